Background: an optimization exercise with open tools, aiming at small area, a short achievable clock period and few clock cycles per item. Do not read the settings as production practice. Only simulation tests tie the RTL to the original design; equivalence was not proved. Order is by start time. A run may have started before the one above it ended, and the first run may already hold edits. Not every run is shown, and edits may drop behaviour that the tests do not exercise. Power is estimated from default activity; no workload was simulated.

## design/flow/constraint.sdc

```tcl
create_clock -name core_clock -period 13.0 [get_ports {clk}]
set_input_delay 2.6000 -clock core_clock [delete_from_list [all_inputs] [get_ports {clk}]]
set_output_delay 2.6000 -clock core_clock [all_outputs]
set_load 0.01 [all_outputs]
```

## design/flow/design.v

```verilog
`default_nettype none
module iir_biquad_cascade #(
  parameter int DATA_W       = 16,
  parameter int COEF_W       = 16,
  parameter int FRAC_BITS    = 14,
  parameter int NUM_SECTIONS = 4,
  parameter int ACC_W        = 36
) (
  input  logic                     clk,
  input  logic                     rst,
  input  logic                     in_valid,
  output logic                     in_ready,
  input  logic signed [DATA_W-1:0] din,
  output logic                     out_valid,
  output logic signed [DATA_W-1:0] dout,
  input  logic                     flush,
  input  logic                     coef_we,
  input  logic [7:0]               coef_addr,
  input  logic signed [COEF_W-1:0] coef_wdata
);
  localparam int PROD_W = DATA_W + COEF_W;
  localparam int NCOEF  = 5 * NUM_SECTIONS;
  localparam int CAW    = $clog2(NCOEF);
  localparam int SW     = (NUM_SECTIONS > 1) ? $clog2(NUM_SECTIONS) : 1;
  localparam logic [SW-1:0]            LAST_S  = SW'(NUM_SECTIONS - 1);
  localparam logic [7:0]               NCOEF_A = 8'(NCOEF);
  localparam logic signed [COEF_W-1:0] UNITY   = COEF_W'(1) << FRAC_BITS;
  localparam logic signed [ACC_W-1:0]  RND     = ACC_W'(1) << (FRAC_BITS - 1);
  localparam logic signed [ACC_W-1:0]  SAT_MAX = (ACC_W'(1) << (DATA_W - 1)) - ACC_W'(1);
  localparam logic signed [ACC_W-1:0]  SAT_MIN = ACC_W'(0) - (ACC_W'(1) << (DATA_W - 1));
  typedef enum logic [1:0] {IDLE = 2'd0, MAC = 2'd1, STORE = 2'd2} state_t;
  state_t state, state_next;
  logic   accept;
  logic signed [COEF_W-1:0] coef [NCOEF];
  logic signed [DATA_W-1:0] x1 [NUM_SECTIONS];
  logic signed [DATA_W-1:0] x2 [NUM_SECTIONS];
  logic signed [DATA_W-1:0] y1 [NUM_SECTIONS];
  logic signed [DATA_W-1:0] y2 [NUM_SECTIONS];
  logic signed [DATA_W-1:0] x_cur;
  logic signed [ACC_W-1:0]  acc;
  logic [SW-1:0]            s;
  logic [2:0]               t;
  logic signed [COEF_W-1:0] c_sel;
  logic signed [DATA_W-1:0] d_sel;
  logic signed [PROD_W-1:0] prod;
  logic signed [ACC_W-1:0]  prod_ext, acc_base, acc_next, acc_rnd, acc_shr;
  logic signed [DATA_W-1:0] y_sat;
  always_ff @(posedge clk or posedge rst) begin
    if (rst) state <= IDLE;
    else     state <= state_next;
  end
  always_comb begin
    state_next = state;
    accept     = 1'b0;
    case (state)
      IDLE:    if (in_valid) begin
                 accept     = 1'b1;
                 state_next = MAC;
               end
      MAC:     if (t == 3'd4) state_next = STORE;
      STORE:   state_next = (s == LAST_S) ? IDLE : MAC;
      default: state_next = IDLE;
    endcase
    if (flush) begin
      state_next = IDLE;
      accept     = 1'b0;
    end
  end
  assign in_ready = (state == IDLE);
  always_comb begin
    c_sel = coef[CAW'(int'(s) * 5 + int'(t))];
    case (t)
      3'd0:    d_sel = x_cur;
      3'd1:    d_sel = x1[s];
      3'd2:    d_sel = x2[s];
      3'd3:    d_sel = y1[s];
      default: d_sel = y2[s];
    endcase
    prod     = {{DATA_W{c_sel[COEF_W-1]}}, c_sel} * {{COEF_W{d_sel[DATA_W-1]}}, d_sel};
    prod_ext = {{(ACC_W - PROD_W){prod[PROD_W-1]}}, prod};
    acc_base = (t == 3'd0) ? '0 : acc;
    acc_next = (t >= 3'd3) ? acc_base - prod_ext : acc_base + prod_ext;
    acc_rnd  = acc + RND;
    acc_shr  = acc_rnd >>> FRAC_BITS;
    if (acc_shr > SAT_MAX)      y_sat = {1'b0, {(DATA_W-1){1'b1}}};
    else if (acc_shr < SAT_MIN) y_sat = {1'b1, {(DATA_W-1){1'b0}}};
    else                        y_sat = acc_shr[DATA_W-1:0];
  end
  always_ff @(posedge clk or posedge rst) begin
    if (rst) begin
      for (int i = 0; i < NCOEF; i++) coef[i] <= (i % 5 == 0) ? UNITY : '0;
      for (int i = 0; i < NUM_SECTIONS; i++) begin
        x1[i] <= '0; x2[i] <= '0; y1[i] <= '0; y2[i] <= '0;
      end
      x_cur         <= '0;
      acc           <= '0;
      s             <= '0;
      t             <= '0;
      out_valid <= 1'b0;
      dout      <= '0;
    end else begin
      out_valid <= 1'b0;
      if (in_ready && coef_we && (coef_addr < NCOEF_A))
        coef[coef_addr[CAW-1:0]] <= coef_wdata;
      if (flush) begin
        for (int i = 0; i < NUM_SECTIONS; i++) begin
          x1[i] <= '0; x2[i] <= '0; y1[i] <= '0; y2[i] <= '0;
        end
        t <= '0;
      end else begin
        case (state)
          IDLE: if (accept) begin
            x_cur <= din;
            s     <= '0;
            t     <= '0;
          end
          MAC: begin
            acc <= acc_next;
            t   <= (t == 3'd4) ? 3'd0 : t + 3'd1;
          end
          STORE: begin
            x2[s] <= x1[s];
            x1[s] <= x_cur;
            y2[s] <= y1[s];
            y1[s] <= y_sat;
            x_cur <= y_sat;
            t     <= '0;
            if (s == LAST_S) begin
              dout      <= y_sat;
              out_valid <= 1'b1;
            end else begin
              s <= s + SW'(1);
            end
          end
          default: ;
        endcase
      end
    end
  end
endmodule
`default_nettype wire
```

## design/flow/run.sh

```bash
#!/bin/bash
# synth_recipe.tcl (not shown) runs the flow's synth.tcl, then flattens the netlist and writes it again
# the make line also repeats each setting of config.mk as NAME=value (left out here)
make -C /OpenROAD-flow-scripts/flow DESIGN_CONFIG=/design/flow/config.mk WORK_HOME=/design/flow/orfs CLKGATE_MAP_FILE= SYNTH_SCRIPT=/design/flow/synth_recipe.tcl finish
```

## design/flow/config.mk

```make
export PLATFORM = sky130hd
export DESIGN_NAME = iir_biquad_cascade
export DESIGN_NICKNAME = iir_biquad_cascade
export VERILOG_FILES = /design/flow/design.v
export SDC_FILE = /design/flow/constraint.sdc
export NUM_CORES = 4
export LEC_CHECK = 0
export CAP_MARGIN = 20
export CORE_MARGIN = 2
export CORE_UTILIZATION = 40
export SLEW_MARGIN = 20
```

==> summary.md, run 1 <==
| Metric | Value |
|---|---|
| Number of CTS-inserted buffers | 73 |
| Setup repair after global routing missed its margin | false |
| Post-CTS clock slew at the launch and capture registers of the worst setup and hold paths | 0.06 ns |
| Global-route wire length before repair | 191,000 um |
| Area growth from synthesis to final layout | 11.2% |
| I/O Buffers | 62 |
| Post-detail-place hpwl | 78,300 um |
| Area fraction in and, or, nand and nor cells after synthesis | 13.5% |
| Area inside the core boundary | 105,000 um2 |
| Clk sink count | 652 |
| Insertion delay to the later sink of the worst-skew pair | 0.65 ns |
| Cell types occupying the most area after synthesis | sky130_fd_sc_hd__dfrtp_1 (38%), sky130_fd_sc_hd__fa_1 (13%), sky130_fd_sc_hd__mux2_2 (9.0%) |
| WL/cell | 20.9 um |
| Total number of yosys warnings | 6 |
| Count of placed standard cells including taps | 5,570 |
| Number of synthesized flops with an enable pin | 0 |
| Routability-driven placement congestion ratio | 0.854 |
| Proportion of synthesized chip area in sequential cells | 38.6% |
| Result of the run | timing/DRC/antenna clean |
| Dominant combinational cell family by area after synthesis | adder cells |
| I/O Pins | 63 |
| Synthesized instance count | 4,312 |
| Top Family by Delay on Critical Path | adder cells |
| Multiplexer area fraction after synthesis | 9.18% |
| Vias in the first global route | 32,606 |
| Number of endpoints failing setup at the final stage | 0 |
| Htree depth | 3 |
| Remaining antenna violation count after routing | 0 |
| Post-layout minimum cycle time | 12.22 ns |
| Syn nets | 4,759 |
| Cell area after synthesis | 42,300 um2 |
| Complex-gate fraction of the synthesized area | 14.2% |
| Global routing usage summed across all routing layers | 22.4% |
| Utilization after layout | 44.8% |
| Peak fanout along the critical path | 16 |
| Maximum number of pins on one net before global-route repair | 182 |
| Critical Path Start Type | flip-flop |
| Die footprint | 108,000 um2 |
| Maximum clock insertion buffer count | 3 |
| Detailed router's first-iteration violation count | 2,860 |
| Root Buffer | sky130_fd_sc_hd__clkbuf_16 |
| Path type of the worst setup path | flip-flop to flip-flop |
| Number of placement rows | 119 |
| Share of the synthesized netlist area taken by xor and xnor gates | 2.40% |
| Capturing element type of the critical path | flip-flop |
| Vertical die dimension | 329 um |
| Max stage delay cell, worst path | sky130_fd_sc_hd__o32a_4 |
| Post-synthesis cell type count | 85 |
| Synth top area share | 38.3% |
| Data required time of the critical path | 13.51 ns |
| Most common cell after layout, fill and taps aside | sky130_fd_sc_hd__nand2_1 |
| Final Slew Violations | 0 |
| Max Clk Rate | 81.8 MHz |
| Post-route insts no fill | 5,706 |
| Maximum Capacitance Violations | 0 |
| Ys flop type | sky130_fd_sc_hd__dfrtp_1 |
| Number of antenna violations at the first check in global routing | 1 |
| Iteration count of the initial detailed-routing pass | 6 |
| Clock tree from TritonCTS | built |
| Number of storage elements in the synthesis netlist | 652 |
| Worst slew pin tran | 1.12 ns |
| Commonest non-fill, non-tap cells in the layout | sky130_fd_sc_hd__nand2_1 (676), sky130_fd_sc_hd__dfrtp_1 (648), sky130_fd_sc_hd__mux2_2 (337), sky130_fd_sc_hd__inv_1 (334), sky130_fd_sc_hd__a21oi_1 (332) |
| Async set-or-reset flop fraction in the synthesized netlist | 100% |
| Congestion Overflow GR | 0 |
| Number of setup buffers added after CTS | 0 |
| Fin crit share | 94.0% |
| Total negative slack | 0 ns |
| Initial cell density of the core | 40.3% |
| Number of vias after detailed routing | 31,910 |
| CP max stage delay | 0.58 ns |
| Overall die width | 329 um |
| Adder and majority gate portion of the synthesized area | 16.6% |
| Net count, final | 4,702 |
| Hold violation total from the final report | 0 |
| Final wirelength | 119,000 um |
| CP Data Arrival Time | 12.73 ns |
| Post-detailed-route via-to-cell ratio | 5.59 |
| Post-CTS Hold Fix Bufs | 0 |
| Setup Skew | 0.0314 ns |
| Cell type contributing the most total cell area after synthesis | sky130_fd_sc_hd__dfrtp_1 |
| Worst slew margin relative to its limit | 25.0% |
| Drt drc | 0 |
| Critical path buffer and inverter count | 8 |
| Synthesized area per cell | 9.82 um2 |
| Fraction of final layout cells sized beyond drive strength 1 | 14.5% |
| Class of the worst hold path | flip-flop to flip-flop |
## state kept, by name, indices dropped and copies added, names as in the netlist, 3 cells and up
signal / cells
coef: 320
x1: 64
x2: 64
y1: 64
y2: 64
acc: 36
dout: 16
x_cur: 16
t: 3
## final cells by class
cell class / count / area [um2]
Inverter: 336 / 1260
Clock buffer: 112 / 2220
Tap cell: 1391 / 1740
Sequential cell: 652 / 16300
Antenna cell: 1 / 2.50
Clock inverter: 22 / 293
Multi-Input combinational cell: 3042 / 23900
Fill cell: 10110 / 58100
Timing Repair Buffer: 150 / 1360
## layer usage
metal / share of wire, % / up-vias / global-route usage [%]
met5: 0 / - / 0
met4: 2.2 / 0 / 5.65
met3: 5.1 / 155 / 2.52
met2: 48 / 896 / 37.1
met1: 45 / 16265 / 31.4
li1: - / 14594 / -
## kinds of logic after synthesis
logic type / Yosys count
and+or+nand+nor: 1286
AOI/OAI and AO/OA: 895
DFF: 652
buffers and inverters: 618
adders and majority gates: 402
muxes: 345
xor gates and xnor gates: 114
## metrics by stage
step	setup WS, ns	area (um2)	hold slack [ns]
after floorplan	1.49	42300	0.431
after global placement	0.685	44400	0.447
after detailed placement	0.353	44400	0.448
after CTS	0.296	46900	0.461
after global routing	0.0830	47000	0.478
final	0.782	47100	0.460
## worst register-to-register path, delay by kind of cell (launching register included)
kind,cells,cell delay (ns)
buffers and inverters,8,0.77
DFF,1,0.45
AOI/OAI and AO/OA,14,4.04
adders and majority gates,11,4.46
xor gates and xnor gates,2,0.42
and+or+nand+nor,11,2.00
## worst paths after layout
kind                            depth (start not counted)  slack (ns)     endpoint    start
max in group asynchronous                               5        8.27     y1[2][2]      rst
worst min register to register                          2        0.46      acc[12]  acc[12]
worst max register to register                         46        0.78      acc[34]     t[1]
worst max-delay path                                   46        0.78      acc[34]     t[1]
worst min-delay path                                    2        0.46      acc[12]  acc[12]
min in group asynchronous                               3        2.58  coef[16][0]      rst
## cells in the mapped netlist (8+ instances only)
master                     count
sky130_fd_sc_hd__a211oi_1     72
sky130_fd_sc_hd__a21o_1       23
sky130_fd_sc_hd__a21oi_1     334
sky130_fd_sc_hd__a221o_1      12
sky130_fd_sc_hd__a221oi_1     35
sky130_fd_sc_hd__a222oi_1     70
sky130_fd_sc_hd__a22o_1       36
sky130_fd_sc_hd__a22oi_1      67
sky130_fd_sc_hd__and2_1      140
sky130_fd_sc_hd__and3_1       11
sky130_fd_sc_hd__buf_1        21
sky130_fd_sc_hd__clkbuf_1    252
sky130_fd_sc_hd__dfrtp_1     648
sky130_fd_sc_hd__fa_1        265
sky130_fd_sc_hd__ha_1        137
sky130_fd_sc_hd__inv_1       336
sky130_fd_sc_hd__mux2_2      337
sky130_fd_sc_hd__nand2_1     681
sky130_fd_sc_hd__nand2b_1     23
sky130_fd_sc_hd__nand3_1      55
sky130_fd_sc_hd__nand4_1      27
sky130_fd_sc_hd__nor2_1      234
sky130_fd_sc_hd__nor2b_1      48
sky130_fd_sc_hd__nor3_1       26
sky130_fd_sc_hd__o21a_1       22
sky130_fd_sc_hd__o21ai_0     120
sky130_fd_sc_hd__o31ai_1      10
sky130_fd_sc_hd__o32a_1       15
sky130_fd_sc_hd__or3_1         8
sky130_fd_sc_hd__xnor2_1      65
sky130_fd_sc_hd__xor2_1       48
## what timing repair did
action,4_1_cts,5_1_grt
endpoints found under the hold margin,0,0
resized for setup,0,25
setup endpoints to repair,0,10
Testbench counts, summed over its fixed seeds: cycles 51,208, items 2,048.
Power of run 1 is not shown: default switching activity piles up to over one toggle a cycle in this logic, so the estimate is an artifact.
==> run 2: too many edits to list; what changed since run 1 <==
design/flow/design.v: 141 -> 3047 lines; modules unchanged: 0
  iir_biquad_cascade: edited, 139 -> 187 lines
  biquad_fb_sum: new, 1005 lines, not shown
  biquad_ff_sum: new, 1853 lines, shown in part
==> module iir_biquad_cascade as of run 2 <==
module iir_biquad_cascade (
  input  logic               clk,
  input  logic               rst,
  input  logic               in_valid,
  output logic               in_ready,
  input  logic signed [15:0] din,
  output logic               out_valid,
  output logic signed [15:0] dout,
  input  logic               flush,
  input  logic               coef_we,
  input  logic [7:0]         coef_addr,
  input  logic signed [15:0] coef_wdata
);
  localparam int NS = 4;
  function automatic logic [23:0] benc(input logic [15:0] c, input logic inv);
    logic [16:0] e;
    logic [7:0] ng, on, tw;
    e = {c, 1'b0};
    for (int i = 0; i < 8; i++) begin
      ng[i] = e[2*i+2] ^ inv;
      on[i] = e[2*i+1] ^ e[2*i];
      tw[i] = (e[2*i+2] & ~e[2*i+1] & ~e[2*i]) | (~e[2*i+2] & e[2*i+1] & e[2*i]);
    end
    benc = {ng, on, tw};
  endfunction
  logic ph;
  logic [NS-1:0] gm, gm_next;
  always_comb
    for (int k = 0; k < NS; k++) begin
      gm[k]      = (ph == k[0]);
      gm_next[k] = (~ph == k[0]);
    end
  logic [15:0] m1p [NS];
  logic [15:0] m1q [NS];
  logic [15:0] m2p [NS];
  logic [15:0] m2q [NS];
  logic [23:0] a1p [2];
  logic [23:0] a1q [2];
  logic signed [15:0] h0, h1, h2;
  logic signed [15:0] y1 [NS];
  logic signed [15:0] y2 [NS];
  logic [33:0] as [NS];
  logic [33:0] ac [NS];
  logic [33:0] ts [2];
  logic [33:0] tc [2];
  logic          av;      
  logic [NS-1:0] vf;      
  logic [NS-1:0] v1;      
  logic [NS-1:0] v2;      
  logic [NS-1:0] vg;
  logic accept;
  assign accept   = in_valid & ph & ~flush;
  assign in_ready = ph;
  logic [15:0] md [NS];
  logic [15:0] mg [NS];
  logic [15:0] ysel [NS];
  logic [23:0] e1 [NS];
  logic [23:0] e2 [NS];
  logic [33:0] ais [NS];
  logic [33:0] aic [NS];
  logic [33:0] f0 [NS];
  logic [33:0] f1 [NS];
  logic [15:0] ly [2];
  logic [33:0] lfs [2];
  logic [33:0] lfc [2];
  logic [33:0] r0 [2];
  logic [33:0] r1 [2];
  logic [33:0] sum [2];
  logic [15:0] y_new [2];
  always_comb begin
    vg = {v2[NS-2:0], av};
    for (int k = 0; k < NS; k++) begin
      ysel[k] = v2[k] ? y1[k] : y2[k];
      if (k == 0) begin
        md[k] = gm[k] ? h1 : h0;
        mg[k] = gm[k] ? h2 : ysel[k];
      end else begin
        md[k] = y1[k-1];
        mg[k] = gm[k] ? y2[k-1] : ysel[k];
      end
      e1[k]  = benc(m1p[k], 1'b0);
      e2[k]  = benc(m2p[k], ~gm[k]);
      ais[k] = gm[k] ? 34'd0 : as[k];
      aic[k] = gm[k] ? 34'd0 : ac[k];
    end
    for (int u = 0; u < 2; u++) begin
      ly[u]  = ph ? y1[2*u+1] : y1[2*u];
      lfs[u] = ph ? as[2*u+1] : as[2*u];
      lfc[u] = ph ? ac[2*u+1] : ac[2*u];
      sum[u] = ts[u] + tc[u];
      if (sum[u][33:29] == 5'b00000 || sum[u][33:29] == 5'b11111)
        y_new[u] = sum[u][29:14];
      else
        y_new[u] = sum[u][33] ? 16'h8000 : 16'h7fff;
    end
  end
  for (genvar k = 0; k < NS; k++) begin : g_sec
    biquad_ff_sum u_f (
      .c_neg(e1[k][23:16]), .c_one(e1[k][15:8]), .c_two(e1[k][7:0]),
      .e_neg(e2[k][23:16]), .e_one(e2[k][15:8]), .e_two(e2[k][7:0]),
      .d(md[k]), .g(mg[k]), .as(ais[k]), .ac(aic[k]), .s0(f0[k]), .s1(f1[k]));
  end
  for (genvar u = 0; u < 2; u++) begin : g_rec
    biquad_fb_sum u_r (
      .a1_neg(a1p[u][23:16]), .a1_one(a1p[u][15:8]), .a1_two(a1p[u][7:0]),
      .y(ly[u]), .fs(lfs[u]), .fc(lfc[u]), .s0(r0[u]), .s1(r1[u]));
  end
  always_ff @(posedge clk or posedge rst) begin
    if (rst) begin
      ph <= 1'b0;
      for (int k = 0; k < NS; k++) begin
        m1p[k] <= k[0] ? 16'd16384 : 16'd0;
        m1q[k] <= k[0] ? 16'd0 : 16'd16384;
        m2p[k] <= '0;
        m2q[k] <= '0;
      end
      for (int u = 0; u < 2; u++) begin
        a1p[u] <= '0;
        a1q[u] <= '0;
      end
    end else begin
      ph <= ~ph;
      for (int k = 0; k < NS; k++) begin
        if (coef_we && coef_addr == (gm_next[k] ? 8'(5*k+1) : 8'(5*k))) m1p[k] <= coef_wdata;
        else m1p[k] <= m1q[k];
        if (coef_we && coef_addr == (gm_next[k] ? 8'(5*k) : 8'(5*k+1))) m1q[k] <= coef_wdata;
        else m1q[k] <= m1p[k];
        if (coef_we && coef_addr == (gm_next[k] ? 8'(5*k+2) : 8'(5*k+4))) m2p[k] <= coef_wdata;
        else m2p[k] <= m2q[k];
        if (coef_we && coef_addr == (gm_next[k] ? 8'(5*k+4) : 8'(5*k+2))) m2q[k] <= coef_wdata;
        else m2q[k] <= m2p[k];
      end
      for (int u = 0; u < 2; u++) begin
        if (coef_we && coef_addr == (ph ? 8'(10*u+3) : 8'(10*u+8))) a1p[u] <= benc(coef_wdata, 1'b1);
        else a1p[u] <= a1q[u];
        if (coef_we && coef_addr == (ph ? 8'(10*u+8) : 8'(10*u+3))) a1q[u] <= benc(coef_wdata, 1'b1);
        else a1q[u] <= a1p[u];
      end
    end
  end
  always_ff @(posedge clk or posedge rst) begin
    if (rst) begin
      h0 <= '0; h1 <= '0; h2 <= '0;
      for (int k = 0; k < NS; k++) begin
        y1[k] <= '0; y2[k] <= '0;
      end
      av <= 1'b0;
      vf <= '0;
      v1 <= '0;
      v2 <= '0;
      out_valid <= 1'b0;
    end else if (flush) begin
      h0 <= '0; h1 <= '0; h2 <= '0;
      for (int k = 0; k < NS; k++) begin
        y1[k] <= '0; y2[k] <= '0;
      end
      av <= 1'b0;
      vf <= '0;
      v1 <= '0;
      v2 <= '0;
      out_valid <= 1'b0;
    end else begin
      if (accept) begin
        h0 <= din; h1 <= h0; h2 <= h1;
      end
      av <= accept;
      vf <= vg;
      v1 <= vf;
      v2 <= v1;
      out_valid <= v2[NS-1];
      for (int k = 0; k < NS; k++) begin
        if (v2[k]) begin
          y1[k] <= y_new[k/2]; y2[k] <= y1[k];
        end
      end
    end
  end
  always_ff @(posedge clk) begin
    for (int k = 0; k < NS; k++) begin
      as[k] <= f0[k]; ac[k] <= f1[k];
    end
    for (int u = 0; u < 2; u++) begin
      ts[u] <= r0[u]; tc[u] <= r1[u];
    end
  end
  assign dout = y1[NS-1];
endmodule
==> module biquad_ff_sum as of run 2, first 112 of 1853 lines <==
module biquad_ff_sum (
  input  wire [7:0] c_neg,
  input  wire [7:0] c_one,
  input  wire [7:0] c_two,
  input  wire [7:0] e_neg,
  input  wire [7:0] e_one,
  input  wire [7:0] e_two,
  input  wire [15:0] d,
  input  wire [15:0] g,
  input  wire [33:0] as,
  input  wire [33:0] ac,
  output wire [33:0] s0,
  output wire [33:0] s1
);
  wire ff_w1;
  wire ff_w2;
  wire ff_w3;
  wire ff_w4;
  wire ff_w5;
  wire ff_w6;
  wire ff_w7;
  wire ff_w8;
  wire ff_w9;
  wire ff_w10;
  wire ff_w11;
  wire ff_w12;
  wire ff_w13;
  wire ff_w14;
  wire ff_w15;
  wire ff_w16;
  wire ff_w17;
  wire ff_w18;
  wire ff_w19;
  wire ff_w20;
  wire ff_w21;
  wire ff_w22;
  wire ff_w23;
  wire ff_w24;
  wire ff_w25;
  wire ff_w26;
  wire ff_w27;
  wire ff_w28;
  wire ff_w29;
  wire ff_w30;
  wire ff_w31;
  wire ff_w32;
  wire ff_w33;
  wire ff_w34;
  wire ff_w35;
  wire ff_w36;
  wire ff_w37;
  wire ff_w38;
  wire ff_w39;
  wire ff_w40;
  wire ff_w41;
  wire ff_w42;
  wire ff_w43;
  wire ff_w44;
  wire ff_w45;
  wire ff_w46;
  wire ff_w47;
  wire ff_w48;
  wire ff_w49;
  wire ff_w50;
  wire ff_w51;
  wire ff_w52;
  wire ff_w53;
  wire ff_w54;
  wire ff_w55;
  wire ff_w56;
  wire ff_w57;
  wire ff_w58;
  wire ff_w59;
  wire ff_w60;
  wire ff_w61;
  wire ff_w62;
  wire ff_w63;
  wire ff_w64;
  wire ff_w65;
  wire ff_w66;
  wire ff_w67;
  wire ff_w68;
  wire ff_w69;
  wire ff_w70;
  wire ff_w71;
  wire ff_w72;
  wire ff_w73;
  wire ff_w74;
  wire ff_w75;
  wire ff_w76;
  wire ff_w77;
  wire ff_w78;
  wire ff_w79;
  wire ff_w80;
  wire ff_w81;
  wire ff_w82;
  wire ff_w83;
  wire ff_w84;
  wire ff_w85;
  wire ff_w86;
  wire ff_w87;
  wire ff_w88;
  wire ff_w89;
  wire ff_w90;
  wire ff_w91;
  wire ff_w92;
  wire ff_w93;
  wire ff_w94;
  wire ff_w95;
  wire ff_w96;
  wire ff_w97;
  wire ff_w98;
--- a/design/flow/config.mk
+++ b/design/flow/config.mk
@@ -5,7 +5,8 @@
 export SDC_FILE = /design/flow/constraint.sdc
 export NUM_CORES = 4
 export LEC_CHECK = 0
+export ABC_AREA = 1
 export CAP_MARGIN = 20
 export CORE_MARGIN = 2
-export CORE_UTILIZATION = 40
+export CORE_UTILIZATION = 50
 export SLEW_MARGIN = 20
==> run 2 against run 1 <==
- cell count increased by 140%
- setup slack better by 5.5 ns
- cell area is 120% higher
- die area up 85%
- first-iteration DRC count grew to 2.8 times the previous value
- register-to-register slack better by 5.5 ns
- still clean on timing, DRC and antenna
- via count grew 150%
- core utilization rose by 9.3 points
- sequential cell count rose by 299
- global-route usage up 14 points
- synthesized area is 130% higher
- fmax grew 82%
- critical endpoint is now ac[0][19]
- critical path type unchanged
==> summary.md, run 2 <==
| Metric | Value |
|---|---|
| Result of the run | timing/DRC/antenna clean |
| Global-route wire length before repair | 540,000 um (+180%) |
| Number of placement rows | 162 (+36%) |
| Area of combinational cells with multiple inputs | 66,200 um2 (+180%) |
| Setup repair after global routing missed its margin | false |
| Async set-or-reset flop fraction in the synthesized netlist | 57.1% (-43 points) |
| Hold violation total from the final report | 0 (unchanged) |
| Post-CTS clock slew at the launch and capture registers of the worst setup and hold paths | 0.08 ns (+0.02 ns) |
| Htree depth | 3 (unchanged) |
| Number of vias after detailed routing | 78,652 (+150%) |
| Final Slew Violations | 0 (unchanged) |
| Max Clk Rate | 149 MHz (+82%) |
| CP Data Arrival Time | 7.42 ns (-5.31 ns) |
| Congestion Overflow GR | 0 (unchanged) |
| Post-detail-place hpwl | 284,000 um (+260%) |
| Post-layout minimum cycle time | 6.73 ns (-5.49 ns) |
| Overall die width | 448 um (+36%) |
| Worst slew pin tran | 1.23 ns (+0.107 ns) |
| Leading registers by flop count | ac (136), as (136) |
| R2r endpoint | ac[0][19] |
| Number of storage elements in the synthesis netlist | 951 (+46%) |
| Net count, final | 12,579 (+170%) |
| Vertical die dimension | 448 um (+36%) |
| Drt drc | 0 (unchanged) |
| Root Buffer | sky130_fd_sc_hd__clkbuf_16 |
| Number of CTS-inserted buffers | 114 (+56%) |
| Capturing element type of the critical path | flip-flop |
| Total number of yosys warnings | 53 (+47) |
| Commonest non-fill, non-tap cells in the layout | sky130_fd_sc_hd__inv_1 (1,952), sky130_fd_sc_hd__nand2_1 (1,579), sky130_fd_sc_hd__fa_1 (1,450), sky130_fd_sc_hd__xor2_1 (1,394), sky130_fd_sc_hd__o22ai_1 (1,173) |
| Proportion of synthesized chip area in sequential cells | 22.1% (-16 points) |
| Number of antenna violations at the first check in global routing | 4 (+3) |
| Cell area after synthesis | 98,600 um2 (+130%) |
| I/O Buffers | 62 (unchanged) |
| Detailed router's first-iteration violation count | 8,132 (+180%) |
| Synth top area share | 29.5% (-8.9 points) |
| Initial cell density of the core | 50.4% (+10 points) |
| Maximum number of pins on one net before global-route repair | 181 (-0.55%) |
| Clock tree from TritonCTS | built |
| Total negative slack | 0 ns (unchanged) |
| Path type of the worst setup path | flip-flop to flip-flop |
| Most common cell after layout, fill and taps aside | sky130_fd_sc_hd__inv_1 |
| Count of cells resized by post-cts repair | 0 (unchanged) |
| Die footprint | 201,000 um2 (+85%) |
| Worst slew margin relative to its limit | 17.0% (-8.0 points) |
| Vias in the first global route | 80,322 (+150%) |
| Insertion delay to the later sink of the worst-skew pair | 0.81 ns (+0.16 ns) |
| Depth of the worst register-to-register path | 14 (-70%) |
| Synthesized area per cell | 8.84 um2 (-9.9%) |
| Peak fanout along the critical path | 134 (+118) |
| Max rail drop VDD | 181 uV |
| Data required time of the critical path | 13.69 ns (+0.18 ns) |
| Area growth from synthesis to final layout | 7.13% |
| Critical path, cell by cell | buf_4 > buf_12 > xor2_1 > inv_1 > xor2_1 > fa_1 > fa_1 > inv_1 > fa_1 > fa_1 > inv_1 > fa_1 > inv_1 > fa_1 |
| Remaining antenna violation count after routing | 0 (unchanged) |
| Final wirelength | 365,000 um (+210%) |
| Post-route total power | 17.5 mW |
| Post-synthesis cell type count | 60 (-29%) |
| Ys flop type | sky130_fd_sc_hd__dfrtp_1 |
| Filler cells | 18,299 (+81%) |
| Post-CTS Hold Fix Bufs | 0 (unchanged) |
| Fraction of final layout cells sized beyond drive strength 1 | 5.83% (-8.7 points) |
| Combined flip-flop and latch cell area | 21,800 um2 (+33%) |
| Cell type contributing the most total cell area after synthesis | sky130_fd_sc_hd__fa_1 |
| CP max stage delay | 0.78 ns (+0.20 ns) |
| Synthesized instance count | 11,142 (+160%) |
| Number of synthesized flops with an enable pin | 0 (unchanged) |
| Count leader, synth | sky130_fd_sc_hd__inv_1 |
| Class of the worst hold path | flip-flop to flip-flop |
| Number of setup buffers added after CTS | 0 (unchanged) |
| Global routing usage summed across all routing layers | 36.8% (+14 points) |
| Max stage delay cell, worst path | sky130_fd_sc_hd__xor2_1 |
| Syn nets | 12,869 (+170%) |
| Startpoint of the lowest-slack register-to-register path | ph |
| Maximum Capacitance Violations | 0 (unchanged) |
| Origin of the worst min-delay path | m1q[0][13] |
| Cell types occupying the most area after synthesis | sky130_fd_sc_hd__fa_1 (29%), sky130_fd_sc_hd__dfrtp_1 (14%), sky130_fd_sc_hd__xor2_1 (12%) |
| Register-to-Register Setup Slack | 6.27 ns (+5.49 ns) |
| Most common library cells after synthesis | sky130_fd_sc_hd__inv_1 (1,954), sky130_fd_sc_hd__nand2_1 (1,582), sky130_fd_sc_hd__fa_1 (1,450), sky130_fd_sc_hd__xor2_1 (1,395), sky130_fd_sc_hd__o22ai_1 (1,173) |
| Post-detailed-route via-to-cell ratio | 5.79 (+3.6%) |
| Power per unit of standard cell area | 166 nW/um2 |
| Setup Skew | 0.0473 ns (+0.0159 ns) |
| Fin crit share | 51.8% (-42 points) |
| Area inside the core boundary | 195,000 um2 (+86%) |
| Cell leakage power | 50.5 nW |
| Critical path buffer and inverter count | 6 (-2) |
| Iteration count of the initial detailed-routing pass | 6 (unchanged) |
| I/O Pins | 63 (unchanged) |
| Instance count along the most critical hold path | 2 (unchanged) |
| CP dominant cell by count | sky130_fd_sc_hd__fa_1 |
| Maximum clock insertion buffer count | 3 (unchanged) |
| Final hold slack | 0.445 ns (-0.0150 ns) |
| Top Family by Delay on Critical Path | adder cells |
| WL/cell | 26.9 um (+29%) |
| Routability-driven placement congestion ratio | 0.998 (+17%) |
| Clk sink count | 951 (+46%) |
| Critical Path Start Type | flip-flop |
| Number of endpoints failing setup at the final stage | 0 (unchanged) |
| Worst min-delay path endpoint | m1p[0][13] |
==> run 2: changes by cell type after synthesis, moves of 337 or more <==
cell / before / now
sky130_fd_sc_hd__dfxtp_1: 0 / 408
sky130_fd_sc_hd__xor2_1: 48 / 1395
sky130_fd_sc_hd__fa_1: 265 / 1450
sky130_fd_sc_hd__o22ai_1: 3 / 1173
sky130_fd_sc_hd__inv_1: 336 / 1954
sky130_fd_sc_hd__nand2_1: 681 / 1582
sky130_fd_sc_hd__mux2_2: 337 / 0
sky130_fd_sc_hd__o21ai_0: 120 / 622
==> run 2: layer usage <==
layer	routed length (um)	global-route usage [%]	vias up	share of wire, %
li1	-	-	34198	-
met1	142000	47.2	39489	39
met2	166000	57.8	3997	45
met3	30000	6.62	966	8.2
met4	27300	22.8	2	7.5
met5	13	0	-	0.0036
==> run 2: worst max-delay path by stage <==
stage | from | endpoint | slack (ns) | cells past startpoint
after global routing | ph | ac[0][19] | 5.96 | 14
final | ph | ac[0][19] | 6.27 | 14
after detailed placement | ph | ac[0][19] | 6.28 | 14
after global placement | ph | ac[0][19] | 6.40 | 14
after CTS | ph | ac[0][19] | 6.29 | 14
after floorplan | rst | a1p[0][0] | 3.02 | 1
==> run 2: cell type report <==
type                            count  share of cell area (%)
Clock inverter                     75                   0.909
Sequential cell                   951                    20.6
Clock buffer                      139                    2.98
Tap cell                         2624                    3.11
Inverter                         2087                    7.43
Antenna cell                        2                 0.00474
Multi-Input combinational cell   7423                    62.7
Timing Repair Buffer              275                    2.22
==> run 2: metrics by stage <==
stage | cells | worst slack [ns] | util [%] | area [um2]
after floorplan | 11142 | 3.02 | - | 98600
after global placement | 13353 | 6.40 | 51.9 | 101000
after detailed placement | 13356 | 6.28 | 51.9 | 101000
after CTS | 13570 | 6.29 | 54.0 | 106000
after global routing | 13574 | 5.96 | 54.0 | 106000
final | 13576 | 6.27 | 54.0 | 106000
==> run 2: power by group <==
part / internal (mW) / switching [mW] / total (mW)
logic: 3.50 / 6.28 / 9.78
clock network: 2.08 / 1.47 / 3.55
registers: 3.72 / 0.496 / 4.22
==> run 2: cells by family (layout without fill, tap and decap cells) <==
family / Yosys count / after routing / share of synthesized area [%]
buffers and inverters: 2768 / 2576 / 10.9
and+or+nand+nor: 2176 / 2176 / 8.89
AOI/OAI and AO/OA: 2077 / 2077 / 12.2
adders and majority gates: 1682 / 1682 / 32.4
xor gates and xnor gates: 1454 / 1454 / 13.2
DFF: 951 / 951 / 22.1
muxes: 34 / 34 / 0.345
other: 0 / 2 / 0
==> run 2: worst reg2reg max path, cell delays in order, from the launching register on <==
cell and delay, ns:
sky130_fd_sc_hd__dfrtp_4 0.71, sky130_fd_sc_hd__buf_4 0.45, sky130_fd_sc_hd__buf_12 0.50, sky130_fd_sc_hd__xor2_1 0.91, sky130_fd_sc_hd__inv_1 0.70, sky130_fd_sc_hd__xor2_1 0.35, sky130_fd_sc_hd__fa_1 0.48, sky130_fd_sc_hd__fa_1 0.55
sky130_fd_sc_hd__inv_1 0.07, sky130_fd_sc_hd__fa_1 0.53, sky130_fd_sc_hd__fa_1 0.43, sky130_fd_sc_hd__inv_1 0.09, sky130_fd_sc_hd__fa_1 0.38, sky130_fd_sc_hd__inv_1 0.09, sky130_fd_sc_hd__fa_1 0.38
Testbench counts for the RTL of run 2, summed over its fixed seeds: cycles 4,208, items 2,048.
--- run 3: outline of the changes from run 2 ---
design/flow/design.v: 3047 -> 2975 lines; modules unchanged: 1
  iir_biquad_cascade: edited, 187 -> 203 lines
  biquad_ff_sum: edited, 1853 -> 1765 lines, shown in part
==> module iir_biquad_cascade as of run 3 <==
module iir_biquad_cascade (
  input  logic               clk,
  input  logic               rst,
  input  logic               in_valid,
  output logic               in_ready,
  input  logic signed [15:0] din,
  output logic               out_valid,
  output logic signed [15:0] dout,
  input  logic               flush,
  input  logic               coef_we,
  input  logic [7:0]         coef_addr,
  input  logic signed [15:0] coef_wdata
);
  localparam int NS = 4;
  function automatic logic [23:0] benc(input logic [15:0] c, input logic inv);
    logic [16:0] e;
    logic [7:0] ng, on, tw;
    e = {c, 1'b0};
    for (int i = 0; i < 8; i++) begin
      ng[i] = e[2*i+2] ^ inv;
      on[i] = e[2*i+1] ^ e[2*i];
      tw[i] = (e[2*i+2] & ~e[2*i+1] & ~e[2*i]) | (~e[2*i+2] & e[2*i+1] & e[2*i]);
    end
    benc = {ng, on, tw};
  endfunction
  function automatic logic [15:0] negsum(input logic [7:0] x, input logic [7:0] y);
    for (int i = 0; i < 8; i++) begin
      negsum[2*i]   = x[i] ^ y[i];
      negsum[2*i+1] = x[i] & y[i];
    end
  endfunction
  logic ph;
  logic [NS-1:0] gm_next;
  always_comb
    for (int k = 0; k < NS; k++) gm_next[k] = (~ph == k[0]);
  logic [3:0] gq [NS];    
  logic [4:0] lp [2];     
  logic [23:0] m1p [NS];
  logic [23:0] m1q [NS];
  logic [23:0] m2p [NS];
  logic [23:0] m2q [NS];
  logic [23:0] a1p [2];
  logic [23:0] a1q [2];
  logic signed [15:0] h0, h1, h2;
  logic signed [15:0] y1 [NS];
  logic signed [15:0] y2 [NS];
  logic [33:0] as [NS];
  logic [33:0] ac [NS];
  logic [33:0] ts [2];
  logic [33:0] tc [2];
  logic [15:0] q1;
  logic [15:0] q2 [NS];
  logic [15:0] ly [2];
  logic          av;      
  logic [NS-1:0] vf;      
  logic [NS-1:0] v1;      
  logic [NS-1:0] v2;      
  logic [NS-1:0] vg;
  logic accept;
  assign accept   = in_valid & ph & ~flush;
  assign in_ready = ph;
  logic [15:0] md [NS];
  logic [15:0] mg [NS];
  logic [15:0] ysel [NS];
  logic [33:0] ais [NS];
  logic [33:0] aic [NS];
  logic [33:0] f0 [NS];
  logic [33:0] f1 [NS];
  logic [33:0] lfs [2];
  logic [33:0] lfc [2];
  logic [33:0] r0 [2];
  logic [33:0] r1 [2];
  logic [33:0] sum [2];
  logic [15:0] y_new [2];
  always_comb begin
    vg = {v2[NS-2:0], av};
    for (int k = 0; k < NS; k++) begin
      ysel[k] = v2[k] ? y1[k] : y2[k];
      md[k] = (k == 0) ? q1 : y1[k-1];
      mg[k] = q2[k];
      ais[k][16:0]  = gq[k][0] ? {1'b0, negsum(m1p[k][23:16], m1q[k][23:16])} : as[k][16:0];
      ais[k][33:17] = gq[k][1] ? 17'd0 : as[k][33:17];
      aic[k][16:0]  = gq[k][2] ? {1'b0, negsum(m2p[k][23:16], m2q[k][23:16])} : ac[k][16:0];
      aic[k][33:17] = gq[k][3] ? 17'd0 : ac[k][33:17];
    end
    for (int u = 0; u < 2; u++) begin
      lfs[u][16:0]  = lp[u][1] ? as[2*u+1][16:0] : as[2*u][16:0];
      lfs[u][33:17] = lp[u][2] ? as[2*u+1][33:17] : as[2*u][33:17];
      lfc[u][16:0]  = lp[u][3] ? ac[2*u+1][16:0] : ac[2*u][16:0];
      lfc[u][33:17] = lp[u][4] ? ac[2*u+1][33:17] : ac[2*u][33:17];
      sum[u] = ts[u] + tc[u];
      if (sum[u][33:29] == 5'b00000 || sum[u][33:29] == 5'b11111)
        y_new[u] = sum[u][29:14];
      else
        y_new[u] = sum[u][33] ? 16'h8000 : 16'h7fff;
    end
  end
  for (genvar k = 0; k < NS; k++) begin : g_sec
    biquad_ff_sum u_f (
      .c_neg(m1p[k][23:16]), .c_one(m1p[k][15:8]), .c_two(m1p[k][7:0]),
      .e_neg(m2p[k][23:16]), .e_one(m2p[k][15:8]), .e_two(m2p[k][7:0]),
      .d(md[k]), .g(mg[k]), .as(ais[k]), .ac(aic[k]), .s0(f0[k]), .s1(f1[k]));
  end
  for (genvar u = 0; u < 2; u++) begin : g_rec
    biquad_fb_sum u_r (
      .a1_neg(a1p[u][23:16]), .a1_one(a1p[u][15:8]), .a1_two(a1p[u][7:0]),
      .y(ly[u]), .fs(lfs[u]), .fc(lfc[u]), .s0(r0[u]), .s1(r1[u]));
  end
  always_ff @(posedge clk or posedge rst) begin
    if (rst) begin
      ph <= 1'b0;
      for (int k = 0; k < NS; k++) begin
        gq[k] <= k[0] ? 4'b0000 : 4'b1111;
        m1p[k] <= k[0] ? benc(16'd16384, 1'b0) : 24'd0;
        m1q[k] <= k[0] ? 24'd0 : benc(16'd16384, 1'b0);
        m2p[k] <= '0;
        m2q[k] <= '0;
      end
      for (int u = 0; u < 2; u++) begin
        a1p[u] <= '0;
        a1q[u] <= '0;
        lp[u] <= '0;
      end
    end else begin
      ph <= ~ph;
      for (int k = 0; k < NS; k++) begin
        gq[k] <= ~gq[k];
      end
      for (int u = 0; u < 2; u++) lp[u] <= ~lp[u];
      for (int k = 0; k < NS; k++) begin
        if (coef_we && coef_addr == (gm_next[k] ? 8'(5*k+1) : 8'(5*k))) m1p[k] <= benc(coef_wdata, 1'b0);
        else m1p[k] <= m1q[k];
        if (coef_we && coef_addr == (gm_next[k] ? 8'(5*k) : 8'(5*k+1))) m1q[k] <= benc(coef_wdata, 1'b0);
        else m1q[k] <= m1p[k];
        if (coef_we && coef_addr == (gm_next[k] ? 8'(5*k+2) : 8'(5*k+4))) m2p[k] <= benc(coef_wdata, ~gm_next[k]);
        else m2p[k] <= m2q[k];
        if (coef_we && coef_addr == (gm_next[k] ? 8'(5*k+4) : 8'(5*k+2))) m2q[k] <= benc(coef_wdata, gm_next[k]);
        else m2q[k] <= m2p[k];
      end
      for (int u = 0; u < 2; u++) begin
        if (coef_we && coef_addr == (ph ? 8'(10*u+3) : 8'(10*u+8))) a1p[u] <= benc(coef_wdata, 1'b1);
        else a1p[u] <= a1q[u];
        if (coef_we && coef_addr == (ph ? 8'(10*u+8) : 8'(10*u+3))) a1q[u] <= benc(coef_wdata, 1'b1);
        else a1q[u] <= a1p[u];
      end
    end
  end
  always_ff @(posedge clk or posedge rst) begin
    if (rst) begin
      h0 <= '0; h1 <= '0; h2 <= '0;
      for (int k = 0; k < NS; k++) begin
        y1[k] <= '0; y2[k] <= '0;
      end
      av <= 1'b0;
      vf <= '0;
      v1 <= '0;
      v2 <= '0;
      out_valid <= 1'b0;
    end else if (flush) begin
      h0 <= '0; h1 <= '0; h2 <= '0;
      for (int k = 0; k < NS; k++) begin
        y1[k] <= '0; y2[k] <= '0;
      end
      av <= 1'b0;
      vf <= '0;
      v1 <= '0;
      v2 <= '0;
      out_valid <= 1'b0;
    end else begin
      if (accept) begin
        h0 <= din; h1 <= h0; h2 <= h1;
      end
      av <= accept;
      vf <= vg;
      v1 <= vf;
      v2 <= v1;
      out_valid <= v2[NS-1];
      for (int k = 0; k < NS; k++) begin
        if (v2[k]) begin
          y1[k] <= y_new[k/2]; y2[k] <= y1[k];
        end
      end
    end
  end
  always_ff @(posedge clk) begin
    q1 <= h0;
    for (int k = 0; k < NS; k++) begin
      if (gm_next[k]) q2[k] <= (k == 0) ? h1 : y2[k-1];
      else            q2[k] <= v1[k] ? y1[k] : y2[k];
    end
    for (int u = 0; u < 2; u++) begin
      if (lp[u][0]) ly[u] <= v2[2*u] ? y_new[u] : y1[2*u];
      else          ly[u] <= v2[2*u+1] ? y_new[u] : y1[2*u+1];
    end
    for (int k = 0; k < NS; k++) begin
      as[k] <= f0[k]; ac[k] <= f1[k];
    end
    for (int u = 0; u < 2; u++) begin
      ts[u] <= r0[u]; tc[u] <= r1[u];
    end
  end
  assign dout = y1[NS-1];
endmodule
==> module biquad_ff_sum as of run 3, first 112 of 1765 lines <==
module biquad_ff_sum (
  input  wire [7:0] c_neg,
  input  wire [7:0] c_one,
  input  wire [7:0] c_two,
  input  wire [7:0] e_neg,
  input  wire [7:0] e_one,
  input  wire [7:0] e_two,
  input  wire [15:0] d,
  input  wire [15:0] g,
  input  wire [33:0] as,
  input  wire [33:0] ac,
  output wire [33:0] s0,
  output wire [33:0] s1
);
  wire ff_w1;
  wire ff_w2;
  wire ff_w3;
  wire ff_w4;
  wire ff_w5;
  wire ff_w6;
  wire ff_w7;
  wire ff_w8;
  wire ff_w9;
  wire ff_w10;
  wire ff_w11;
  wire ff_w12;
  wire ff_w13;
  wire ff_w14;
  wire ff_w15;
  wire ff_w16;
  wire ff_w17;
  wire ff_w18;
  wire ff_w19;
  wire ff_w20;
  wire ff_w21;
  wire ff_w22;
  wire ff_w23;
  wire ff_w24;
  wire ff_w25;
  wire ff_w26;
  wire ff_w27;
  wire ff_w28;
  wire ff_w29;
  wire ff_w30;
  wire ff_w31;
  wire ff_w32;
  wire ff_w33;
  wire ff_w34;
  wire ff_w35;
  wire ff_w36;
  wire ff_w37;
  wire ff_w38;
  wire ff_w39;
  wire ff_w40;
  wire ff_w41;
  wire ff_w42;
  wire ff_w43;
  wire ff_w44;
  wire ff_w45;
  wire ff_w46;
  wire ff_w47;
  wire ff_w48;
  wire ff_w49;
  wire ff_w50;
  wire ff_w51;
  wire ff_w52;
  wire ff_w53;
  wire ff_w54;
  wire ff_w55;
  wire ff_w56;
  wire ff_w57;
  wire ff_w58;
  wire ff_w59;
  wire ff_w60;
  wire ff_w61;
  wire ff_w62;
  wire ff_w63;
  wire ff_w64;
  wire ff_w65;
  wire ff_w66;
  wire ff_w67;
  wire ff_w68;
  wire ff_w69;
  wire ff_w70;
  wire ff_w71;
  wire ff_w72;
  wire ff_w73;
  wire ff_w74;
  wire ff_w75;
  wire ff_w76;
  wire ff_w77;
  wire ff_w78;
  wire ff_w79;
  wire ff_w80;
  wire ff_w81;
  wire ff_w82;
  wire ff_w83;
  wire ff_w84;
  wire ff_w85;
  wire ff_w86;
  wire ff_w87;
  wire ff_w88;
  wire ff_w89;
  wire ff_w90;
  wire ff_w91;
  wire ff_w92;
  wire ff_w93;
  wire ff_w94;
  wire ff_w95;
  wire ff_w96;
  wire ff_w97;
  wire ff_w98;
==> run 3 against run 2 <==
- still clean
- power down 12%
- core utilization about the same
- register-to-register slack better by 1.7 ns
- setup slack better by 1.7 ns
- cell count up 4.0%
- die area up 5.6%
- via count up 5.9%
- sequential share of layout area up 4.0 points
- critical path depth down 13
- largest cell class unchanged
==> summary.md, run 3 <==
| Metric | Value |
|---|---|
| Worst slew pin tran | 1.29 ns (+0.0605 ns) |
| Maximum clock insertion buffer count | 3 (unchanged) |
| Fraction of final layout cells sized beyond drive strength 1 | 4.94% (-0.88 points) |
| Share of the synthesized netlist area taken by xor and xnor gates | 12.0% (-1.2 points) |
| Congestion Overflow GR | 0 (unchanged) |
| Remaining antenna violation count after routing | 0 (unchanged) |
| Adder and majority gate portion of the synthesized area | 29.9% (-2.5 points) |
| Worst slew margin relative to its limit | 12.9% (-4.1 points) |
| Synthesized instance count | 11,549 (+3.7%) |
| Number of placement rows | 167 (+3.1%) |
| Cell area after synthesis | 104,000 um2 (+5.7%) |
| CP startpoint | ph |
| Clock tree from TritonCTS | built |
| Async set-or-reset flop fraction in the synthesized netlist | 56.7% (-0.40 points) |
| Commonest non-fill, non-tap cells in the layout | sky130_fd_sc_hd__inv_1 (2,096), sky130_fd_sc_hd__nand2_1 (1,556), sky130_fd_sc_hd__xor2_1 (1,394), sky130_fd_sc_hd__fa_1 (1,386), sky130_fd_sc_hd__o22ai_1 (1,279) |
| I/O Pins | 63 (unchanged) |
| Vertical die dimension | 460 um (+2.8%) |
| Die footprint | 212,000 um2 (+5.6%) |
| Post-detail-place hpwl | 306,000 um (+7.7%) |
| Data required time of the critical path | 10.40 ns (-3.29 ns) |
| Hold violation total from the final report | 0 (unchanged) |
| Origin of the worst min-delay path | h0[4] |
| Critical Path Start Type | flip-flop |
| Cell leakage power | 52.7 nW (+4.4%) |
| WL/cell | 28.2 um (+4.8%) |
| Power share of the sequential group | 32.3% (+8.3 points) |
| Sw Share | 41.9% (-5.1 points) |
| Final hold slack | 0.368 ns (-0.0774 ns) |
| Post-layout minimum cycle time | 5.00 ns (-1.73 ns) |
| Number of antenna violations at the first check in global routing | 15 (+11) |
| Multiplexer area fraction after synthesis | 0.673% (+0.33 points) |
| Detailed router's first-iteration violation count | 10,894 (+34%) |
| Root Buffer | sky130_fd_sc_hd__clkbuf_16 |
| Setup Skew | 0.0512 ns (+0.00388 ns) |
| Number of setup buffers added after CTS | 0 (unchanged) |
| CP max stage delay | 0.91 ns (+0.13 ns) |
| Count of cells resized by post-cts repair | 0 (unchanged) |
| Peak fanout along the critical path | 41 (-69%) |
| Synth top area share | 26.6% (-2.8 points) |
| Initial cell density of the core | 50.3% (-0.14 points) |
| Synthesized area per cell | 9.02 um2 (+2.0%) |
| Max Clk Rate | 200 MHz (+34%) |
| Fin crit share | 38.5% (-13 points) |
| Number of storage elements in the synthesis netlist | 1,201 (+26%) |
| Depth of the worst register-to-register path | 11 (-3) |
| Proportion of synthesized chip area in sequential cells | 26.4% (+4.3 points) |
| Instance count along the most critical hold path | 0 (-2) |
| Area growth from synthesis to final layout | 7.36% |
| Max stage delay cell, worst path | sky130_fd_sc_hd__dfrtp_4 |
| Filler cells | 19,077 (+4.3%) |
| Cell types occupying the most area after synthesis | sky130_fd_sc_hd__fa_1 (27%), sky130_fd_sc_hd__dfrtp_1 (16%), sky130_fd_sc_hd__xor2_1 (12%) |
| Power per unit of standard cell area | 138 nW/um2 (-17%) |
| Post-synthesis cell type count | 44 (-27%) |
| Capturing element type of the critical path | output port |
| Path type of the worst setup path | flip-flop to output port |
| Worst min-delay path endpoint | q1[4] |
| Htree depth | 4 (+1) |
| Class of the worst hold path | flip-flop to flip-flop |
| Setup repair after global routing missed its margin | false |
| Number of endpoints failing setup at the final stage | 0 (unchanged) |
| Switching power | 6.46 mW (-22%) |
| Count leader, synth | sky130_fd_sc_hd__inv_1 |
| Clk sink count | 1,201 (+26%) |
| Most common cell after layout, fill and taps aside | sky130_fd_sc_hd__inv_1 |
| Area inside the core boundary | 207,000 um2 (+6.0%) |
| Total negative slack | 0 ns (unchanged) |
| I/O Buffers | 62 (unchanged) |
| Post-detailed-route via-to-cell ratio | 5.90 (+1.8%) |
| Final wirelength | 398,000 um (+9.1%) |
| Maximum number of pins on one net before global-route repair | 196 (+8.3%) |
| Maximum Capacitance Violations | 0 (unchanged) |
| Leading registers by flop count | ac (136), as (136) |
| Critical path, cell by cell | clkdlybuf4s50_1 |
| Global-route wire length before repair | 581,000 um (+7.6%) |
| Result of the run | timing/DRC/antenna clean |
| Net count, final | 12,913 (+2.7%) |
| Ys flop type | sky130_fd_sc_hd__dfrtp_1 |
| Iteration count of the initial detailed-routing pass | 8 (+2) |
| R2r endpoint | ac[1][17] |
| Number of synthesized flops with an enable pin | 0 (unchanged) |
| Register-to-Register Setup Slack | 8.02 ns (+1.75 ns) |
| Number of vias after detailed routing | 83,308 (+5.9%) |
| Startpoint of the lowest-slack register-to-register path | m1p[1][18] |
| Dominant combinational cell family by area after synthesis | adder cells |
| Post-CTS clock slew at the launch and capture registers of the worst setup and hold paths | 0.06 ns (-0.02 ns) |
| Syn nets | 13,252 (+3.0%) |
| CP Data Arrival Time | 2.40 ns (-5.02 ns) |
| Clock power frac | 28.3% (+8.1 points) |
| Post-CTS Hold Fix Bufs | 0 (unchanged) |
| Global routing usage summed across all routing layers | 37.8% (+1.0 points) |
| Overall die width | 460 um (+2.8%) |
| Critical path buffer and inverter count | 1 (-5) |
| Logic gate share of total power | 39.5% (-16 points) |
| Drt drc | 0 (unchanged) |
| Max rail drop VDD | 149 uV (-17%) |
| Vias in the first global route | 84,136 (+4.7%) |
| Routability-driven placement congestion ratio | 1.02 (+2.3%) |
| Insertion delay to the later sink of the worst-skew pair | 0.83 ns (+0.02 ns) |
| Most common library cells after synthesis | sky130_fd_sc_hd__inv_1 (2,098), sky130_fd_sc_hd__nand2_1 (1,556), sky130_fd_sc_hd__xor2_1 (1,394), sky130_fd_sc_hd__fa_1 (1,386), sky130_fd_sc_hd__o22ai_1 (1,279) |
| Complex-gate fraction of the synthesized area | 12.5% (+0.31 points) |
| Internal power summed over all cells | 8.95 mW (-3.7%) |
| Number of CTS-inserted buffers | 142 (+25%) |
| Total number of yosys warnings | 55 (+3.8%) |
| Area fraction in and, or, nand and nor cells after synthesis | 7.91% (-0.98 points) |
| Top Family by Delay on Critical Path | flip-flops |
| Cell type contributing the most total cell area after synthesis | sky130_fd_sc_hd__fa_1 |
| Final Slew Violations | 0 (unchanged) |
==> run 3: cell count changes in the layout (fill, tap and decap cells not counted), moves of 36 or more <==
cell | before | now
sky130_fd_sc_hd__o21ai_0 | 621 | 789
sky130_fd_sc_hd__o21ai_2 | 39 | 0
sky130_fd_sc_hd__mux2i_1 | 34 | 70
sky130_fd_sc_hd__dfrtp_1 | 538 | 668
sky130_fd_sc_hd__o22ai_1 | 1173 | 1279
sky130_fd_sc_hd__inv_1 | 1952 | 2096
sky130_fd_sc_hd__o21ai_1 | 98 | 6
sky130_fd_sc_hd__a21oi_1 | 89 | 165
sky130_fd_sc_hd__ha_1 | 232 | 272
sky130_fd_sc_hd__buf_4 | 202 | 139
sky130_fd_sc_hd__nor2_1 | 330 | 213
sky130_fd_sc_hd__fa_1 | 1450 | 1386
sky130_fd_sc_hd__dfxtp_1 | 408 | 520
==> run 3: power by group through the flow <==
| stage | Sequential, mW | Clock, mW | Combinational [mW] |
|---|---|---|---|
| after global placement | 5.03 | 0 | 5.95 |
| after global routing | 4.97 | 4.55 | 6.82 |
| after detailed placement | 5.03 | 0 | 6.05 |
| after CTS | 4.96 | 4.41 | 6.09 |
| after floorplan | 4.60 | 0 | 4.08 |
| final | 4.97 | 4.36 | 6.09 |
==> run 3: routing by layer <==
metal | vias up | wire length (um) | GRT usage [%]
met2 | 5032 | 173000 | 56.6
met4 | 8 | 36700 | 27.8
met3 | 1201 | 38200 | 7.95
met1 | 41556 | 150000 | 48.4
met5 | - | 61 | 0.161
li1 | 35511 | - | -
==> run 3: area by class of cell <==
cell class | count | area (um2) | area share, %
diodes | 8 | 20.0 | 0.0179
clock buffers | 193 | 3970 | 3.55
clock inverters | 68 | 1110 | 0.996
inverters | 2231 | 8380 | 7.49
multi-input cells | 7430 | 65600 | 58.7
flip-flops and latches | 1201 | 27500 | 24.6
well taps | 2788 | 3490 | 3.12
repair buffers | 204 | 1750 | 1.56
==> run 3: cells by family (layout without fill, tap and decap cells) <==
kind of cell    Yosys count  after routing
other cells               0              8
compound gates         2270           2270
buf+inv                2918           2696
mux                      70             70
fa+ha+maj              1658           1658
flops                  1201           1201
xor+xnor               1422           1422
simple gates           2010           2010
==> run 3: worst max path at each step <==
stage | to | slack (ns) | depth (start not counted)
4_1_cts | in_ready | 7.99 | 1
2_1_floorplan | a1p[0][0] | 1.09 | 1
5_1_grt | ac[1][17] | 7.87 | 11
6_report | in_ready | 8.00 | 1
3_5_place_dp | v1[2] | 7.52 | 4
3_3_place_gp | v1[2] | 7.60 | 4
==> run 3: metrics by stage <==
| step | power, mW | cell area, um2 | util (%) | setup WS (ns) | std cells |
|---|---|---|---|---|---|
| floorplan | 8.68 | 104000 | - | 1.09 | 11549 |
| global placement | 11.0 | 107000 | 51.5 | 7.60 | 13852 |
| detailed placement | 11.1 | 107000 | 51.5 | 7.52 | 13852 |
| CTS | 15.5 | 112000 | 54.0 | 7.99 | 14113 |
| global route | 16.3 | 112000 | 54.0 | 7.87 | 14117 |
| finish | 15.4 | 112000 | 54.0 | 8.00 | 14123 |
Testbench counts for the RTL of run 3, summed over its fixed seeds: cycles 4,208, items 2,048.
==> run 4: too many edits to list; what changed since run 3 <==
design/flow/design.v: 2975 -> 3179 lines; modules unchanged: 0
  iir_biquad_cascade: edited, 203 -> 269 lines
  biquad_fb_sum: edited, 1005 -> 1137 lines, not shown
  biquad_ff_sum: edited, 1765 -> 1771 lines, shown in part
==> module iir_biquad_cascade as of run 4 <==
module iir_biquad_cascade (
  input  logic               clk,
  input  logic               rst,
  input  logic               in_valid,
  output logic               in_ready,
  input  logic signed [15:0] din,
  output logic               out_valid,
  output logic signed [15:0] dout,
  input  logic               flush,
  input  logic               coef_we,
  input  logic [7:0]         coef_addr,
  input  logic signed [15:0] coef_wdata
);
  localparam int NS = 4;
  function automatic logic [23:0] benc(input logic [15:0] c, input logic inv);
    logic [16:0] e;
    logic [7:0] ng, on, tw;
    e = {c, 1'b0};
    for (int i = 0; i < 8; i++) begin
      ng[i] = e[2*i+2] ^ inv;
      on[i] = e[2*i+1] ^ e[2*i];
      tw[i] = (e[2*i+2] & ~e[2*i+1] & ~e[2*i]) | (~e[2*i+2] & e[2*i+1] & e[2*i]);
    end
    benc = {ng, on, tw};
  endfunction
  function automatic logic [15:0] negsum(input logic [7:0] x, input logic [7:0] y);
    for (int i = 0; i < 8; i++) begin
      negsum[2*i]   = x[i] ^ y[i];
      negsum[2*i+1] = x[i] & y[i];
    end
  endfunction
  logic ph;
  logic [NS-1:0] gm_next;
  always_comb
    for (int k = 0; k < NS; k++) gm_next[k] = (~ph == k[0]);
  logic [15:0] gq [NS];   
  logic [16:0] nsum0 [NS];
  logic [16:0] nsum1 [NS];
  logic [16:0] lp [2];    
  logic [23:0] m1p [NS];
  logic [23:0] m1q [NS];
  logic [23:0] m2p [NS];
  logic [23:0] m2q [NS];
  logic [23:0] a1p [2];
  logic [23:0] a1q [2];
  logic signed [15:0] h0, h1, h2;
  logic signed [15:0] y1 [NS];
  logic signed [15:0] y2 [NS];
  logic [33:0] as [NS];
  logic [33:0] ac [NS];
  logic [33:0] ad [NS];
  logic [33:0] ae [NS];
  logic [33:0] ts [2];
  logic [33:0] tc [2];
  logic [33:0] td [2];
  logic [15:0] q1;
  logic [15:0] q2 [NS];
  logic [15:0] ly [2];
  logic          av;      
  logic [NS-1:0] vf;      
  logic [NS-1:0] v1;      
  logic [NS-1:0] v2;      
  logic [NS-1:0] vg;
  logic        rdy;       
  logic        accept;    
  logic        flush_r;
  logic        we_r;
  logic [7:0]  addr_r;
  logic [23:0] wenc_r;    
  logic [15:0] din_r;
  assign in_ready = rdy;
  always_ff @(posedge clk or posedge rst) begin
    if (rst) begin
      rdy     <= 1'b1;
      accept  <= 1'b0;
      flush_r <= 1'b0;
      we_r    <= 1'b0;
    end else begin
      rdy     <= ~rdy;
      accept  <= in_valid & rdy & ~flush;
      flush_r <= flush;
      we_r    <= coef_we;
    end
  end
  always_ff @(posedge clk) begin
    addr_r <= coef_addr;
    wenc_r <= benc(coef_wdata, 1'b0);
    din_r  <= din;
  end
  logic [23:0] wpos, wneg;
  assign wpos = wenc_r;
  assign wneg = {~wenc_r[23:16], wenc_r[15:0]};
  logic [15:0] md [NS];
  logic [15:0] mg [NS];
  logic [15:0] ysel [NS];
  logic [33:0] ais [NS];
  logic [33:0] aic [NS];
  logic [33:0] aid [NS];
  logic [33:0] aie [NS];
  logic [33:0] f0 [NS];
  logic [33:0] f1 [NS];
  logic [33:0] f2 [NS];
  logic [33:0] f3 [NS];
  logic [33:0] lfs [2];
  logic [33:0] lfc [2];
  logic [33:0] lfd [2];
  logic [33:0] lfe [2];
  logic [33:0] r0 [2];
  logic [33:0] r1 [2];
  logic [33:0] r2 [2];
  logic [33:0] sum [2];
  logic [15:0] y_new [2];
  always_comb begin
    vg = {v2[NS-2:0], av};
    for (int k = 0; k < NS; k++) begin
      ysel[k] = v2[k] ? y1[k] : y2[k];
      md[k] = (k == 0) ? q1 : y1[k-1];
      mg[k] = q2[k];
      nsum0[k] = {1'b0, negsum(m1p[k][23:16], m1q[k][23:16])};
      nsum1[k] = {1'b0, negsum(m2p[k][23:16], m2q[k][23:16])};
      ais[k][8:0] = gq[k][0] ? nsum0[k][8:0] : as[k][8:0];
      ais[k][16:9] = gq[k][1] ? nsum0[k][16:9] : as[k][16:9];
      ais[k][25:17] = gq[k][2] ? 9'd0 : as[k][25:17];
      ais[k][33:26] = gq[k][3] ? 8'd0 : as[k][33:26];
      aic[k][8:0] = gq[k][4] ? nsum1[k][8:0] : ac[k][8:0];
      aic[k][16:9] = gq[k][5] ? nsum1[k][16:9] : ac[k][16:9];
      aic[k][25:17] = gq[k][6] ? 9'd0 : ac[k][25:17];
      aic[k][33:26] = gq[k][7] ? 8'd0 : ac[k][33:26];
      aid[k][8:0] = gq[k][8] ? 9'd0 : ad[k][8:0];
      aid[k][16:9] = gq[k][9] ? 8'd0 : ad[k][16:9];
      aid[k][25:17] = gq[k][10] ? 9'd0 : ad[k][25:17];
      aid[k][33:26] = gq[k][11] ? 8'd0 : ad[k][33:26];
      aie[k][8:0] = gq[k][12] ? 9'd0 : ae[k][8:0];
      aie[k][16:9] = gq[k][13] ? 8'd0 : ae[k][16:9];
      aie[k][25:17] = gq[k][14] ? 9'd0 : ae[k][25:17];
      aie[k][33:26] = gq[k][15] ? 8'd0 : ae[k][33:26];
    end
    for (int u = 0; u < 2; u++) begin
      lfs[u][8:0] = lp[u][1] ? as[2*u+1][8:0] : as[2*u][8:0];
      lfs[u][16:9] = lp[u][2] ? as[2*u+1][16:9] : as[2*u][16:9];
      lfs[u][25:17] = lp[u][3] ? as[2*u+1][25:17] : as[2*u][25:17];
      lfs[u][33:26] = lp[u][4] ? as[2*u+1][33:26] : as[2*u][33:26];
      lfc[u][8:0] = lp[u][5] ? ac[2*u+1][8:0] : ac[2*u][8:0];
      lfc[u][16:9] = lp[u][6] ? ac[2*u+1][16:9] : ac[2*u][16:9];
      lfc[u][25:17] = lp[u][7] ? ac[2*u+1][25:17] : ac[2*u][25:17];
      lfc[u][33:26] = lp[u][8] ? ac[2*u+1][33:26] : ac[2*u][33:26];
      lfd[u][8:0] = lp[u][9] ? ad[2*u+1][8:0] : ad[2*u][8:0];
      lfd[u][16:9] = lp[u][10] ? ad[2*u+1][16:9] : ad[2*u][16:9];
      lfd[u][25:17] = lp[u][11] ? ad[2*u+1][25:17] : ad[2*u][25:17];
      lfd[u][33:26] = lp[u][12] ? ad[2*u+1][33:26] : ad[2*u][33:26];
      lfe[u][8:0] = lp[u][13] ? ae[2*u+1][8:0] : ae[2*u][8:0];
      lfe[u][16:9] = lp[u][14] ? ae[2*u+1][16:9] : ae[2*u][16:9];
      lfe[u][25:17] = lp[u][15] ? ae[2*u+1][25:17] : ae[2*u][25:17];
      lfe[u][33:26] = lp[u][16] ? ae[2*u+1][33:26] : ae[2*u][33:26];
      sum[u] = ts[u] + tc[u] + td[u];
      if (sum[u][33:29] == 5'b00000 || sum[u][33:29] == 5'b11111)
        y_new[u] = sum[u][29:14];
      else
        y_new[u] = sum[u][33] ? 16'h8000 : 16'h7fff;
    end
  end
  for (genvar k = 0; k < NS; k++) begin : g_sec
    biquad_ff_sum u_f (
      .c_neg(m1p[k][23:16]), .c_one(m1p[k][15:8]), .c_two(m1p[k][7:0]),
      .e_neg(m2p[k][23:16]), .e_one(m2p[k][15:8]), .e_two(m2p[k][7:0]),
      .d(md[k]), .g(mg[k]), .as(ais[k]), .ac(aic[k]), .ad(aid[k]), .ae(aie[k]),
      .s0(f0[k]), .s1(f1[k]), .s2(f2[k]), .s3(f3[k]));
  end
  for (genvar u = 0; u < 2; u++) begin : g_rec
    biquad_fb_sum u_r (
      .a1_neg(a1p[u][23:16]), .a1_one(a1p[u][15:8]), .a1_two(a1p[u][7:0]),
      .y(ly[u]), .fs(lfs[u]), .fc(lfc[u]), .fd(lfd[u]), .fe(lfe[u]),
      .s0(r0[u]), .s1(r1[u]), .s2(r2[u]));
  end
  always_ff @(posedge clk or posedge rst) begin
    if (rst) begin
      ph <= 1'b0;
      for (int k = 0; k < NS; k++) begin
        m1p[k] <= k[0] ? benc(16'd16384, 1'b0) : 24'd0;
        m1q[k] <= k[0] ? 24'd0 : benc(16'd16384, 1'b0);
        m2p[k] <= '0;
        m2q[k] <= '0;
      end
      for (int u = 0; u < 2; u++) begin
        a1p[u] <= '0;
        a1q[u] <= '0;
      end
    end else begin
      ph <= ~ph;
      for (int k = 0; k < NS; k++) begin
      end
      for (int k = 0; k < NS; k++) begin
        if (we_r && addr_r == (gm_next[k] ? 8'(5*k+1) : 8'(5*k))) m1p[k] <= wpos;
        else m1p[k] <= m1q[k];
        if (we_r && addr_r == (gm_next[k] ? 8'(5*k) : 8'(5*k+1))) m1q[k] <= wpos;
        else m1q[k] <= m1p[k];
        if (we_r && addr_r == (gm_next[k] ? 8'(5*k+2) : 8'(5*k+4))) m2p[k] <= gm_next[k] ? wpos : wneg;
        else m2p[k] <= m2q[k];
        if (we_r && addr_r == (gm_next[k] ? 8'(5*k+4) : 8'(5*k+2))) m2q[k] <= gm_next[k] ? wneg : wpos;
        else m2q[k] <= m2p[k];
      end
      for (int u = 0; u < 2; u++) begin
        if (we_r && addr_r == (ph ? 8'(10*u+3) : 8'(10*u+8))) a1p[u] <= wneg;
        else a1p[u] <= a1q[u];
        if (we_r && addr_r == (ph ? 8'(10*u+8) : 8'(10*u+3))) a1q[u] <= wneg;
        else a1q[u] <= a1p[u];
      end
    end
  end
  always_ff @(posedge clk or posedge rst) begin
    if (rst) begin
      h0 <= '0; h1 <= '0; h2 <= '0;
      for (int k = 0; k < NS; k++) begin
        y1[k] <= '0; y2[k] <= '0;
      end
      av <= 1'b0;
      vf <= '0;
      v1 <= '0;
      v2 <= '0;
      out_valid <= 1'b0;
    end else if (flush_r) begin
      h0 <= '0; h1 <= '0; h2 <= '0;
      for (int k = 0; k < NS; k++) begin
        y1[k] <= '0; y2[k] <= '0;
      end
      av <= 1'b0;
      vf <= '0;
      v1 <= '0;
      v2 <= '0;
      out_valid <= 1'b0;
    end else begin
      if (accept) begin
        h0 <= din_r; h1 <= h0; h2 <= h1;
      end
      av <= accept;
      vf <= vg;
      v1 <= vf;
      v2 <= v1;
      out_valid <= v2[NS-1] & ~flush;    
      for (int k = 0; k < NS; k++) begin
        if (v2[k]) begin
          y1[k] <= y_new[k/2]; y2[k] <= y1[k];
        end
      end
    end
  end
  always_ff @(posedge clk) begin
    for (int k = 0; k < NS; k++) gq[k] <= {16{gm_next[k]}};
    for (int u = 0; u < 2; u++) lp[u] <= {17{~ph}};
  end
  always_ff @(posedge clk) begin
    q1 <= h0;
    for (int k = 0; k < NS; k++) begin
      if (gm_next[k]) q2[k] <= (k == 0) ? h1 : y2[k-1];
      else            q2[k] <= v1[k] ? y1[k] : y2[k];
    end
    for (int u = 0; u < 2; u++) begin
      if (lp[u][0]) ly[u] <= v2[2*u] ? y_new[u] : y1[2*u];
      else          ly[u] <= v2[2*u+1] ? y_new[u] : y1[2*u+1];
    end
    for (int k = 0; k < NS; k++) begin
      as[k] <= f0[k]; ac[k] <= f1[k]; ad[k] <= f2[k]; ae[k] <= f3[k];
    end
    for (int u = 0; u < 2; u++) begin
      ts[u] <= r0[u]; tc[u] <= r1[u]; td[u] <= r2[u];
    end
  end
  assign dout = y1[NS-1];
endmodule
==> module biquad_ff_sum, changes in run 4, first 39 of 1229 lines <==
@@ -9,8 +9,12 @@
   input  wire [15:0] g,
   input  wire [33:0] as,
   input  wire [33:0] ac,
+  input  wire [33:0] ad,
+  input  wire [33:0] ae,
   output wire [33:0] s0,
-  output wire [33:0] s1
+  output wire [33:0] s1,
+  output wire [33:0] s2,
+  output wire [33:0] s3
 );
   wire ff_w1;
   wire ff_w2;
@@ -1158,608 +1162,610 @@
   assign ff_w270 = ((e_one[7] & g[14]) | (e_two[7] & g[13])) ^ e_neg[7];
   assign ff_w271 = ((e_one[7] & g[15]) | (e_two[7] & g[14])) ^ e_neg[7];
   assign ff_w272 = ~(((e_one[7] & g[15]) | (e_two[7] & g[15])) ^ e_neg[7]);
-  assign ff_w273 = as[10] ^ ac[10];
-  assign ff_w274 = as[10] & ac[10];
-  assign ff_w275 = as[11] ^ ac[11] ^ ff_w12;
-  assign ff_w276 = (as[11] & ac[11]) | (as[11] & ff_w12) | (ac[11] & ff_w12);
-  assign ff_w277 = as[12] ^ ac[12] ^ ff_w13;
-  assign ff_w278 = (as[12] & ac[12]) | (as[12] & ff_w13) | (ac[12] & ff_w13);
-  assign ff_w279 = ff_w28 ^ ff_w43 ^ ff_w58;
-  assign ff_w280 = (ff_w28 & ff_w43) | (ff_w28 & ff_w58) | (ff_w43 & ff_w58);
-  assign ff_w281 = as[13] ^ ac[13] ^ ff_w14;
-  assign ff_w282 = (as[13] & ac[13]) | (as[13] & ff_w14) | (ac[13] & ff_w14);
-  assign ff_w283 = ff_w29 ^ ff_w44 ^ ff_w59;
-  assign ff_w284 = (ff_w29 & ff_w44) | (ff_w29 & ff_w59) | (ff_w44 & ff_w59);
-  assign ff_w285 = ff_w74 ^ ff_w89;
-  assign ff_w286 = ff_w74 & ff_w89;
-  assign ff_w287 = as[14] ^ ac[14] ^ ff_w15;
-  assign ff_w288 = (as[14] & ac[14]) | (as[14] & ff_w15) | (ac[14] & ff_w15);
-  assign ff_w289 = ff_w30 ^ ff_w45 ^ ff_w60;
-  assign ff_w290 = (ff_w30 & ff_w45) | (ff_w30 & ff_w60) | (ff_w45 & ff_w60);
-  assign ff_w291 = ff_w75 ^ ff_w90 ^ ff_w105;
-  assign ff_w292 = (ff_w75 & ff_w90) | (ff_w75 & ff_w105) | (ff_w90 & ff_w105);
-  assign ff_w293 = ff_w120 ^ ff_w151 ^ ff_w166;
removed: design/flow/run.sh
==> design/flow/flow/run.sh (new file) <==
#!/bin/bash
# The standard layout, with timing repair aiming for setup slack of
# MARGIN ns beyond the design's clock (the constraints are unchanged).
set -euo pipefail
MARGIN=9
bash standard.sh SETUP_SLACK_MARGIN=$MARGIN finish > make_finish.log 2>&1
==> design/flow/standard.sh (new file) <==
#!/bin/bash
# synth_recipe.tcl (not shown) runs the flow's synth.tcl, then flattens the netlist and writes it again
# the make line also repeats each setting of config.mk as NAME=value (left out here)
make -C /OpenROAD-flow-scripts/flow DESIGN_CONFIG=/design/flow/config.mk WORK_HOME=/design/flow/orfs CLKGATE_MAP_FILE= SYNTH_SCRIPT=/design/flow/synth_recipe.tcl "${@:-finish}"
==> run 4 against run 3 <==
- sequential power increased by 26%
- register-to-register slack improved by 0.96 ns
- cell area increased by 13%
- hold slack got worse by 0.0014 ns
- synthesized area increased by 11%
- first-iteration DRC count decreased by 13%
==> summary.md, run 4 <==
| Metric | Value |
|---|---|
| Post-Layout Inst Area | 126,000 um2 (+13%) |
| Clock tree from TritonCTS | built |
| Final wirelength | 476,000 um (+20%) |
| Critical path buffer and inverter count | 1 (unchanged) |
| Commonest non-fill, non-tap cells in the layout | sky130_fd_sc_hd__inv_1 (2,144), sky130_fd_sc_hd__nand2_1 (1,721), sky130_fd_sc_hd__fa_1 (1,506), sky130_fd_sc_hd__xor2_1 (1,390), sky130_fd_sc_hd__o22ai_1 (1,279) |
| Peak fanout along the critical path | 2 (-95%) |
| Post-layout minimum cycle time | 4.09 ns (-0.919 ns) |
| Hold violation total from the final report | 0 (unchanged) |
| Share of the synthesized netlist area taken by xor and xnor gates | 10.7% (-1.2 points) |
| Overall die width | 485 um (+5.4%) |
| Vias in the first global route | 92,891 (+10%) |
| Insertion delay to the later sink of the worst-skew pair | 0.86 ns (+0.03 ns) |
| Capturing element type of the critical path | output port |
| Ys flop type | sky130_fd_sc_hd__dfxtp_1 |
| Maximum Capacitance Violations | 0 (unchanged) |
| Cell Area, Placed | 118,000 um2 (+11%) |
| Final Slew Violations | 0 (unchanged) |
| Number of placement rows | 176 (+5.4%) |
| Top Family by Delay on Critical Path | flip-flops |
| Area inside the core boundary | 230,000 um2 (+11%) |
| Remaining antenna violation count after routing | 0 (unchanged) |
| Number of storage elements in the synthesis netlist | 1,553 (+29%) |
| I/O Buffers | 62 (unchanged) |
| Congestion Overflow GR | 0 (unchanged) |
| Maximum clock insertion buffer count | 3 (unchanged) |
| Power share of the sequential group | 30.9% (-1.4 points) |
| Number of endpoints failing setup at the final stage | 0 (unchanged) |
| Total number of yosys warnings | 76 (+38%) |
| Number of vias after detailed routing | 91,324 (+9.6%) |
| Vertical die dimension | 485 um (+5.4%) |
| Depth of the worst register-to-register path | 7 (-4) |
| Synthesized instance count | 12,613 (+9.2%) |
| Net count, final | 14,150 (+9.6%) |
| I/O Pins | 63 (unchanged) |
| Initial cell density of the core | 50.3% (about the same) |
| Dominant combinational cell family by area after synthesis | adder cells |
| Worst slew pin tran | 1.32 ns (+0.0251 ns) |
| Routability-driven placement congestion ratio | 1.03 (+1.3%) |
| Post-CTS clock slew at the launch and capture registers of the worst setup and hold paths | 0.06 ns (about the same) |
| Critical path, cell by cell | buf_6 |
| Clock power frac | 27.1% (-1.2 points) |
| CP Data Arrival Time | 1.49 ns (-0.91 ns) |
| Count leader, synth | sky130_fd_sc_hd__inv_1 |
| Data required time of the critical path | 10.40 ns (about the same) |
| Synthesized area per cell | 9.18 um2 (+1.8%) |
| Complex-gate fraction of the synthesized area | 11.7% (-0.83 points) |
| Most common library cells after synthesis | sky130_fd_sc_hd__inv_1 (2,183), sky130_fd_sc_hd__nand2_1 (1,732), sky130_fd_sc_hd__fa_1 (1,506), sky130_fd_sc_hd__xor2_1 (1,391), sky130_fd_sc_hd__o22ai_1 (1,280) |
| Adder and majority gate portion of the synthesized area | 29.0% (-0.90 points) |
| WL/cell | 30.7 um (+8.8%) |
| Switching power | 8.81 mW (+36%) |
| Result of the run | timing/DRC/antenna clean |
| Global-route wire length before repair | 678,000 um (+17%) |
| Cell types occupying the most area after synthesis | sky130_fd_sc_hd__fa_1 (26%), sky130_fd_sc_hd__dfxtp_1 (15%), sky130_fd_sc_hd__dfrtp_1 (14%) |
| Proportion of synthesized chip area in sequential cells | 29.7% (+3.4 points) |
| Drt drc | 0 (unchanged) |
| CP max stage delay | 0.54 ns (-0.37 ns) |
| Sw Share | 43.3% (+1.4 points) |
| Cell leakage power | 58.2 nW (+10%) |
| Clk sink count | 1,553 (+29%) |
| Total negative slack | 0 ns (unchanged) |
| Max Clk Rate | 245 MHz (+22%) |
| Async set-or-reset flop fraction in the synthesized netlist | 42.4% (-14 points) |
| Critical Path Start Type | flip-flop |
| Setup Skew | 0.0362 ns (-0.0150 ns) |
| Setup repair after global routing missed its margin | true |
| Worst slew margin relative to its limit | 11.2% (-1.7 points) |
| Path type of the worst setup path | flip-flop to output port |
| Power per unit of standard cell area | 161 nW/um2 (+17%) |
| Post-synthesis cell type count | 46 (+4.5%) |
| Logic gate share of total power | 41.9% (+2.4 points) |
| Cell type contributing the most total cell area after synthesis | sky130_fd_sc_hd__fa_1 |
| Fraction of final layout cells sized beyond drive strength 1 | 6.15% (+1.2 points) |
| Number of CTS-inserted buffers | 179 (+26%) |
| Leading registers by flop count | ac (136), as (136), ad (132) |
| Class of the worst hold path | flip-flop to flip-flop |
| Instance count along the most critical hold path | 0 (unchanged) |
| Post-detailed-route via-to-cell ratio | 5.88 (-0.30%) |
| Cell area after synthesis | 116,000 um2 (+11%) |
| Internal power summed over all cells | 11.5 mW (+29%) |
| Number of synthesized flops with an enable pin | 4 (+4) |
| Post-CTS Hold Fix Bufs | 0 (unchanged) |
| Multiplexer area fraction after synthesis | 0.950% (+0.28 points) |
| Utilization after layout | 54.8% (+0.81 points) |
| Max rail drop VDD | 247 uV (+66%) |
| Fin crit share | 31.4% (-7.1 points) |
| Most common cell after layout, fill and taps aside | sky130_fd_sc_hd__inv_1 |
| Iteration count of the initial detailed-routing pass | 8 (unchanged) |
| Synth top area share | 26.0% (-0.60 points) |
| Die footprint | 235,000 um2 (+11%) |
| Stages on worst setup path | 1 (unchanged) |
| Number of antenna violations at the first check in global routing | 25 (+10) |
| Maximum number of pins on one net before global-route repair | 135 (-31%) |
| Global routing usage summed across all routing layers | 40.5% (+2.7 points) |
| Htree depth | 4 (unchanged) |
| Area fraction in and, or, nand and nor cells after synthesis | 7.97% (+0.061 points) |
| Root Buffer | sky130_fd_sc_hd__clkbuf_16 |
| Area growth from synthesis to final layout | 8.95% |
| Max stage delay cell, worst path | sky130_fd_sc_hd__dfstp_2 |
| Syn nets | 14,438 (+8.9%) |
| Post-detail-place hpwl | 364,000 um (+19%) |
| Detailed router's first-iteration violation count | 9,519 (-13%) |
-- run 4: cell count changes after synthesis, moves of 102 or more --
cell,delta
sky130_fd_sc_hd__clkbuf_1,+103
sky130_fd_sc_hd__nand2_1,+176
sky130_fd_sc_hd__fa_1,+120
sky130_fd_sc_hd__o21ai_0,+102
sky130_fd_sc_hd__dfxtp_1,+370
sky130_fd_sc_hd__nor2_1,+179
-- run 4: power by group through the flow --
stage / Combinational (mW) / Clock (mW) / Sequential (mW)
finish: 8.52 / 5.52 / 6.28
CTS: 8.33 / 5.57 / 6.26
global placement: 8.17 / 0 / 6.34
detailed placement: 8.28 / 0 / 6.34
floorplan: 5.28 / 0 / 5.88
global route: 9.39 / 5.76 / 6.29
-- run 4: per-stage QoR --
step                total power, mW  instances  hold slack [ns]  setup WS [ns]
finish                         20.3      15528            0.366           8.91
global route                   21.4      15510            0.378           8.88
CTS                            20.2      15424            0.365           8.87
detailed placement             14.6      15063            0.353           7.62
global placement               14.5      15063            0.353           7.71
floorplan                      11.2      12613            0.342           1.40
-- run 4: metal layers --
metal  wire [um]  share of wire [%]  track usage (%)
met1      169000                 36             47.7
met2      212000                 45             62.0
met3       38400                8.1             7.96
met4       56100                 12             38.9
met5          78              0.016                0
-- run 4: path summary, 6_finish.rpt --
kind	start	end	slack, ns
worst max-delay path	rdy	in_ready	8.91
worst min-delay path	h0[4]	q1[4]	0.37
worst max register to register	m1p[3][20]	ae[3][11]	8.98
worst min register to register	h0[4]	q1[4]	0.37
max in group asynchronous	rst	m1p[2][16]	9.14
min in group asynchronous	rst	y2[0][6]	2.42
-- run 4: kinds of logic (layout without fill, tap and decap cells) --
| family | count (synthesis) | in the layout |
|---|---|---|
| AO/OA/AOI/OAI | 2371 | 2371 |
| flip-flops | 1553 | 1553 |
| AND/OR/NAND/NOR | 2337 | 2337 |
| adder cells (fa/ha/maj) | 1780 | 1780 |
| multiplexers | 109 | 109 |
| other | 0 | 22 |
| buffers and inverters | 3046 | 2913 |
| XOR/XNOR | 1417 | 1417 |
-- run 4: timing repair --
action	in CTS	in global routing
pin swaps	0	1
setup endpoints to repair	688	264
setup buffers	21	78
cloned	4	3
resized for setup	147	76
-- run 4: layout make-up --
class / instances / area [um2]
multi-input combinational: 8014 / 70000
fill: 21044 / 104000
timing repair buffer: 286 / 2610
clock buffer: 264 / 5340
sequential: 1553 / 34500
inverter: 2289 / 8770
timing repair inverter: 2 / 10.0
clock inverter: 72 / 1070
tap: 3026 / 3790
antenna: 22 / 55.1
Testbench counts for the RTL of run 4, summed over its fixed seeds: cycles 4,208, items 2,048.
==> run 5: changes to the inputs <==
--- a/design/flow/design.v
+++ b/design/flow/design.v
@@ -62,23 +62,23 @@
   logic [NS-1:0] v1;      
   logic [NS-1:0] v2;      
   logic [NS-1:0] vg;
-  logic        rdy;       
+  logic        rdy_n;     
   logic        accept;    
   logic        flush_r;
   logic        we_r;
   logic [7:0]  addr_r;
   logic [23:0] wenc_r;    
   logic [15:0] din_r;
-  assign in_ready = rdy;
+  assign in_ready = ~rdy_n;
   always_ff @(posedge clk or posedge rst) begin
     if (rst) begin
-      rdy     <= 1'b1;
+      rdy_n   <= 1'b0;
       accept  <= 1'b0;
       flush_r <= 1'b0;
       we_r    <= 1'b0;
     end else begin
-      rdy     <= ~rdy;
-      accept  <= in_valid & rdy & ~flush;
+      rdy_n   <= ~rdy_n;
+      accept  <= in_valid & ~rdy_n & ~flush;
       flush_r <= flush;
       we_r    <= coef_we;
     end
--- a/design/flow/config.mk
+++ b/design/flow/config.mk
@@ -9,4 +9,6 @@
 export CAP_MARGIN = 20
 export CORE_MARGIN = 2
 export CORE_UTILIZATION = 50
+export CTS_CLUSTER_DIAMETER = 100
+export CTS_CLUSTER_SIZE = 20
 export SLEW_MARGIN = 20
==> run 5 against run 4 <==
- clock-buffer cell count is 123 lower
- non-clock buffer count shrank 42
- via count fell by 2.0%
- register-to-register slack hardly changed
- sequential cell count unchanged
- wire length is 6.5% lower
- cell area fell by 3.1%
- cell count shrank 1.5%
- first-iteration DRC count rose by 8.9%
- setup slack improved by 0.038 ns
- die area is 0.12% lower
- largest power group unchanged
- highest routed layer unchanged
==> summary.md, run 5 <==
| Metric | Value |
|---|---|
| Result of the run | timing/DRC/antenna clean |
| WL/cell | 29.1 um (-5.1%) |
| Maximum clock insertion buffer count | 3 (unchanged) |
| Async set-or-reset flop fraction in the synthesized netlist | 42.4% (unchanged) |
| Final wirelength | 446,000 um (-6.5%) |
| Critical Path Start Type | flip-flop |
| Most common library cells after synthesis | sky130_fd_sc_hd__inv_1 (2,180), sky130_fd_sc_hd__nand2_1 (1,734), sky130_fd_sc_hd__fa_1 (1,506), sky130_fd_sc_hd__xor2_1 (1,391), sky130_fd_sc_hd__o22ai_1 (1,280) |
| Setup Skew | 0.0577 ns (+0.0215 ns) |
| Multiplexer area fraction after synthesis | 0.951% (+0.0011 points) |
| Final Slew Violations | 0 (unchanged) |
| Filler cells | 21,310 (+1.3%) |
| Capturing element type of the critical path | output port |
| Area of combinational cells with multiple inputs | 69,800 um2 (-0.33%) |
| Congestion Overflow GR | 0 (unchanged) |
| Number of vias after detailed routing | 89,496 (-2.0%) |
| Ys flop type | sky130_fd_sc_hd__dfxtp_1 |
| Combined flip-flop and latch cell area | 34,500 um2 (about the same) |
| Register-to-Register Setup Slack | 8.99 ns (about the same) |
| Count leader, synth | sky130_fd_sc_hd__inv_1 |
| Synth top area share | 26.1% (+0.031 points) |
| Power per unit of standard cell area | 145 nW/um2 (-10%) |
| Number of antenna violations at the first check in global routing | 21 (-16%) |
| Cell leakage power | 56.3 nW (-3.3%) |
| Vertical die dimension | 485 um (about the same) |
| Insertion delay to the later sink of the worst-skew pair | 0.86 ns (about the same) |
| Root Buffer | sky130_fd_sc_hd__clkbuf_16 |
| Number of endpoints failing setup at the final stage | 0 (unchanged) |
| Cell Area, Placed | 118,000 um2 (-0.11%) |
| Depth of the worst register-to-register path | 7 (unchanged) |
| Post-route insts no fill | 15,296 (-1.5%) |
| Number of storage elements in the synthesis netlist | 1,553 (unchanged) |
| CP Data Arrival Time | 1.45 ns (-0.04 ns) |
| Most common cell after layout, fill and taps aside | sky130_fd_sc_hd__inv_1 |
| Commonest non-fill, non-tap cells in the layout | sky130_fd_sc_hd__inv_1 (2,153), sky130_fd_sc_hd__nand2_1 (1,726), sky130_fd_sc_hd__fa_1 (1,506), sky130_fd_sc_hd__xor2_1 (1,388), sky130_fd_sc_hd__o22ai_1 (1,280) |
| Maximum number of pins on one net before global-route repair | 129 (-4.4%) |
| Clock tree from TritonCTS | built |
| Peak fanout along the critical path | 2 (unchanged) |
| Maximum Capacitance Violations | 0 (unchanged) |
| Remaining antenna violation count after routing | 0 (unchanged) |
| Htree depth | 3 (-1) |
| Number of CTS-inserted buffers | 97 (-46%) |
| Setup repair after global routing missed its margin | true |
| Net count, final | 14,007 (-1.0%) |
| Data required time of the critical path | 10.40 ns (about the same) |
| Post-CTS clock slew at the launch and capture registers of the worst setup and hold paths | 0.09 ns (+0.03 ns) |
| Vias in the first global route | 90,938 (-2.1%) |
| Adder and majority gate portion of the synthesized area | 29.0% (+0.035 points) |
| Synthesized instance count | 12,596 (-0.13%) |
| Count of placed standard cells including taps | 15,048 (-0.10%) |
| Area fraction in and, or, nand and nor cells after synthesis | 7.89% (-0.079 points) |
| R2r endpoint | ae[1][11] |
| Iteration count of the initial detailed-routing pass | 9 (+1) |
| Post-layout minimum cycle time | 4.05 ns (-0.0377 ns) |
| Worst slew margin relative to its limit | 11.7% (+0.48 points) |
| Number of synthesized flops with an enable pin | 4 (unchanged) |
| Cell area after synthesis | 116,000 um2 (-0.12%) |
| Critical path buffer and inverter count | 1 (unchanged) |
| Critical path, cell by cell | buf_6 |
| Global routing usage summed across all routing layers | 37.8% (-2.7 points) |
| Drt drc | 0 (unchanged) |
| Number of placement rows | 176 (unchanged) |
| Post-synthesis cell type count | 44 (-4.3%) |
| Area inside the core boundary | 230,000 um2 (about the same) |
| Max stage delay cell, worst path | sky130_fd_sc_hd__dfrtp_1 |
| Syn nets | 14,421 (-0.12%) |
| Fin crit share | 31.1% (-0.29 points) |
| Top Family by Delay on Critical Path | flip-flops |
| Dominant combinational cell family by area after synthesis | adder cells |
| Worst slew pin tran | 1.32 ns (+0.00677 ns) |
| Die footprint | 235,000 um2 (-0.12%) |
| Instance count along the most critical hold path | 0 (unchanged) |
| Max rail drop VDD | 241 uV (-2.3%) |
| Detailed router's first-iteration violation count | 10,365 (+8.9%) |
| Total number of yosys warnings | 76 (unchanged) |
| Proportion of synthesized chip area in sequential cells | 29.8% (+0.035 points) |
| Overall die width | 485 um (about the same) |
| Cell types occupying the most area after synthesis | sky130_fd_sc_hd__fa_1 (26%), sky130_fd_sc_hd__dfxtp_1 (15%), sky130_fd_sc_hd__dfrtp_1 (14%) |
| Clk sink count | 1,553 (unchanged) |
| Share of the synthesized netlist area taken by xor and xnor gates | 10.7% (about the same) |
| Post-detail-place hpwl | 348,000 um (-4.5%) |
| Final hold slack | 0.372 ns (+0.00561 ns) |
| Utilization after layout | 53.1% (-1.7 points) |
| Complex-gate fraction of the synthesized area | 11.7% (-0.013 points) |
| Worst min-delay path endpoint | q1[7] |
| Class of the worst hold path | flip-flop to flip-flop |
| Hold violation total from the final report | 0 (unchanged) |
| I/O Pins | 63 (unchanged) |
| Origin of the worst min-delay path | h0[7] |
| Routability-driven placement congestion ratio | 1.03 (-0.70%) |
| Fraction of final layout cells sized beyond drive strength 1 | 4.28% (-1.9 points) |
| I/O Buffers | 62 (unchanged) |
| Total negative slack | 0 ns (unchanged) |
| Max Clk Rate | 247 MHz (+0.93%) |
| Path type of the worst setup path | flip-flop to output port |
| Cell type contributing the most total cell area after synthesis | sky130_fd_sc_hd__fa_1 |
| Leading registers by flop count | ac (136), as (136), ad (132) |
| Global-route wire length before repair | 640,000 um (-5.5%) |
| Post-Layout Inst Area | 122,000 um2 (-3.1%) |
| Area growth from synthesis to final layout | 5.68% |
| Synthesized area per cell | 9.18 um2 (about the same) |
| CP max stage delay | 0.45 ns (-0.09 ns) |
| Initial cell density of the core | 50.3% (about the same) |
| Post-detailed-route via-to-cell ratio | 5.85 (-0.52%) |
| Startpoint of the lowest-slack register-to-register path | m1p[1][19] |
## run 5: cell count changes after synthesis, sizes merged, moves of 3 or more
cell    previous run  this run
buf              160       157
nand2           1748      1751
nand3            155       146
nor2             397       390
clkbuf           597       601
o21ai            901       905
## run 5: final cells by class
cell class / instances / share of cell area, %
Timing Repair inverter: 1 / 0.00410
Multi-Input combinational cell: 7997 / 57.1
Timing Repair Buffer: 244 / 1.95
Inverter: 2288 / 7.16
Clock buffer: 141 / 2.14
Tap cell: 3026 / 3.10
Antenna cell: 15 / 0.0307
Sequential cell: 1553 / 28.2
Clock inverter: 31 / 0.310
## run 5: what timing repair did
item / 4_1_cts / 5_1_grt
hold buffers: 0 / 0
endpoints found under the hold margin: 0 / 0
setup endpoints to repair: 632 / 434
gates cloned: 4 / 2
setup buffers: 18 / 33
resized for setup: 143 / 53
## run 5: worst max path at each step
stage                     cells after the start      start        end  slack, ns
after floorplan                               1        rst  a1p[0][0]       1.39
after global placement                        4        rst  m2p[1][6]       7.86
after detailed placement                      4        rst  m2p[1][7]       7.77
after CTS                                     1  y1[3][10]   dout[10]       8.94
after global routing                          1  y1[3][13]   dout[13]       8.94
final                                         1  y1[3][10]   dout[10]       8.95
## run 5: cell families (layout without fill, tap and decap cells)
| logic type | Yosys count | count (layout) |
|---|---|---|
| XOR/XNOR | 1415 | 1415 |
| AO/OA/AOI/OAI | 2368 | 2368 |
| flip-flops | 1553 | 1553 |
| AND/OR/NAND/NOR | 2325 | 2325 |
| multiplexers | 109 | 109 |
| other | 0 | 15 |
| adder cells (fa/ha/maj) | 1780 | 1780 |
| buffers and inverters | 3046 | 2705 |
## run 5: layer usage
metal  vias to the layer above  share of wire, %  track usage [%]
li1                      38508                 -                -
met1                     44926                35             44.1
met2                      4669                46             60.6
met3                      1377               7.7             6.63
met4                        16                11             32.6
met5                         -             0.026                0
## run 5: through the flow
stage,total power [mW],worst slack [ns]
floorplan,11.1,1.39
global placement,14.2,7.86
detailed placement,14.3,7.77
CTS,17.6,8.94
global route,18.8,8.94
finish,17.7,8.95
## run 5: report_power, final
group / total [mW] / internal [mW] / leakage (nW) / switching, mW
Clock: 3.36 / 1.45 / 1.44 / 1.92
Combinational: 8.15 / 2.65 / 38.4 / 5.50
Sequential: 6.15 / 5.53 / 16.5 / 0.616
Total: 17.7 / 9.63 / 56.3 / 8.03
Testbench counts for the RTL of run 5, summed over its fixed seeds: cycles 4,208, items 2,048.
==> run 6: changes to the inputs <==
--- a/design/flow/design.v
+++ b/design/flow/design.v
@@ -34,10 +34,10 @@
   logic [NS-1:0] gm_next;
   always_comb
     for (int k = 0; k < NS; k++) gm_next[k] = (~ph == k[0]);
-  logic [15:0] gq [NS];   
+  logic [7:0] gq [NS];    
   logic [16:0] nsum0 [NS];
   logic [16:0] nsum1 [NS];
-  logic [16:0] lp [2];    
+  logic [8:0] lp [2];     
   logic [23:0] m1p [NS];
   logic [23:0] m1q [NS];
   logic [23:0] m2p [NS];
@@ -62,35 +62,12 @@
   logic [NS-1:0] v1;      
   logic [NS-1:0] v2;      
   logic [NS-1:0] vg;
-  logic        rdy_n;     
-  logic        accept;    
-  logic        flush_r;
-  logic        we_r;
-  logic [7:0]  addr_r;
-  logic [23:0] wenc_r;    
-  logic [15:0] din_r;
-  assign in_ready = ~rdy_n;
-  always_ff @(posedge clk or posedge rst) begin
-    if (rst) begin
-      rdy_n   <= 1'b0;
-      accept  <= 1'b0;
-      flush_r <= 1'b0;
-      we_r    <= 1'b0;
-    end else begin
-      rdy_n   <= ~rdy_n;
-      accept  <= in_valid & ~rdy_n & ~flush;
-      flush_r <= flush;
-      we_r    <= coef_we;
-    end
-  end
-  always_ff @(posedge clk) begin
-    addr_r <= coef_addr;
-    wenc_r <= benc(coef_wdata, 1'b0);
-    din_r  <= din;
-  end
+  logic accept;
+  assign accept   = in_valid & ph & ~flush;
+  assign in_ready = ph;
   logic [23:0] wpos, wneg;
-  assign wpos = wenc_r;
-  assign wneg = {~wenc_r[23:16], wenc_r[15:0]};
+  assign wpos = benc(coef_wdata, 1'b0);
+  assign wneg = benc(coef_wdata, 1'b1);
   logic [15:0] md [NS];
   logic [15:0] mg [NS];
   logic [15:0] ysel [NS];
@@ -120,39 +97,39 @@
       nsum0[k] = {1'b0, negsum(m1p[k][23:16], m1q[k][23:16])};
       nsum1[k] = {1'b0, negsum(m2p[k][23:16], m2q[k][23:16])};
       ais[k][8:0] = gq[k][0] ? nsum0[k][8:0] : as[k][8:0];
-      ais[k][16:9] = gq[k][1] ? nsum0[k][16:9] : as[k][16:9];
-      ais[k][25:17] = gq[k][2] ? 9'd0 : as[k][25:17];
-      ais[k][33:26] = gq[k][3] ? 8'd0 : as[k][33:26];
-      aic[k][8:0] = gq[k][4] ? nsum1[k][8:0] : ac[k][8:0];
-      aic[k][16:9] = gq[k][5] ? nsum1[k][16:9] : ac[k][16:9];
-      aic[k][25:17] = gq[k][6] ? 9'd0 : ac[k][25:17];
-      aic[k][33:26] = gq[k][7] ? 8'd0 : ac[k][33:26];
-      aid[k][8:0] = gq[k][8] ? 9'd0 : ad[k][8:0];
-      aid[k][16:9] = gq[k][9] ? 8'd0 : ad[k][16:9];
-      aid[k][25:17] = gq[k][10] ? 9'd0 : ad[k][25:17];
-      aid[k][33:26] = gq[k][11] ? 8'd0 : ad[k][33:26];
-      aie[k][8:0] = gq[k][12] ? 9'd0 : ae[k][8:0];
-      aie[k][16:9] = gq[k][13] ? 8'd0 : ae[k][16:9];
-      aie[k][25:17] = gq[k][14] ? 9'd0 : ae[k][25:17];
-      aie[k][33:26] = gq[k][15] ? 8'd0 : ae[k][33:26];
+      ais[k][16:9] = gq[k][0] ? nsum0[k][16:9] : as[k][16:9];
+      ais[k][25:17] = gq[k][1] ? 9'd0 : as[k][25:17];
+      ais[k][33:26] = gq[k][1] ? 8'd0 : as[k][33:26];
+      aic[k][8:0] = gq[k][2] ? nsum1[k][8:0] : ac[k][8:0];
+      aic[k][16:9] = gq[k][2] ? nsum1[k][16:9] : ac[k][16:9];
+      aic[k][25:17] = gq[k][3] ? 9'd0 : ac[k][25:17];
+      aic[k][33:26] = gq[k][3] ? 8'd0 : ac[k][33:26];
+      aid[k][8:0] = gq[k][4] ? 9'd0 : ad[k][8:0];
+      aid[k][16:9] = gq[k][4] ? 8'd0 : ad[k][16:9];
+      aid[k][25:17] = gq[k][5] ? 9'd0 : ad[k][25:17];
+      aid[k][33:26] = gq[k][5] ? 8'd0 : ad[k][33:26];
+      aie[k][8:0] = gq[k][6] ? 9'd0 : ae[k][8:0];
+      aie[k][16:9] = gq[k][6] ? 8'd0 : ae[k][16:9];
+      aie[k][25:17] = gq[k][7] ? 9'd0 : ae[k][25:17];
+      aie[k][33:26] = gq[k][7] ? 8'd0 : ae[k][33:26];
     end
     for (int u = 0; u < 2; u++) begin
       lfs[u][8:0] = lp[u][1] ? as[2*u+1][8:0] : as[2*u][8:0];
-      lfs[u][16:9] = lp[u][2] ? as[2*u+1][16:9] : as[2*u][16:9];
-      lfs[u][25:17] = lp[u][3] ? as[2*u+1][25:17] : as[2*u][25:17];
-      lfs[u][33:26] = lp[u][4] ? as[2*u+1][33:26] : as[2*u][33:26];
-      lfc[u][8:0] = lp[u][5] ? ac[2*u+1][8:0] : ac[2*u][8:0];
-      lfc[u][16:9] = lp[u][6] ? ac[2*u+1][16:9] : ac[2*u][16:9];
-      lfc[u][25:17] = lp[u][7] ? ac[2*u+1][25:17] : ac[2*u][25:17];
-      lfc[u][33:26] = lp[u][8] ? ac[2*u+1][33:26] : ac[2*u][33:26];
-      lfd[u][8:0] = lp[u][9] ? ad[2*u+1][8:0] : ad[2*u][8:0];
-      lfd[u][16:9] = lp[u][10] ? ad[2*u+1][16:9] : ad[2*u][16:9];
-      lfd[u][25:17] = lp[u][11] ? ad[2*u+1][25:17] : ad[2*u][25:17];
-      lfd[u][33:26] = lp[u][12] ? ad[2*u+1][33:26] : ad[2*u][33:26];
-      lfe[u][8:0] = lp[u][13] ? ae[2*u+1][8:0] : ae[2*u][8:0];
-      lfe[u][16:9] = lp[u][14] ? ae[2*u+1][16:9] : ae[2*u][16:9];
-      lfe[u][25:17] = lp[u][15] ? ae[2*u+1][25:17] : ae[2*u][25:17];
-      lfe[u][33:26] = lp[u][16] ? ae[2*u+1][33:26] : ae[2*u][33:26];
+      lfs[u][16:9] = lp[u][1] ? as[2*u+1][16:9] : as[2*u][16:9];
+      lfs[u][25:17] = lp[u][2] ? as[2*u+1][25:17] : as[2*u][25:17];
+      lfs[u][33:26] = lp[u][2] ? as[2*u+1][33:26] : as[2*u][33:26];
+      lfc[u][8:0] = lp[u][3] ? ac[2*u+1][8:0] : ac[2*u][8:0];
+      lfc[u][16:9] = lp[u][3] ? ac[2*u+1][16:9] : ac[2*u][16:9];
+      lfc[u][25:17] = lp[u][4] ? ac[2*u+1][25:17] : ac[2*u][25:17];
+      lfc[u][33:26] = lp[u][4] ? ac[2*u+1][33:26] : ac[2*u][33:26];
+      lfd[u][8:0] = lp[u][5] ? ad[2*u+1][8:0] : ad[2*u][8:0];
+      lfd[u][16:9] = lp[u][5] ? ad[2*u+1][16:9] : ad[2*u][16:9];
+      lfd[u][25:17] = lp[u][6] ? ad[2*u+1][25:17] : ad[2*u][25:17];
+      lfd[u][33:26] = lp[u][6] ? ad[2*u+1][33:26] : ad[2*u][33:26];
+      lfe[u][8:0] = lp[u][7] ? ae[2*u+1][8:0] : ae[2*u][8:0];
+      lfe[u][16:9] = lp[u][7] ? ae[2*u+1][16:9] : ae[2*u][16:9];
+      lfe[u][25:17] = lp[u][8] ? ae[2*u+1][25:17] : ae[2*u][25:17];
+      lfe[u][33:26] = lp[u][8] ? ae[2*u+1][33:26] : ae[2*u][33:26];
       sum[u] = ts[u] + tc[u] + td[u];
       if (sum[u][33:29] == 5'b00000 || sum[u][33:29] == 5'b11111)
         y_new[u] = sum[u][29:14];
@@ -191,19 +168,19 @@
       for (int k = 0; k < NS; k++) begin
       end
       for (int k = 0; k < NS; k++) begin
-        if (we_r && addr_r == (gm_next[k] ? 8'(5*k+1) : 8'(5*k))) m1p[k] <= wpos;
+        if (coef_we && coef_addr == (gm_next[k] ? 8'(5*k+1) : 8'(5*k))) m1p[k] <= wpos;
         else m1p[k] <= m1q[k];
-        if (we_r && addr_r == (gm_next[k] ? 8'(5*k) : 8'(5*k+1))) m1q[k] <= wpos;
+        if (coef_we && coef_addr == (gm_next[k] ? 8'(5*k) : 8'(5*k+1))) m1q[k] <= wpos;
         else m1q[k] <= m1p[k];
-        if (we_r && addr_r == (gm_next[k] ? 8'(5*k+2) : 8'(5*k+4))) m2p[k] <= gm_next[k] ? wpos : wneg;
+        if (coef_we && coef_addr == (gm_next[k] ? 8'(5*k+2) : 8'(5*k+4))) m2p[k] <= gm_next[k] ? wpos : wneg;
         else m2p[k] <= m2q[k];
-        if (we_r && addr_r == (gm_next[k] ? 8'(5*k+4) : 8'(5*k+2))) m2q[k] <= gm_next[k] ? wneg : wpos;
+        if (coef_we && coef_addr == (gm_next[k] ? 8'(5*k+4) : 8'(5*k+2))) m2q[k] <= gm_next[k] ? wneg : wpos;
         else m2q[k] <= m2p[k];
       end
       for (int u = 0; u < 2; u++) begin
-        if (we_r && addr_r == (ph ? 8'(10*u+3) : 8'(10*u+8))) a1p[u] <= wneg;
+        if (coef_we && coef_addr == (ph ? 8'(10*u+3) : 8'(10*u+8))) a1p[u] <= wneg;
         else a1p[u] <= a1q[u];
-        if (we_r && addr_r == (ph ? 8'(10*u+8) : 8'(10*u+3))) a1q[u] <= wneg;
+        if (coef_we && coef_addr == (ph ? 8'(10*u+8) : 8'(10*u+3))) a1q[u] <= wneg;
         else a1q[u] <= a1p[u];
       end
     end
@@ -219,7 +196,7 @@
       v1 <= '0;
       v2 <= '0;
       out_valid <= 1'b0;
-    end else if (flush_r) begin
+    end else if (flush) begin
       h0 <= '0; h1 <= '0; h2 <= '0;
       for (int k = 0; k < NS; k++) begin
         y1[k] <= '0; y2[k] <= '0;
@@ -231,13 +208,13 @@
       out_valid <= 1'b0;
     end else begin
       if (accept) begin
-        h0 <= din_r; h1 <= h0; h2 <= h1;
+        h0 <= din; h1 <= h0; h2 <= h1;
       end
       av <= accept;
       vf <= vg;
       v1 <= vf;
       v2 <= v1;
-      out_valid <= v2[NS-1] & ~flush;    
+      out_valid <= v2[NS-1];
       for (int k = 0; k < NS; k++) begin
         if (v2[k]) begin
           y1[k] <= y_new[k/2]; y2[k] <= y1[k];
@@ -246,8 +223,8 @@
     end
   end
   always_ff @(posedge clk) begin
-    for (int k = 0; k < NS; k++) gq[k] <= {16{gm_next[k]}};
-    for (int u = 0; u < 2; u++) lp[u] <= {17{~ph}};
+    for (int k = 0; k < NS; k++) gq[k] <= {8{gm_next[k]}};
+    for (int u = 0; u < 2; u++) lp[u] <= {9{~ph}};
   end
   always_ff @(posedge clk) begin
     q1 <= h0;
==> run 6 against run 5 <==
- still clean on timing, DRC and antenna
- cell area up 0.47%
- clock power up 6%
- fmax down 0.22%
- hold slack worse by 0.0041 ns
- synthesized cell count down 0.37%
- synthesized area down 0.87%
- register-to-register slack worse by 0.05 ns
- power up 11%
- combinational power up 22%
- first-iteration DRC count up 30%
- largest power group unchanged
==> summary.md, run 6 <==
| Metric | Value |
|---|---|
| Result of the run | timing/DRC/antenna clean |
| Leading registers by flop count | ac (136), as (136), ad (132) |
| Global routing usage summed across all routing layers | 42.4% (+4.6 points) |
| Data required time of the critical path | 13.79 ns (+3.39 ns) |
| Routability-driven placement congestion ratio | 1.06 (+3.1%) |
| Met1 Track Usage GR | 61.7% (+18 points) |
| Htree depth | 3 (unchanged) |
| Maximum clock insertion buffer count | 3 (unchanged) |
| Total number of yosys warnings | 76 (unchanged) |
| Post-synthesis cell type count | 43 (-2.3%) |
| Iteration count of the initial detailed-routing pass | 10 (+1) |
| CP Data Arrival Time | 4.84 ns (+3.39 ns) |
| I/O Pins | 63 (unchanged) |
| Cell type contributing the most total cell area after synthesis | sky130_fd_sc_hd__fa_1 |
| Insertion delay to the later sink of the worst-skew pair | 0.85 ns (about the same) |
| Die footprint | 233,000 um2 (-0.87%) |
| Post-detail-place hpwl | 394,000 um (+13%) |
| Worst slew margin relative to its limit | 15.9% (+4.2 points) |
| Area fraction in and, or, nand and nor cells after synthesis | 8.14% (+0.25 points) |
| Number of placement rows | 175 (-0.57%) |
| Maximum number of pins on one net before global-route repair | 142 (+10%) |
| Async set-or-reset flop fraction in the synthesized netlist | 43.6% (+1.2 points) |
| Fraction of final layout cells sized beyond drive strength 1 | 5.88% (+1.6 points) |
| WL/cell | 32.6 um (+12%) |
| Number of vias after detailed routing | 92,880 (+3.8%) |
| Congestion Overflow GR | 0 (unchanged) |
| Worst slew pin tran | 1.26 ns (-0.0632 ns) |
| Proportion of synthesized chip area in sequential cells | 29.1% (-0.66 points) |
| Clk sink count | 1,501 (-3.3%) |
| Final Slew Violations | 0 (unchanged) |
| Hold violation total from the final report | 0 (unchanged) |
| Post-layout minimum cycle time | 4.06 ns (+0.00909 ns) |
| Vias in the first global route | 89,756 (-1.3%) |
| Post-route total power | 19.6 mW (+11%) |
| Critical path, cell by cell | buf_4 > inv_1 > o22ai_1 > xor2_1 > fa_1 > fa_1 > inv_1 > fa_1 > fa_1 |
| Setup repair after global routing missed its margin | true |
| Setup WS pre-CTS | 7.16 ns (-0.603 ns) |
| Post-CTS clock slew at the launch and capture registers of the worst setup and hold paths | 0.09 ns (about the same) |
| Share of the synthesized netlist area taken by xor and xnor gates | 10.8% (+0.087 points) |
| Multiplexer area fraction after synthesis | 0.891% (-0.060 points) |
| Dominant combinational cell family by area after synthesis | adder cells |
| Number of storage elements in the synthesis netlist | 1,501 (-3.3%) |
| Count leader, synth | sky130_fd_sc_hd__inv_1 |
| Vertical die dimension | 483 um (-0.43%) |
| Synthesized instance count | 12,550 (-0.37%) |
| GR met2 Demand/Resource | 55.1% (-5.5 points) |
| Final wirelength | 500,000 um (+12%) |
| Post-route insts no fill | 15,351 (+0.36%) |
| Capturing element type of the critical path | flip-flop |
| Number of antenna violations at the first check in global routing | 30 (+43%) |
| Maximum Capacitance Violations | 0 (unchanged) |
| Worst setup margin | 8.94 ns (-0.00909 ns) |
| CP max stage delay | 0.63 ns (+0.18 ns) |
| CP dominant cell by count | sky130_fd_sc_hd__fa_1 |
| Max Clk Rate | 247 MHz (-0.22%) |
| Setup Skew | 0.0462 ns (-0.0115 ns) |
| Most common cell after layout, fill and taps aside | sky130_fd_sc_hd__inv_1 |
| Fin crit share | 31.2% (+0.070 points) |
| Ys flop type | sky130_fd_sc_hd__dfxtp_1 |
| I/O Buffers | 62 (unchanged) |
| Net count, final | 14,059 (+0.37%) |
| Power per unit of standard cell area | 159 nW/um2 (+10%) |
| Adder and majority gate portion of the synthesized area | 29.3% (+0.26 points) |
| Max stage delay cell, worst path | sky130_fd_sc_hd__inv_1 |
| Class of the worst hold path | flip-flop to flip-flop |
| Cell leakage power | 56.6 nW (+0.61%) |
| Met3 track demand over resource | 20.9% (+14 points) |
| Complex-gate fraction of the synthesized area | 11.8% (+0.11 points) |
| Remaining antenna violation count after routing | 0 (unchanged) |
| Cell types occupying the most area after synthesis | sky130_fd_sc_hd__fa_1 (26%), sky130_fd_sc_hd__dfxtp_1 (15%), sky130_fd_sc_hd__dfrtp_1 (14%) |
| Area growth from synthesis to final layout | 7.11% |
| Peak fanout along the critical path | 11 (+9) |
| Overall die width | 483 um (-0.43%) |
| Total negative slack | 0 ns (unchanged) |
| Synthesized area per cell | 9.13 um2 (-0.51%) |
| Initial cell density of the core | 50.3% (about the same) |
| Number of endpoints failing setup at the final stage | 0 (unchanged) |
| Path type of the worst setup path | flip-flop to flip-flop |
| Root Buffer | sky130_fd_sc_hd__clkbuf_16 |
| Post-detailed-route via-to-cell ratio | 6.05 (+3.4%) |
| Drt drc | 0 (unchanged) |
| Most common library cells after synthesis | sky130_fd_sc_hd__inv_1 (2,152), sky130_fd_sc_hd__nand2_1 (1,769), sky130_fd_sc_hd__fa_1 (1,506), sky130_fd_sc_hd__xor2_1 (1,392), sky130_fd_sc_hd__o22ai_1 (1,280) |
| Number of synthesized flops with an enable pin | 4 (unchanged) |
| Count of placed standard cells including taps | 15,028 (-0.13%) |
| Critical Path Start Type | flip-flop |
| Busiest grt layer | met1 |
| Number of CTS-inserted buffers | 100 (+3.1%) |
| Syn nets | 14,375 (-0.32%) |
| Commonest non-fill, non-tap cells in the layout | sky130_fd_sc_hd__inv_1 (2,114), sky130_fd_sc_hd__nand2_1 (1,747), sky130_fd_sc_hd__fa_1 (1,494), sky130_fd_sc_hd__xor2_1 (1,378), sky130_fd_sc_hd__o22ai_1 (1,280) |
| Clock tree from TritonCTS | built |
| Global-route wire length before repair | 691,000 um (+8.0%) |
| Area inside the core boundary | 228,000 um2 (-0.95%) |
| Cell area after synthesis | 115,000 um2 (-0.87%) |
| Detailed router's first-iteration violation count | 13,525 (+30%) |
| Synth top area share | 26.3% (+0.23 points) |
| Filler cells | 21,062 (-1.2%) |
| Max rail drop VDD | 245 uV (+1.6%) |
run 6: power breakdown:
part,internal (mW),switching (mW),leakage [nW]
sequential,5.39,0.673,16.0
combinational,3.03,6.91,39.0
clock,1.58,1.98,1.58
run 6: repair_timing:
item / CTS / global route
hold endpoints to repair: 0 / 0
hold buffers: 0 / 0
endpoints found under the setup margin: 1022 / 838
cloned: 4 / 5
resized for setup: 205 / 135
pin swaps: 1 / 12
setup buffers: 42 / 60
run 6: path summary, 6_finish.rpt:
path,slack [ns],cells past startpoint,startpoint,to
min reg2reg,0.37,0,h0[3],q1[3]
min,0.37,0,h0[3],q1[3]
max reg2reg,8.94,9,y1[2][0],ae[3][16]
max,8.94,9,y1[2][0],ae[3][16]
min in group asynchronous,2.61,2,rst,a1q[1][6]
max in group asynchronous,9.03,4,rst,a1q[0][18]
run 6: final cells by class:
cell class	count	area (um2)	share of cell area [%]
repair inverters	2	10.0	0.00815
clock buffers	148	2690	2.19
clock inverters	37	613	0.499
repair buffers	343	3180	2.59
flip-flops and latches	1501	33400	27.2
multi-input cells	8020	70300	57.3
well taps	3009	3760	3.07
inverters	2266	8710	7.10
diodes	25	62.6	0.0510
run 6: metal layers:
metal | routed length, um | up-vias | part of all wire [%]
met5 | 264 | - | 0.053
met4 | 17400 | 24 | 3.5
met3 | 83100 | 881 | 17
met2 | 191000 | 6164 | 38
met1 | 209000 | 47196 | 42
li1 | - | 38615 | -
run 6: critical path: cells and delay by family (launching register included):
family / cells / cell delay [ns]
adder cells (fa/ha/maj): 4 / 2.24
buffers and inverters: 3 / 0.93
flip-flops: 1 / 0.38
XOR/XNOR: 1 / 0.23
AO/OA/AOI/OAI: 1 / 0.21
run 6: cells by family after synthesis:
family / Yosys count
DFF: 1501
and+or+nand+nor: 2354
adders and majority gates: 1780
AOI/OAI and AO/OA: 2368
xor gates and xnor gates: 1414
buffers and inverters: 3031
muxes: 102
run 6: per-stage QoR:
step / cell area, um2 / util (%) / hold WS, ns
3_3_place_gp: 117000 / 51.6 / 0.353
6_report: 123000 / 53.9 / 0.368
4_1_cts: 122000 / 53.4 / 0.373
5_1_grt: 123000 / 53.9 / 0.382
3_5_place_dp: 117000 / 51.6 / 0.353
2_1_floorplan: 115000 / - / 0.347
Testbench counts for the RTL of run 6, summed over its fixed seeds: cycles 4,208, items 2,048.
==> run 7: changes to the inputs <==
==> design/flow/design.v: back to that of run 5 <==
--- a/design/flow/config.mk
+++ b/design/flow/config.mk
@@ -8,7 +8,7 @@
 export ABC_AREA = 1
 export CAP_MARGIN = 20
 export CORE_MARGIN = 2
-export CORE_UTILIZATION = 50
+export CORE_UTILIZATION = 58
 export CTS_CLUSTER_DIAMETER = 100
 export CTS_CLUSTER_SIZE = 20
 export SLEW_MARGIN = 20
==> run 7 against run 6 <==
- clock-buffer cell count unchanged
- via count decreased by 3.9%
- critical path depth unchanged
- synthesized cell count increased by 0.37%
- clock skew decreased by 0.0039 ns
- highest routed layer unchanged
- hold slack improved by 0.0096 ns
- clock power decreased by 7.9%
- fmax increased by 1.4%
- sequential cell count increased by 52
- critical endpoint is now ae[2][17]
- non-clock buffer count decreased by 140
==> summary.md, run 7 <==
| Metric | Value |
|---|---|
| Cell type contributing the most total cell area after synthesis | sky130_fd_sc_hd__fa_1 |
| Cell leakage power | 56.0 nW (-1.2%) |
| Synthesized area per cell | 9.18 um2 (+0.51%) |
| Complex-gate fraction of the synthesized area | 11.7% (-0.11 points) |
| Number of antenna violations at the first check in global routing | 8 (-73%) |
| Number of placement rows | 163 (-6.9%) |
| Data required time of the critical path | 13.67 ns (-0.12 ns) |
| Combined flip-flop and latch cell area | 34,500 um2 (+3.2%) |
| Iteration count of the initial detailed-routing pass | 9 (-1) |
| Drt drc | 0 (unchanged) |
| Number of storage elements in the synthesis netlist | 1,553 (+3.5%) |
| Result of the run | timing/DRC/antenna clean |
| I/O Buffers | 62 (unchanged) |
| Adder and majority gate portion of the synthesized area | 29.0% (-0.26 points) |
| Max rail drop VDD | 192 uV (-22%) |
| Power per unit of standard cell area | 145 nW/um2 (-9.3%) |
| Register-to-Register Setup Slack | 9.00 ns (+0.06 ns) |
| Clock power frac | 18.7% (+0.5 points) |
| Root Buffer | sky130_fd_sc_hd__clkbuf_16 |
| Global-route wire length before repair | 619,000 um (-10%) |
| Post-CTS Hold Fix Bufs | 0 (unchanged) |
| CP Data Arrival Time | 4.67 ns (-0.17 ns) |
| Max Clk Rate | 250 MHz (+1.4%) |
| Power share of the sequential group | 34.8% (+3.8 points) |
| Final hold slack | 0.377 ns (+0.00962 ns) |
| Routability-driven placement congestion ratio | 1.01 (-4.4%) |
| CP startpoint | m2p[2][17] |
| Most common cell after layout, fill and taps aside | sky130_fd_sc_hd__inv_1 |
| Count leader, synth | sky130_fd_sc_hd__inv_1 |
| Switching power | 7.86 mW (-18%) |
| Critical path endpoint | ae[2][17] |
| Setup repair after global routing missed its margin | true |
| Dominant combinational cell family by area after synthesis | adder cells |
| Overall die width | 450 um (-6.7%) |
| Post-route insts no fill | 14,862 (-3.2%) |
| Post-detail-place hpwl | 329,000 um (-17%) |
| Internal power summed over all cells | 9.64 mW (-3.6%) |
| Proportion of synthesized chip area in sequential cells | 29.8% (+0.66 points) |
| Vias in the first global route | 91,025 (+1.4%) |
| Worst slew pin tran | 1.43 ns (+0.165 ns) |
| Die footprint | 203,000 um2 (-13%) |
| Count of placed standard cells including taps | 14,635 (-2.6%) |
| Remaining antenna violation count after routing | 0 (unchanged) |
| Startpoint of the lowest-slack register-to-register path | m2p[2][17] |
| Ys flop type | sky130_fd_sc_hd__dfxtp_1 |
| Async set-or-reset flop fraction in the synthesized netlist | 42.4% (-1.2 points) |
| Cell types occupying the most area after synthesis | sky130_fd_sc_hd__fa_1 (26%), sky130_fd_sc_hd__dfxtp_1 (15%), sky130_fd_sc_hd__dfrtp_1 (14%) |
| Total negative slack | 0 ns (unchanged) |
| I/O Pins | 63 (unchanged) |
| Clk sink count | 1,553 (+3.5%) |
| Synthesized instance count | 12,596 (+0.37%) |
| Path type of the worst setup path | flip-flop to flip-flop |
| Htree depth | 3 (unchanged) |
| Number of CTS-inserted buffers | 94 (-6.0%) |
| Setup Skew | 0.0423 ns (-0.00393 ns) |
| Total number of yosys warnings | 76 (unchanged) |
| Depth of the worst register-to-register path | 9 (unchanged) |
| Number of endpoints failing setup at the final stage | 0 (unchanged) |
| Fraction of final layout cells sized beyond drive strength 1 | 3.87% (-2.0 points) |
| Number of synthesized flops with an enable pin | 4 (unchanged) |
| Post-detailed-route via-to-cell ratio | 6.00 (-0.77%) |
| Area of combinational cells with multiple inputs | 69,700 um2 (-0.86%) |
| Clock tree from TritonCTS | built |
| Maximum clock insertion buffer count | 3 (unchanged) |
| Initial cell density of the core | 58.5% (+8.2 points) |
| Post-layout minimum cycle time | 4.00 ns (-0.0560 ns) |
| Worst slew margin relative to its limit | 4.95% (-11 points) |
| Peak fanout along the critical path | 10 (-1) |
| Leading registers by flop count | ac (136), as (136), ad (132) |
| Commonest non-fill, non-tap cells in the layout | sky130_fd_sc_hd__inv_1 (2,150), sky130_fd_sc_hd__nand2_1 (1,732), sky130_fd_sc_hd__fa_1 (1,506), sky130_fd_sc_hd__xor2_1 (1,391), sky130_fd_sc_hd__o22ai_1 (1,280) |
| Most common library cells after synthesis | sky130_fd_sc_hd__inv_1 (2,180), sky130_fd_sc_hd__nand2_1 (1,734), sky130_fd_sc_hd__fa_1 (1,506), sky130_fd_sc_hd__xor2_1 (1,391), sky130_fd_sc_hd__o22ai_1 (1,280) |
| Capturing element type of the critical path | flip-flop |
| Detailed router's first-iteration violation count | 10,338 (-24%) |
| R2r endpoint | ae[2][17] |
| Congestion Overflow GR | 0 (unchanged) |
| Area fraction in and, or, nand and nor cells after synthesis | 7.89% (-0.25 points) |
| Insertion delay to the later sink of the worst-skew pair | 0.81 ns (-0.04 ns) |
| Post-synthesis cell type count | 44 (+2.3%) |
| Synth top area share | 26.1% (-0.23 points) |
| Cell area after synthesis | 116,000 um2 (+0.88%) |
| Post-CTS clock slew at the launch and capture registers of the worst setup and hold paths | 0.09 ns (about the same) |
| Hold violation total from the final report | 0 (unchanged) |
| Area inside the core boundary | 198,000 um2 (-13%) |
| Class of the worst hold path | flip-flop to flip-flop |
| Sw Share | 44.9% (-4.0 points) |
| Share of the synthesized netlist area taken by xor and xnor gates | 10.7% (-0.087 points) |
| Number of vias after detailed routing | 89,226 (-3.9%) |
| Maximum Capacitance Violations | 0 (unchanged) |
| Global routing usage summed across all routing layers | 42.2% (-0.24 points) |
| Vertical die dimension | 450 um (-6.7%) |
| Final Slew Violations | 0 (unchanged) |
| Critical Path Start Type | flip-flop |
| Multiplexer area fraction after synthesis | 0.951% (+0.060 points) |
| Logic gate share of total power | 46.4% (-4.4 points) |
| Final wirelength | 425,000 um (-15%) |
| Syn nets | 14,421 (+0.32%) |
| Area growth from synthesis to final layout | 4.71% |
| Net count, final | 13,964 (-0.68%) |
| Fin crit share | 30.8% (-0.43 points) |
| Maximum number of pins on one net before global-route repair | 143 (+0.70%) |
| Filler cells | 17,134 (-19%) |
| WL/cell | 28.6 um (-12%) |
run 7: power by group through the flow:
stage | combinational [mW] | sequential (mW) | clock [mW]
final | 8.13 | 6.10 | 3.28
after global routing | 9.00 | 6.14 | 3.48
after CTS | 8.06 | 6.09 | 3.32
after detailed placement | 8.01 | 6.19 | 0
after global placement | 7.83 | 6.19 | 0
after floorplan | 5.22 | 5.88 | 0
run 7: cell families (layout without fill, tap and decap cells):
| group | count (synthesis) | count (layout) |
|---|---|---|
| XOR/XNOR | 1415 | 1415 |
| adder cells (fa/ha/maj) | 1780 | 1780 |
| multiplexers | 109 | 109 |
| AND/OR/NAND/NOR | 2325 | 2325 |
| AO/OA/AOI/OAI | 2368 | 2368 |
| other | 0 | 11 |
| flip-flops | 1553 | 1553 |
| buffers and inverters | 3046 | 2661 |
run 7: per-layer routing:
metal,global-route usage [%],part of all wire (%)
met3,6.59,7.6
met1,49.0,34
met4,42.0,13
met2,65.8,45
met5,0,0.0066
run 7: worst min-delay path by stage:
stage	from	to	depth (start not counted)
CTS	h0[8]	q1[8]	0
global placement	h0[8]	q1[8]	0
global route	h0[4]	q1[4]	0
finish	h0[7]	q1[7]	0
detailed placement	h0[8]	q1[8]	0
floorplan	ph	gq[2][0]	0
run 7: timing repair:
action,CTS,global route
setup buffers,16,24
gates resized for setup,118,59
endpoints found under the setup margin,554,403
pin swaps,0,0
cloned,3,4
run 7: area by class of cell:
| cell class | instances | share of cell area (%) |
|---|---|---|
| timing repair inverter | 2 | 0.00827 |
| timing repair buffer | 203 | 1.58 |
| sequential | 1553 | 28.5 |
| clock buffer | 148 | 2.19 |
| clock inverter | 20 | 0.195 |
| tap | 2640 | 2.73 |
| inverter | 2288 | 7.23 |
| antenna | 11 | 0.0227 |
| multi-input combinational | 7997 | 57.6 |
run 7: worst max-delay path: stages (launching register included):
cell                      delay, ns
sky130_fd_sc_hd__dfrtp_1       0.93
sky130_fd_sc_hd__inv_2         0.38
sky130_fd_sc_hd__xor2_1        0.28
sky130_fd_sc_hd__fa_1          0.58
sky130_fd_sc_hd__inv_1         0.06
sky130_fd_sc_hd__fa_1          0.54
sky130_fd_sc_hd__inv_1         0.08
sky130_fd_sc_hd__fa_1          0.53
sky130_fd_sc_hd__inv_1         0.05
sky130_fd_sc_hd__fa_1          0.43
run 7: stage by stage:
step                util, %  setup WS, ns  area [um2]  power (mW)
finish                 61.3          9.00      121000        17.5
global route           61.3          8.97      121000        18.6
detailed placement     59.4          7.26      117000        14.2
floorplan                 -          1.39      116000        11.1
global placement       59.4          7.39      117000        14.0
CTS                    61.0          8.97      121000        17.5
Testbench counts for the RTL of run 7, summed over its fixed seeds: cycles 4,208, items 2,048.
==> run 8: changes to the inputs <==
--- a/design/flow/config.mk
+++ b/design/flow/config.mk
@@ -8,7 +8,7 @@
 export ABC_AREA = 1
 export CAP_MARGIN = 20
 export CORE_MARGIN = 2
-export CORE_UTILIZATION = 58
+export CORE_UTILIZATION = 64
 export CTS_CLUSTER_DIAMETER = 100
 export CTS_CLUSTER_SIZE = 20
 export SLEW_MARGIN = 20
==> run 8 against run 7 <==
- largest power group unchanged
- hold slack got worse by 0.0027 ns
- fmax fell by 0.57%
- critical path depth fell by 1
- highest routed layer unchanged
- critical path type unchanged
- still clean
==> summary.md, run 8 <==
| Metric | Value |
|---|---|
| Result of the run | timing/DRC/antenna clean |
| Root Buffer | sky130_fd_sc_hd__clkbuf_16 |
| Proportion of synthesized chip area in sequential cells | 29.8% (unchanged) |
| Critical path buffer and inverter count | 2 (-2) |
| Critical path endpoint | ae[0][19] |
| Post-Layout Inst Area | 121,000 um2 (about the same) |
| Post-route total power | 17.6 mW (+0.70%) |
| Number of CTS-inserted buffers | 93 (-1.1%) |
| Power per unit of standard cell area | 146 nW/um2 (+0.79%) |
| Maximum number of pins on one net before global-route repair | 179 (+25%) |
| Total number of yosys warnings | 76 (unchanged) |
| Die footprint | 184,000 um2 (-9.3%) |
| Cell types occupying the most area after synthesis | sky130_fd_sc_hd__fa_1 (26%), sky130_fd_sc_hd__dfxtp_1 (15%), sky130_fd_sc_hd__dfrtp_1 (14%) |
| Cell Area, Placed | 117,000 um2 (-0.29%) |
| Startpoint of the lowest-slack register-to-register path | q2[0][15] |
| Max Clk Rate | 249 MHz (-0.57%) |
| Fin crit share | 31.0% (+0.18 points) |
| Total negative slack | 0 ns (unchanged) |
| Register-to-Register Setup Slack | 8.98 ns (-0.02 ns) |
| Stages on worst setup path | 8 (-1) |
| Vertical die dimension | 429 um (-4.8%) |
| CP max stage delay | 0.73 ns (-0.20 ns) |
| Post-layout minimum cycle time | 4.02 ns (+0.0229 ns) |
| Worst setup margin | 8.98 ns (-0.0229 ns) |
| Final hold slack | 0.375 ns (-0.00268 ns) |
| Path type of the worst setup path | flip-flop to flip-flop |
| I/O Pins | 63 (unchanged) |
| Top Family by Delay on Critical Path | adder cells |
| CP Data Arrival Time | 4.71 ns (+0.04 ns) |
| Maximum Capacitance Violations | 0 (unchanged) |
| Vias in the first global route | 91,906 (+0.97%) |
| Max stage delay cell, worst path | sky130_fd_sc_hd__dfxtp_1 |
| CP dominant cell by count | sky130_fd_sc_hd__fa_1 |
| Commonest non-fill, non-tap cells in the layout | sky130_fd_sc_hd__inv_1 (2,142), sky130_fd_sc_hd__nand2_1 (1,733), sky130_fd_sc_hd__fa_1 (1,506), sky130_fd_sc_hd__xor2_1 (1,387), sky130_fd_sc_hd__o22ai_1 (1,280) |
| Post-synthesis cell type count | 44 (unchanged) |
| Htree depth | 3 (unchanged) |
| Met3 track demand over resource | 9.83% (+3.2 points) |
| Insertion delay to the later sink of the worst-skew pair | 0.83 ns (+0.02 ns) |
| Final wirelength | 423,000 um (-0.34%) |
| Post-detailed-route via-to-cell ratio | 6.24 (+3.9%) |
| Overall die width | 429 um (-4.8%) |
| Final Slew Violations | 0 (unchanged) |
| Area growth from synthesis to final layout | 4.63% (about the same) |
| Hold violation total from the final report | 0 (unchanged) |
| Most common library cells after synthesis | sky130_fd_sc_hd__inv_1 (2,180), sky130_fd_sc_hd__nand2_1 (1,734), sky130_fd_sc_hd__fa_1 (1,506), sky130_fd_sc_hd__xor2_1 (1,391), sky130_fd_sc_hd__o22ai_1 (1,280) |
| WL/cell | 28.9 um (+1.3%) |
| Cell area after synthesis | 116,000 um2 (unchanged) |
| Busiest grt layer | met2 |
| Drt drc | 0 (unchanged) |
| Ys flop type | sky130_fd_sc_hd__dfxtp_1 |
| Clk sink count | 1,553 (unchanged) |
| Fraction of final layout cells sized beyond drive strength 1 | 4.14% (+0.28 points) |
| Critical Path Start Type | flip-flop |
| Async set-or-reset flop fraction in the synthesized netlist | 42.4% (unchanged) |
| Net count, final | 14,000 (+0.26%) |
| Worst slew margin relative to its limit | 6.24% (+1.3 points) |
| Critical path, cell by cell | inv_1 > o22ai_1 > xor2_1 > fa_1 > fa_1 > fa_1 > inv_1 > fa_1 |
| Number of endpoints failing setup at the final stage | 0 (unchanged) |
| Number of vias after detailed routing | 91,201 (+2.2%) |
| Max rail drop VDD | 263 uV (+37%) |
| Number of antenna violations at the first check in global routing | 16 (+8) |
| Post-CTS clock slew at the launch and capture registers of the worst setup and hold paths | 0.09 ns (about the same) |
| Number of synthesized flops with an enable pin | 4 (unchanged) |
| Synth top area share | 26.1% (unchanged) |
| Post-detail-place hpwl | 324,000 um (-1.3%) |
| Met1 Track Usage GR | 53.6% (+4.5 points) |
| Capturing element type of the critical path | flip-flop |
| Class of the worst hold path | flip-flop to flip-flop |
| Synthesized instance count | 12,596 (unchanged) |
| Data required time of the critical path | 13.69 ns (+0.02 ns) |
| Global routing usage summed across all routing layers | 46.3% (+4.2 points) |
| Count leader, synth | sky130_fd_sc_hd__inv_1 |
| Clock tree from TritonCTS | built |
| Routability-driven placement congestion ratio | 1.04 (+2.5%) |
| Most common cell after layout, fill and taps aside | sky130_fd_sc_hd__inv_1 |
| Remaining antenna violation count after routing | 0 (unchanged) |
| Peak fanout along the critical path | 9 (-1) |
| Synthesized area per cell | 9.18 um2 (unchanged) |
| Iteration count of the initial detailed-routing pass | 9 (unchanged) |
| Initial cell density of the core | 64.2% (+5.7 points) |
| Setup repair after global routing missed its margin | true |
| GR met2 Demand/Resource | 70.4% (+4.6 points) |
| Depth of the worst register-to-register path | 8 (-1) |
| Worst slew pin tran | 1.41 ns (-0.0193 ns) |
| Area inside the core boundary | 180,000 um2 (-8.8%) |
| Cell type contributing the most total cell area after synthesis | sky130_fd_sc_hd__fa_1 |
| R2r endpoint | ae[0][19] |
| Congestion Overflow GR | 0 (unchanged) |
| Leading registers by flop count | ac (136), as (136), ad (132) |
| Syn nets | 14,421 (unchanged) |
| Maximum clock insertion buffer count | 3 (unchanged) |
| Setup WS pre-CTS | 7.45 ns (+0.192 ns) |
| CP startpoint | q2[0][15] |
| I/O Buffers | 62 (unchanged) |
| Setup Skew | 0.0605 ns (+0.0182 ns) |
| Global-route wire length before repair | 617,000 um (-0.42%) |
| Detailed router's first-iteration violation count | 11,493 (+11%) |
| Number of storage elements in the synthesis netlist | 1,553 (unchanged) |
| Number of placement rows | 156 (-4.3%) |
| Cell leakage power | 56.1 nW (+0.22%) |
-- run 8: cell counts after synthesis --
Identical to the previous run, type by type.
-- run 8: final cells by class --
type | instances | area [um2]
tap | 2370 | 2970
clock buffer | 143 | 2570
antenna | 13 | 32.5
inverter | 2288 | 8790
clock inverter | 20 | 213
sequential | 1553 | 34500
multi-input combinational | 7997 | 69700
timing repair buffer | 242 | 2190
fill | 14470 | 59200
-- run 8: worst reg2reg max path, delay by kind of cell (launching register included) --
kind / cells / cell delay (ns)
compound gates: 1 / 0.30
xor+xnor: 1 / 0.29
fa+ha+maj: 4 / 2.09
flops: 1 / 0.73
buf+inv: 2 / 0.49
-- run 8: timing repair --
action / CTS / global route
setup buffers: 22 / 56
gates resized for setup: 114 / 65
pin swaps: 0 / 2
hold buffers: 0 / 0
gates cloned: 3 / 0
endpoints found under the setup margin: 454 / 406
-- run 8: worst min-delay path by stage --
stage / startpoint / cells after the start / to / slack [ns]
floorplan: ph / 0 / gq[2][0] / 0.34
global placement: h0[5] / 0 / q1[5] / 0.35
detailed placement: h0[10] / 0 / q1[10] / 0.36
CTS: h0[8] / 0 / q1[8] / 0.38
global route: h0[8] / 0 / q1[8] / 0.39
finish: h0[8] / 0 / q1[8] / 0.37
-- run 8: power by group --
group / internal, mW / switching, mW / total (mW)
logic: 2.68 / 5.63 / 8.31
registers: 5.53 / 0.591 / 6.13
clock network: 1.39 / 1.80 / 3.19
-- run 8: logic make-up after synthesis --
| family | count (synthesis) | synth area share [%] |
|---|---|---|
| AO/OA/AOI/OAI | 2368 | 11.7 |
| XOR/XNOR | 1415 | 10.7 |
| adder cells (fa/ha/maj) | 1780 | 29.0 |
| buffers and inverters | 3046 | 9.95 |
| flip-flops | 1553 | 29.8 |
| multiplexers | 109 | 0.951 |
| AND/OR/NAND/NOR | 2325 | 7.89 |
-- run 8: stage by stage --
step,util (%),std cells
global route,67.1,14618
floorplan,-,12596
global placement,65.0,14366
finish,67.1,14626
CTS,66.7,14554
detailed placement,65.0,14366
-- run 8: per-layer routing --
metal	vias up	wire length (um)
met5	-	49
met4	8	56000
met3	1709	40700
met2	5890	187000
met1	45077	139000
li1	38517	-

==> what the ideal ports hide <==
The results above use ideal ports. As a check the final layouts listed here were re-extracted and re-timed, cells and wires unchanged.
Step 1, drivers: a clkbuf_16 drives clk and a buf_2 each remaining input, both assumed.
Step 2 times the ports against the registers' clock, not the clock port: input delays grow and output delays shrink by t, the midpoint of the rising clock arrivals with the driver on.
a / b / c = ideal ports / drivers / drivers and shift; a / b = the first two.
run | t, ns | slack for setup (ns) | hold WS [ns] | worst setup path after step 2 | cell pins on the clock port's net
run 1 | 0.705 | 0.782 / 0.782 / 0.782 | 0.460 / 0.460 / 0.460 | register to register | 1
run 2 | 0.878 | 6.270 / 6.270 / 6.270 | 0.445 / 0.445 / 0.445 | register to register | 1
run 3 | 0.909 | 7.996 / 7.896 / 7.554 | 0.368 / 0.368 / 0.368 | input to register | 1
run 4 | 0.954 | 8.915 / 8.810 / 8.269 | 0.366 / 0.366 / 0.366 | input, reset recovery | 1
run 5 | 0.924 | 8.952 / 8.858 / 8.379 | 0.372 / 0.372 / 0.372 | input, reset recovery | 1
run 6 | 0.914 | 8.943 / 8.864 / 8.148 | 0.368 / 0.368 / 0.368 | input to register | 1
run 7 | 0.893 | 8.999 / 8.899 / 8.360 | 0.377 / 0.377 / 0.377 | input, reset recovery | 1
run 8 | 0.899 | 8.976 / 8.946 / 8.252 | 0.375 / 0.375 / 0.375 | input, reset recovery | 1
After both steps every run listed still meets setup and hold. For run 6, which loses most, drivers alone change the setup slack by -0.079 ns; drivers and shift together by -0.795 ns. Setup slack includes reset recovery checks.
